Context: an optimization exercise on an open-source flow, tuned for small area. The choices shown serve that exercise and are no tape-out recipe.
Function was checked by simulation only, so behaviour that the tests miss may differ from the original.
The runs stand in the order in which they began. Some may have run side by side, so a run need not build on the results above it, and the first need not be the original design.
The series may have gaps, and a smaller design here may also do less where the tests do not look.
Power is estimated from default activity; no workload was simulated.

### design.v
module lfsr_datapath #(
    parameter int WIDTH = 32,
    parameter int NREGS = 16,
    parameter int CNTW  = 16,
    parameter int AW    = $clog2(NREGS)
) (
    input  logic             clk,
    input  logic             rst,
    input  logic [AW-1:0]    raddr1,
    input  logic [AW-1:0]    raddr2,
    input  logic             wen,
    input  logic [AW-1:0]    waddr,
    input  logic             wdsrc,
    input  logic [3:0]       func,
    input  logic [WIDTH-1:0] constant,
    output logic             isZero,
    output logic [WIDTH-1:0] result,
    output logic             result_valid,
    output logic [CNTW-1:0]  op_count,
    input  logic [AW-1:0]    dbg_addr,
    output logic [WIDTH-1:0] dbg_data
);
    typedef enum logic [3:0] {
        FN_ADD   = 4'd0,
        FN_SUB   = 4'd1,
        FN_AND   = 4'd2,
        FN_OR    = 4'd3,
        FN_XOR   = 4'd4,
        FN_SHL   = 4'd5,
        FN_SHR   = 4'd6,
        FN_SLT   = 4'd7,
        FN_PASSB = 4'd8
    } func_e;
    logic [WIDTH-1:0] rf [NREGS];
    logic             s1_valid;
    logic             s1_wen;
    logic [AW-1:0]    s1_waddr;
    logic [3:0]       s1_func;
    logic [WIDTH-1:0] s1_opa;
    logic [WIDTH-1:0] s1_opb;
    logic [WIDTH-1:0] alu_res;
    logic             commit;
    logic             fwd_a;
    logic             fwd_b;
    logic [WIDTH-1:0] opa_next;
    logic [WIDTH-1:0] opb_next;
    always_comb begin
        alu_res = '0;
        case (s1_func)
            FN_ADD:   alu_res = s1_opa + s1_opb;
            FN_SUB:   alu_res = s1_opa - s1_opb;
            FN_AND:   alu_res = s1_opa & s1_opb;
            FN_OR:    alu_res = s1_opa | s1_opb;
            FN_XOR:   alu_res = s1_opa ^ s1_opb;
            FN_SHL:   alu_res = s1_opa << s1_opb[4:0];
            FN_SHR:   alu_res = s1_opa >> s1_opb[4:0];
            FN_SLT:   alu_res = {{(WIDTH-1){1'b0}}, (s1_opa < s1_opb)};
            FN_PASSB: alu_res = s1_opb;
            default:  alu_res = '0;
        endcase
    end
    assign commit = s1_valid && s1_wen;
    assign fwd_a  = commit && (s1_waddr == raddr1);
    assign fwd_b  = commit && (s1_waddr == raddr2);
    always_comb begin
        opa_next = fwd_a ? alu_res : rf[raddr1];
        opb_next = constant;
        if (wdsrc) begin
            opb_next = fwd_b ? alu_res : rf[raddr2];
        end
    end
    always_ff @(posedge clk) begin
        if (rst) begin
            for (int i = 0; i < NREGS; i++) begin
                rf[i] <= '0;
            end
            s1_valid     <= 1'b0;
            s1_wen       <= 1'b0;
            s1_waddr     <= '0;
            s1_func      <= '0;
            s1_opa       <= '0;
            s1_opb       <= '0;
            isZero       <= 1'b0;
            result       <= '0;
            result_valid <= 1'b0;
            op_count     <= '0;
        end else begin
            s1_valid <= 1'b1;
            s1_wen   <= wen;
            s1_waddr <= waddr;
            s1_func  <= func;
            s1_opa   <= opa_next;
            s1_opb   <= opb_next;
            if (commit) begin
                rf[s1_waddr] <= alu_res;
                result       <= alu_res;
                isZero       <= (alu_res == '0);
                result_valid <= 1'b1;
                op_count     <= op_count + CNTW'(1);
            end else begin
                result_valid <= 1'b0;
            end
        end
    end
    assign dbg_data = rf[dbg_addr];
endmodule
### run.sh
#!/bin/bash
# synth_recipe.tcl (not shown) runs the flow's synth.tcl, then flattens the netlist and writes it again
# the make line also repeats each setting of config.mk as NAME=value (left out here)
make -C /OpenROAD-flow-scripts/flow DESIGN_CONFIG=/design/flow/config.mk WORK_HOME=/design/flow/orfs CLKGATE_MAP_FILE= SYNTH_SCRIPT=/design/flow/synth_recipe.tcl finish
### config.mk
export PLATFORM = sky130hd
export DESIGN_NAME = lfsr_datapath
export DESIGN_NICKNAME = lfsr_datapath
export VERILOG_FILES = /design/flow/design.v
export SDC_FILE = /design/flow/constraint.sdc
export NUM_CORES = 4
export LEC_CHECK = 0
export CAP_MARGIN = 20
export CORE_MARGIN = 2
export CORE_UTILIZATION = 40
export SLEW_MARGIN = 20
### constraint.sdc
create_clock -name core_clock -period 4.5 [get_ports {clk}]
set_input_delay 0.9000 -clock core_clock [delete_from_list [all_inputs] [get_ports {clk}]]
set_output_delay 0.9000 -clock core_clock [all_outputs]
set_load 0.01 [all_outputs]
==> metrics.csv, run 1 <==
stage,metric,value,unit
die,die height,334,um
yosys,Synth Instances,3707,
yosys,"top cells by count, synth","sky130_fd_sc_hd__nor2_1 (805), sky130_fd_sc_hd__mux4_2 (519), sky130_fd_sc_hd__edfxtp_1 (512), sky130_fd_sc_hd__clkbuf_1 (241), sky130_fd_sc_hd__a21oi_1 (176)",
timing,final period demand of the worst path,4.41,ns
clock_network,number of buffers between clock root and the deepest sink,3,
worst_setup_path,kind of start point of the critical path,flop,
finish,count of nets after finishing,4020,
worst_setup_path,logic depth of the worst register-to-register path,12,
yosys,most used flip-flop cell after synthesis,sky130_fd_sc_hd__edfxtp_1,
worst_setup_path,Reg2Reg Capture Point,rf[2][30],
timing,Setup TNS,0,ns
timing,slew margin rel.,22.9,%
finish,synth-to-layout area growth,16.6,%
timing,worst slew pin tran,1.14,ns
clock_network,number of H-tree levels,3,
route,via density per instance,6.77,
timing,final hold vios,0,
timing,total count of max-transition violations in the final report,0,
yosys,post-synth top area cell,sky130_fd_sc_hd__edfxtp_1,
die,starting density of the core,40.5,%
worst_setup_path,largest fanout of any net on the critical path,16,
finish,fraction of layout cells with a size suffix above 1,26.7,%
yosys,sequential cell area fraction in the yosys report,41.1,%
yosys,nets in the synthesized netlist,3864,
placement,Port Buffers,137,
route,Final Routed Wirelength,182000,um
timing,Max Fclk,0.227,GHz
job,maximum capacitance violations,0,
clock_network,TritonCTS clock tree,done,
clock_network,clock latency on the worst-skew pair,0.68,ns
placement,final weighted congestion of routability-driven global placement,1.02,
clock_network,Inserted Clock Buffers,75,
clock_network,Post-CTS Hold Fix Bufs,0,
worst_setup_path,critical path data arrival time,4.81,ns
global_routing,antenna violations before repair,14,
yosys,proportion of register bits with asynchronous set or reset after synthesis,0,%
worst_hold_path,Hold Crit Endpoint,result[13],
placement,minimum setup slack after placement,0.0806,ns
die,DIE AREA,111000,um^2
die,count of pins on the block boundary,138,
route,post-detailed-route wirelength per cell,34.1,um
timing,final hold slack,0.495,ns
timing,setup violation total in the final timing report,0,
finish,utilization after layout,47.2,%
die,overall die width,334,um
route,DRC Markers,0,
yosys,syn_area_per_cell,11.7,um^2
worst_setup_path,Crit path required time,4.90,ns
timing,clock skew after layout,0.0470,ns
yosys,"EDFF count, synth",512,
worst_setup_path,slack of the worst reg-to-reg path,0.09,ns
global_routing,global-route wire length before repair,257000,um
clock_network,clock-pin slew on the worst setup and hold paths,0.06,ns
worst_hold_path,launch instance of the worst min-delay path,result[13],
yosys,post-synthesis sequential element count,636,
power_and_ir_drop,Max VDD drop,0.232,mV
power_and_ir_drop,static power due to leakage,17.7,nW
placement,total half-perimeter wirelength after legalization and detailed placement,122000,um
worst_setup_path,WS Path Type,reg2reg,
power_and_ir_drop,cell area power density,350,nW/um^2
yosys,share of the synthesized area in the top cell type,35.4,%
timing,unrepaired setup endpoints after global routing,no,
worst_hold_path,Hold WC Path Type,reg2reg,
clock_network,clock tree sinks,636,
route,via count,36100,
yosys,post-synthesis instance area,43500,um^2
global_routing,GRT overflow,0,
yosys,most frequently used cell type in the post-synthesis netlist,sky130_fd_sc_hd__nor2_1,
route,first-pass iteration count of the detailed router,7,
yosys,synth unique cells,90,
route,Detail Route Antenna Nets,0,
timing,Setup WS post-layout,0.0854,ns
placement,Placement Cell Area,48200,um^2
global_routing,GRT Resource Usage Total,32.2,%
timing,final clock period utilization by the worst path,98.1,%
worst_setup_path,source of the worst register-to-register timing path,s1_opa[9],
die,floorplan row count,120,
outcome,run status,finished clean,
yosys,Yosys Warn Count,1,
route,initial drt markers,5620,
clock_network,library cell used as clock root buffer,sky130_fd_sc_hd__clkbuf_16,
die,core region area,108000,um^2
global_routing,maximum number of pins on one net before global-route repair,69,
global_routing,number of global-route vias before repair,34800,
worst_setup_path,CP Capture Type,flop,
worst_setup_path,start point of the critical path,s1_opa[9],
finish,Post-Layout Inst Area,50700,um^2
worst_hold_path,worst hold stages,2,
yosys,main area contributors after synthesis,"sky130_fd_sc_hd__edfxtp_1 (35%), sky130_fd_sc_hd__mux4_2 (27%), sky130_fd_sc_hd__nor2_1 (6.9%)",
## per-layer routing
metal  up-vias  part of all wire [%]  GRT usage (%)
li1      14700                     -              -
met1     18300                    37           42.0
met2      2511                    46           51.6
met3       549                    11           6.90
met4        18                   5.4           15.0
met5         -                 0.066              0
## where the power goes
part           switching, mW  internal [mW]
clock network           2.66           3.58
logic                   2.89           1.83
registers              0.221           6.58
total                   5.78           12.0
## placed cells by master (no fill, tap or decap), types with 28 or more instances in the layout
cell type,n
sky130_fd_sc_hd__nor2_1,804
sky130_fd_sc_hd__mux4_2,519
sky130_fd_sc_hd__edfxtp_1,512
sky130_fd_sc_hd__buf_4,264
sky130_fd_sc_hd__a21oi_1,170
sky130_fd_sc_hd__nand2_1,133
sky130_fd_sc_hd__clkdlybuf4s50_1,123
sky130_fd_sc_hd__dfxtp_1,119
sky130_fd_sc_hd__inv_1,105
sky130_fd_sc_hd__ha_1,99
sky130_fd_sc_hd__o21ai_0,90
sky130_fd_sc_hd__a211oi_1,81
sky130_fd_sc_hd__clkbuf_16,79
sky130_fd_sc_hd__mux2i_1,66
sky130_fd_sc_hd__nand3_1,46
sky130_fd_sc_hd__buf_12,43
sky130_fd_sc_hd__nor3_1,39
sky130_fd_sc_hd__o211ai_1,32
sky130_fd_sc_hd__nand2_2,29
sky130_fd_sc_hd__a22oi_1,28
## state kept, by name, indices dropped and copies added (netlist names), 4 cells and up
register  count
rf          512
result       32
s1_opa       32
s1_opb       32
op_count     16
s1_func       4
s1_waddr      4
## repair_timing
item / in CTS / in global routing
endpoints found under the setup margin: 0 / 19
resized for setup: 0 / 3
setup buffers: 0 / 0
## worst max-delay path, stage by stage, from the launching register on
cell	delay (ns)
sky130_fd_sc_hd__dfxtp_1	0.34
sky130_fd_sc_hd__inv_1	0.13
sky130_fd_sc_hd__ha_1	0.55
sky130_fd_sc_hd__inv_2	0.18
sky130_fd_sc_hd__nor4_1	0.53
sky130_fd_sc_hd__o31ai_1	0.35
sky130_fd_sc_hd__a2111o_1	0.56
sky130_fd_sc_hd__a311oi_1	0.34
sky130_fd_sc_hd__o41ai_1	0.14
sky130_fd_sc_hd__a221oi_1	0.31
sky130_fd_sc_hd__o21a_1	0.41
sky130_fd_sc_hd__buf_12	0.21
sky130_fd_sc_hd__nor2_1	0.05
## area by class of cell
type / count / area (um^2)
Clock inverter: 39 / 414
Multi-Input combinational cell: 2600 / 24000
Inverter: 110 / 413
Fill cell: 9655 / 56800
Antenna cell: 2 / 5.00
Timing Repair Buffer: 440 / 4170
Tap cell: 1403 / 1760
Sequential cell: 636 / 17900
Clock buffer: 99 / 2070
## kinds of logic (layout without fill, tap and decap cells)
kind of cell | Yosys count | after routing | synth area share, %
compound gates | 642 | 642 | 9.97
mux | 607 | 607 | 29.0
flops | 636 | 636 | 41.1
buf+inv | 471 | 688 | 4.45
other cells | 0 | 2 | 0
simple gates | 1215 | 1215 | 11.9
fa+ha+maj | 101 | 101 | 2.94
xor+xnor | 35 | 35 | 0.705
## worst max path at each step
stage	to	depth (start not counted)	slack (ns)
global route	isZero	15	0.003
finish	rf[2][30]	12	0.09
CTS	isZero	14	0.07
global placement	isZero	14	0.14
detailed placement	isZero	14	0.08
floorplan	rf[10][27]	17	0.17
## through the flow
stage	std cells	power, mW
after floorplan	3707	9.49
after global placement	5189	11.5
after detailed placement	5189	11.5
after CTS	5327	17.7
after global routing	5327	18.2
final	5329	17.8
==> run 2: changes to the inputs <==
==> design.v (replaced) <==
module ldp_aoi222 (
    input  logic a1, a2, b1, b2, c1, c2,
    output logic y
);
    assign y = ~(a1 & a2 | b1 & b2 | c1 & c2);
endmodule
module ldp_nand2 (
    input  logic a, b,
    output logic y
);
    assign y = ~(a & b);
endmodule
module ldp_and3 (
    input  logic a, b, c,
    output logic y
);
    assign y = a & b & c;
endmodule
module ldp_nand4 (
    input  logic a, b, c, d,
    output logic y
);
    assign y = ~(a & b & c & d);
endmodule
module ldp_rd16 (
    input  logic [15:0] s,
    input  logic [15:0] d,
    output logic        y
);
    logic [5:0] t;
    ldp_aoi222 u0 (.a1(s[0]),  .a2(d[0]),  .b1(s[1]),  .b2(d[1]),  .c1(s[2]),  .c2(d[2]),  .y(t[0]));
    ldp_aoi222 u1 (.a1(s[3]),  .a2(d[3]),  .b1(s[4]),  .b2(d[4]),  .c1(s[5]),  .c2(d[5]),  .y(t[1]));
    ldp_aoi222 u2 (.a1(s[6]),  .a2(d[6]),  .b1(s[7]),  .b2(d[7]),  .c1(s[8]),  .c2(d[8]),  .y(t[2]));
    ldp_aoi222 u3 (.a1(s[9]),  .a2(d[9]),  .b1(s[10]), .b2(d[10]), .c1(s[11]), .c2(d[11]), .y(t[3]));
    ldp_aoi222 u4 (.a1(s[12]), .a2(d[12]), .b1(s[13]), .b2(d[13]), .c1(s[14]), .c2(d[14]), .y(t[4]));
    ldp_nand2  u5 (.a(s[15]), .b(d[15]), .y(t[5]));
    logic       t012;
    ldp_and3   u6 (.a(t[0]), .b(t[1]), .c(t[2]), .y(t012));
    ldp_nand4  u7 (.a(t012), .b(t[3]), .c(t[4]), .d(t[5]), .y(y));
endmodule
module ldp_comb17 (
    input  logic [4:0] t,
    input  logic       a1, a2, b1, b2,
    output logic       y
);
    assign y = ~(&t) | a1 & a2 | b1 & b2;
endmodule
module ldp_rd17 (
    input  logic [15:0] s,
    input  logic [15:0] d,
    input  logic        sc,
    input  logic        dc,
    output logic        y
);
    logic [4:0] t;
    ldp_aoi222 u0 (.a1(s[0]),  .a2(d[0]),  .b1(s[1]),  .b2(d[1]),  .c1(s[2]),  .c2(d[2]),  .y(t[0]));
    ldp_aoi222 u1 (.a1(s[3]),  .a2(d[3]),  .b1(s[4]),  .b2(d[4]),  .c1(s[5]),  .c2(d[5]),  .y(t[1]));
    ldp_aoi222 u2 (.a1(s[6]),  .a2(d[6]),  .b1(s[7]),  .b2(d[7]),  .c1(s[8]),  .c2(d[8]),  .y(t[2]));
    ldp_aoi222 u3 (.a1(s[9]),  .a2(d[9]),  .b1(s[10]), .b2(d[10]), .c1(s[11]), .c2(d[11]), .y(t[3]));
    ldp_aoi222 u4 (.a1(s[12]), .a2(d[12]), .b1(s[13]), .b2(d[13]), .c1(s[14]), .c2(d[14]), .y(t[4]));
    ldp_comb17 u5 (.t(t[4:0]), .a1(s[15]), .a2(d[15]), .b1(sc), .b2(dc), .y(y));
endmodule
module ldp_dec16e (
    input  logic [3:0]  a,
    input  logic        en,
    output logic [15:0] y
);
    assign y = en ? 16'd1 << a : 16'd0;
endmodule
module ldp_rdopb #(
    parameter int WIDTH = 32,
    parameter int NREGS = 16
) (
    input  logic [3:0]             addr,
    input  logic                   wdsrc,
    input  logic [WIDTH*NREGS-1:0] regs,
    input  logic [WIDTH-1:0]       k,
    output logic [WIDTH-1:0]       y
);
    logic [15:0] sel;
    logic        selk;
    ldp_dec16e u_dec (.a(addr), .en(wdsrc), .y(sel));
    ldp_inv    u_inv (.a(wdsrc), .y(selk));
    for (genvar i = 0; i < WIDTH; i++) begin : g_bit
        logic [15:0] col;
        for (genvar j = 0; j < NREGS; j++) begin : g_reg
            assign col[j] = regs[j*WIDTH+i];
        end
        ldp_rd17 u_rd (.s(sel), .d(col), .sc(selk), .dc(k[i]), .y(y[i]));
    end
endmodule
module ldp_dec16 (
    input  logic [3:0]  a,
    output logic [15:0] y
);
    assign y = 16'd1 << a;
endmodule
module ldp_rdsel #(
    parameter int WIDTH = 32,
    parameter int NREGS = 16
) (
    input  logic [NREGS-1:0]       sel,
    input  logic [WIDTH*NREGS-1:0] regs,
    output logic [WIDTH-1:0]       y
);
    for (genvar i = 0; i < WIDTH; i++) begin : g_bit
        logic [15:0] col;
        for (genvar j = 0; j < NREGS; j++) begin : g_reg
            assign col[j] = regs[j*WIDTH+i];
        end
        ldp_rd16 u_rd (.s(sel), .d(col), .y(y[i]));
    end
endmodule
module ldp_rdport #(
    parameter int WIDTH = 32,
    parameter int NREGS = 16
) (
    input  logic [3:0]             addr,
    input  logic [WIDTH*NREGS-1:0] regs,
    output logic [WIDTH-1:0]       y
);
    logic [15:0] sel;
    ldp_dec16 u_dec (.a(addr), .y(sel));
    for (genvar i = 0; i < WIDTH; i++) begin : g_bit
        logic [15:0] col;
        for (genvar j = 0; j < NREGS; j++) begin : g_reg
            assign col[j] = regs[j*WIDTH+i];
        end
        ldp_rd16 u_rd (.s(sel), .d(col), .y(y[i]));
    end
endmodule
module ldp_inv (
    input  logic a,
    output logic y
);
    assign y = ~a;
endmodule
module ldp_and2 (
    input  logic a, b,
    output logic y
);
    assign y = a & b;
endmodule
module ldp_nor2 (
    input  logic a, b,
    output logic y
);
    assign y = ~(a | b);
endmodule
module ldp_xor2 (
    input  logic a, b,
    output logic y
);
    assign y = a ^ b;
endmodule
module ldp_xnor2 (
    input  logic a, b,
    output logic y
);
    assign y = ~(a ^ b);
endmodule
module ldp_aoi21 (
    input  logic a1, a2, b1,
    output logic y
);
    assign y = ~(a1 & a2 | b1);
endmodule
module ldp_oai21 (
    input  logic a1, a2, b1,
    output logic y
);
    assign y = ~((a1 | a2) & b1);
endmodule
module ldp_mux2i (
    input  logic s, a, b,
    output logic y
);
    assign y = ~(s ? b : a);
endmodule
module ldp_add32 (
    input  logic [31:0] a,
    input  logic [31:0] b,
    input  logic        cin,
    output logic [31:0] s,
    output logic        cout,
    output logic [31:0] pn,
    output logic [31:0] gn
);
    logic p_1;
    logic g_2;
    logic gc_3;
    logic G_68;
    logic G_69;
    logic P_70;
    logic G_71;
    logic P_72;
    logic G_73;
    logic P_74;
    logic G_75;
    logic P_76;
    logic G_77;
    logic P_78;
    logic G_79;
    logic P_80;
    logic G_81;
    logic P_82;
    logic G_83;
    logic P_84;
    logic G_85;
    logic P_86;
    logic G_87;
    logic P_88;
    logic G_89;
    logic P_90;
    logic G_91;
    logic P_92;
    logic G_93;
    logic P_94;
    logic G_95;
    logic P_96;
    logic G_97;
    logic P_98;
    logic G_99;
    logic G_100;
    logic P_101;
    logic G_102;
    logic P_103;
    logic G_104;
    logic P_105;
    logic G_106;
    logic P_107;
    logic G_108;
    logic P_109;
    logic G_110;
    logic P_111;
    logic G_112;
    logic P_113;
    logic G_114;
    logic G_115;
    logic P_116;
    logic G_117;
    logic P_118;
    logic G_119;
    logic P_120;
    logic G_121;
    logic G_122;
    logic P_123;
    logic iv_125;
    logic G_126;
    logic iv_127;
    logic G_128;
    logic G_129;
    logic G_130;
    logic iv_131;
    logic G_132;
    logic G_133;
    logic G_134;
    logic G_135;
    logic G_136;
    logic iv_137;
    logic G_138;
    logic G_139;
    logic iv_140;
    logic G_141;
    logic G_142;
    logic G_143;
    logic G_144;
    logic G_145;
    logic iv_146;
    logic G_147;
    logic G_148;
    logic G_149;
    logic G_150;
    logic iv_151;
    logic G_152;
    logic G_153;
    logic G_154;
    logic G_155;
    logic iv_156;
    logic G_157;
    logic G_158;
    ldp_xor2 u1 (.a(a[0]), .b(b[0]), .y(p_1));
    ldp_and2 u2 (.a(a[0]), .b(b[0]), .y(g_2));
    ldp_aoi21 u3 (.a1(p_1), .a2(cin), .b1(g_2), .y(gc_3));
    ldp_inv u4 (.a(p_1), .y(pn[0]));
    ldp_inv u5 (.a(g_2), .y(gn[0]));
    ldp_nand2 u6 (.a(a[1]), .b(b[1]), .y(gn[1]));
    ldp_xnor2 u7 (.a(a[1]), .b(b[1]), .y(pn[1]));
    ldp_nand2 u8 (.a(a[2]), .b(b[2]), .y(gn[2]));
    ldp_xnor2 u9 (.a(a[2]), .b(b[2]), .y(pn[2]));
    ldp_nand2 u10 (.a(a[3]), .b(b[3]), .y(gn[3]));
    ldp_xnor2 u11 (.a(a[3]), .b(b[3]), .y(pn[3]));
    ldp_nand2 u12 (.a(a[4]), .b(b[4]), .y(gn[4]));
    ldp_xnor2 u13 (.a(a[4]), .b(b[4]), .y(pn[4]));
    ldp_nand2 u14 (.a(a[5]), .b(b[5]), .y(gn[5]));
    ldp_xnor2 u15 (.a(a[5]), .b(b[5]), .y(pn[5]));
    ldp_nand2 u16 (.a(a[6]), .b(b[6]), .y(gn[6]));
    ldp_xnor2 u17 (.a(a[6]), .b(b[6]), .y(pn[6]));
    ldp_nand2 u18 (.a(a[7]), .b(b[7]), .y(gn[7]));
    ldp_xnor2 u19 (.a(a[7]), .b(b[7]), .y(pn[7]));
    ldp_nand2 u20 (.a(a[8]), .b(b[8]), .y(gn[8]));
    ldp_xnor2 u21 (.a(a[8]), .b(b[8]), .y(pn[8]));
    ldp_nand2 u22 (.a(a[9]), .b(b[9]), .y(gn[9]));
    ldp_xnor2 u23 (.a(a[9]), .b(b[9]), .y(pn[9]));
    ldp_nand2 u24 (.a(a[10]), .b(b[10]), .y(gn[10]));
    ldp_xnor2 u25 (.a(a[10]), .b(b[10]), .y(pn[10]));
    ldp_nand2 u26 (.a(a[11]), .b(b[11]), .y(gn[11]));
    ldp_xnor2 u27 (.a(a[11]), .b(b[11]), .y(pn[11]));
    ldp_nand2 u28 (.a(a[12]), .b(b[12]), .y(gn[12]));
    ldp_xnor2 u29 (.a(a[12]), .b(b[12]), .y(pn[12]));
    ldp_nand2 u30 (.a(a[13]), .b(b[13]), .y(gn[13]));
    ldp_xnor2 u31 (.a(a[13]), .b(b[13]), .y(pn[13]));
    ldp_nand2 u32 (.a(a[14]), .b(b[14]), .y(gn[14]));
    ldp_xnor2 u33 (.a(a[14]), .b(b[14]), .y(pn[14]));
    ldp_nand2 u34 (.a(a[15]), .b(b[15]), .y(gn[15]));
    ldp_xnor2 u35 (.a(a[15]), .b(b[15]), .y(pn[15]));
    ldp_nand2 u36 (.a(a[16]), .b(b[16]), .y(gn[16]));
    ldp_xnor2 u37 (.a(a[16]), .b(b[16]), .y(pn[16]));
    ldp_nand2 u38 (.a(a[17]), .b(b[17]), .y(gn[17]));
    ldp_xnor2 u39 (.a(a[17]), .b(b[17]), .y(pn[17]));
    ldp_nand2 u40 (.a(a[18]), .b(b[18]), .y(gn[18]));
    ldp_xnor2 u41 (.a(a[18]), .b(b[18]), .y(pn[18]));
    ldp_nand2 u42 (.a(a[19]), .b(b[19]), .y(gn[19]));
    ldp_xnor2 u43 (.a(a[19]), .b(b[19]), .y(pn[19]));
    ldp_nand2 u44 (.a(a[20]), .b(b[20]), .y(gn[20]));
    ldp_xnor2 u45 (.a(a[20]), .b(b[20]), .y(pn[20]));
    ldp_nand2 u46 (.a(a[21]), .b(b[21]), .y(gn[21]));
    ldp_xnor2 u47 (.a(a[21]), .b(b[21]), .y(pn[21]));
    ldp_nand2 u48 (.a(a[22]), .b(b[22]), .y(gn[22]));
    ldp_xnor2 u49 (.a(a[22]), .b(b[22]), .y(pn[22]));
    ldp_nand2 u50 (.a(a[23]), .b(b[23]), .y(gn[23]));
    ldp_xnor2 u51 (.a(a[23]), .b(b[23]), .y(pn[23]));
    ldp_nand2 u52 (.a(a[24]), .b(b[24]), .y(gn[24]));
    ldp_xnor2 u53 (.a(a[24]), .b(b[24]), .y(pn[24]));
    ldp_nand2 u54 (.a(a[25]), .b(b[25]), .y(gn[25]));
    ldp_xnor2 u55 (.a(a[25]), .b(b[25]), .y(pn[25]));
    ldp_nand2 u56 (.a(a[26]), .b(b[26]), .y(gn[26]));
    ldp_xnor2 u57 (.a(a[26]), .b(b[26]), .y(pn[26]));
    ldp_nand2 u58 (.a(a[27]), .b(b[27]), .y(gn[27]));
    ldp_xnor2 u59 (.a(a[27]), .b(b[27]), .y(pn[27]));
    ldp_nand2 u60 (.a(a[28]), .b(b[28]), .y(gn[28]));
    ldp_xnor2 u61 (.a(a[28]), .b(b[28]), .y(pn[28]));
    ldp_nand2 u62 (.a(a[29]), .b(b[29]), .y(gn[29]));
    ldp_xnor2 u63 (.a(a[29]), .b(b[29]), .y(pn[29]));
    ldp_nand2 u64 (.a(a[30]), .b(b[30]), .y(gn[30]));
    ldp_xnor2 u65 (.a(a[30]), .b(b[30]), .y(pn[30]));
    ldp_nand2 u66 (.a(a[31]), .b(b[31]), .y(gn[31]));
    ldp_xnor2 u67 (.a(a[31]), .b(b[31]), .y(pn[31]));
    ldp_oai21 u68 (.a1(pn[1]), .a2(gc_3), .b1(gn[1]), .y(G_68));
    ldp_oai21 u69 (.a1(pn[3]), .a2(gn[2]), .b1(gn[3]), .y(G_69));
    ldp_nor2 u70 (.a(pn[3]), .b(pn[2]), .y(P_70));
    ldp_oai21 u71 (.a1(pn[5]), .a2(gn[4]), .b1(gn[5]), .y(G_71));
    ldp_nor2 u72 (.a(pn[5]), .b(pn[4]), .y(P_72));
    ldp_oai21 u73 (.a1(pn[7]), .a2(gn[6]), .b1(gn[7]), .y(G_73));
    ldp_nor2 u74 (.a(pn[7]), .b(pn[6]), .y(P_74));
    ldp_oai21 u75 (.a1(pn[9]), .a2(gn[8]), .b1(gn[9]), .y(G_75));
    ldp_nor2 u76 (.a(pn[9]), .b(pn[8]), .y(P_76));
    ldp_oai21 u77 (.a1(pn[11]), .a2(gn[10]), .b1(gn[11]), .y(G_77));
    ldp_nor2 u78 (.a(pn[11]), .b(pn[10]), .y(P_78));
    ldp_oai21 u79 (.a1(pn[13]), .a2(gn[12]), .b1(gn[13]), .y(G_79));
    ldp_nor2 u80 (.a(pn[13]), .b(pn[12]), .y(P_80));
    ldp_oai21 u81 (.a1(pn[15]), .a2(gn[14]), .b1(gn[15]), .y(G_81));
    ldp_nor2 u82 (.a(pn[15]), .b(pn[14]), .y(P_82));
    ldp_oai21 u83 (.a1(pn[17]), .a2(gn[16]), .b1(gn[17]), .y(G_83));
    ldp_nor2 u84 (.a(pn[17]), .b(pn[16]), .y(P_84));
    ldp_oai21 u85 (.a1(pn[19]), .a2(gn[18]), .b1(gn[19]), .y(G_85));
    ldp_nor2 u86 (.a(pn[19]), .b(pn[18]), .y(P_86));
    ldp_oai21 u87 (.a1(pn[21]), .a2(gn[20]), .b1(gn[21]), .y(G_87));
    ldp_nor2 u88 (.a(pn[21]), .b(pn[20]), .y(P_88));
    ldp_oai21 u89 (.a1(pn[23]), .a2(gn[22]), .b1(gn[23]), .y(G_89));
    ldp_nor2 u90 (.a(pn[23]), .b(pn[22]), .y(P_90));
    ldp_oai21 u91 (.a1(pn[25]), .a2(gn[24]), .b1(gn[25]), .y(G_91));
    ldp_nor2 u92 (.a(pn[25]), .b(pn[24]), .y(P_92));
    ldp_oai21 u93 (.a1(pn[27]), .a2(gn[26]), .b1(gn[27]), .y(G_93));
    ldp_nor2 u94 (.a(pn[27]), .b(pn[26]), .y(P_94));
    ldp_oai21 u95 (.a1(pn[29]), .a2(gn[28]), .b1(gn[29]), .y(G_95));
    ldp_nor2 u96 (.a(pn[29]), .b(pn[28]), .y(P_96));
    ldp_oai21 u97 (.a1(pn[31]), .a2(gn[30]), .b1(gn[31]), .y(G_97));
    ldp_nor2 u98 (.a(pn[31]), .b(pn[30]), .y(P_98));
    ldp_aoi21 u99 (.a1(P_70), .a2(G_68), .b1(G_69), .y(G_99));
    ldp_aoi21 u100 (.a1(P_74), .a2(G_71), .b1(G_73), .y(G_100));
    ldp_nand2 u101 (.a(P_74), .b(P_72), .y(P_101));
    ldp_aoi21 u102 (.a1(P_78), .a2(G_75), .b1(G_77), .y(G_102));
    ldp_nand2 u103 (.a(P_78), .b(P_76), .y(P_103));
    ldp_aoi21 u104 (.a1(P_82), .a2(G_79), .b1(G_81), .y(G_104));
    ldp_nand2 u105 (.a(P_82), .b(P_80), .y(P_105));
    ldp_aoi21 u106 (.a1(P_86), .a2(G_83), .b1(G_85), .y(G_106));
    ldp_nand2 u107 (.a(P_86), .b(P_84), .y(P_107));
    ldp_aoi21 u108 (.a1(P_90), .a2(G_87), .b1(G_89), .y(G_108));
    ldp_nand2 u109 (.a(P_90), .b(P_88), .y(P_109));
    ldp_aoi21 u110 (.a1(P_94), .a2(G_91), .b1(G_93), .y(G_110));
    ldp_nand2 u111 (.a(P_94), .b(P_92), .y(P_111));
    ldp_aoi21 u112 (.a1(P_98), .a2(G_95), .b1(G_97), .y(G_112));
    ldp_nand2 u113 (.a(P_98), .b(P_96), .y(P_113));
    ldp_oai21 u114 (.a1(P_101), .a2(G_99), .b1(G_100), .y(G_114));
    ldp_oai21 u115 (.a1(P_105), .a2(G_102), .b1(G_104), .y(G_115));
    ldp_nor2 u116 (.a(P_105), .b(P_103), .y(P_116));
    ldp_oai21 u117 (.a1(P_109), .a2(G_106), .b1(G_108), .y(G_117));
    ldp_nor2 u118 (.a(P_109), .b(P_107), .y(P_118));
    ldp_oai21 u119 (.a1(P_113), .a2(G_110), .b1(G_112), .y(G_119));
    ldp_nor2 u120 (.a(P_113), .b(P_111), .y(P_120));
    ldp_aoi21 u121 (.a1(P_116), .a2(G_114), .b1(G_115), .y(G_121));
    ldp_aoi21 u122 (.a1(P_120), .a2(G_117), .b1(G_119), .y(G_122));
    ldp_nand2 u123 (.a(P_120), .b(P_118), .y(P_123));
    ldp_oai21 u124 (.a1(P_123), .a2(G_121), .b1(G_122), .y(cout));
    ldp_inv u125 (.a(G_121), .y(iv_125));
    ldp_aoi21 u126 (.a1(P_118), .a2(iv_125), .b1(G_117), .y(G_126));
    ldp_inv u127 (.a(G_114), .y(iv_127));
    ldp_oai21 u128 (.a1(P_103), .a2(iv_127), .b1(G_102), .y(G_128));
    ldp_oai21 u129 (.a1(P_107), .a2(G_121), .b1(G_106), .y(G_129));
    ldp_oai21 u130 (.a1(P_111), .a2(G_126), .b1(G_110), .y(G_130));
    ldp_inv u131 (.a(G_99), .y(iv_131));
    ldp_aoi21 u132 (.a1(P_72), .a2(iv_131), .b1(G_71), .y(G_132));
    ldp_aoi21 u133 (.a1(P_76), .a2(G_114), .b1(G_75), .y(G_133));
    ldp_aoi21 u134 (.a1(P_80), .a2(G_128), .b1(G_79), .y(G_134));
    ldp_aoi21 u135 (.a1(P_84), .a2(iv_125), .b1(G_83), .y(G_135));
    ldp_aoi21 u136 (.a1(P_88), .a2(G_129), .b1(G_87), .y(G_136));
    ldp_inv u137 (.a(G_126), .y(iv_137));
    ldp_aoi21 u138 (.a1(P_92), .a2(iv_137), .b1(G_91), .y(G_138));
    ldp_aoi21 u139 (.a1(P_96), .a2(G_130), .b1(G_95), .y(G_139));
    ldp_inv u140 (.a(G_68), .y(iv_140));
    ldp_oai21 u141 (.a1(pn[2]), .a2(iv_140), .b1(gn[2]), .y(G_141));
    ldp_oai21 u142 (.a1(pn[4]), .a2(G_99), .b1(gn[4]), .y(G_142));
    ldp_oai21 u143 (.a1(pn[6]), .a2(G_132), .b1(gn[6]), .y(G_143));
    ldp_oai21 u144 (.a1(pn[8]), .a2(iv_127), .b1(gn[8]), .y(G_144));
    ldp_oai21 u145 (.a1(pn[10]), .a2(G_133), .b1(gn[10]), .y(G_145));
    ldp_inv u146 (.a(G_128), .y(iv_146));
    ldp_oai21 u147 (.a1(pn[12]), .a2(iv_146), .b1(gn[12]), .y(G_147));
    ldp_oai21 u148 (.a1(pn[14]), .a2(G_134), .b1(gn[14]), .y(G_148));
    ldp_oai21 u149 (.a1(pn[16]), .a2(G_121), .b1(gn[16]), .y(G_149));
    ldp_oai21 u150 (.a1(pn[18]), .a2(G_135), .b1(gn[18]), .y(G_150));
    ldp_inv u151 (.a(G_129), .y(iv_151));
    ldp_oai21 u152 (.a1(pn[20]), .a2(iv_151), .b1(gn[20]), .y(G_152));
    ldp_oai21 u153 (.a1(pn[22]), .a2(G_136), .b1(gn[22]), .y(G_153));
    ldp_oai21 u154 (.a1(pn[24]), .a2(G_126), .b1(gn[24]), .y(G_154));
    ldp_oai21 u155 (.a1(pn[26]), .a2(G_138), .b1(gn[26]), .y(G_155));
    ldp_inv u156 (.a(G_130), .y(iv_156));
    ldp_oai21 u157 (.a1(pn[28]), .a2(iv_156), .b1(gn[28]), .y(G_157));
    ldp_oai21 u158 (.a1(pn[30]), .a2(G_139), .b1(gn[30]), .y(G_158));
    ldp_xor2 u159 (.a(p_1), .b(cin), .y(s[0]));
    ldp_xor2 u160 (.a(pn[1]), .b(gc_3), .y(s[1]));
    ldp_xnor2 u161 (.a(pn[2]), .b(G_68), .y(s[2]));
    ldp_xnor2 u162 (.a(pn[3]), .b(G_141), .y(s[3]));
    ldp_xor2 u163 (.a(pn[4]), .b(G_99), .y(s[4]));
    ldp_xnor2 u164 (.a(pn[5]), .b(G_142), .y(s[5]));
    ldp_xor2 u165 (.a(pn[6]), .b(G_132), .y(s[6]));
    ldp_xnor2 u166 (.a(pn[7]), .b(G_143), .y(s[7]));
    ldp_xnor2 u167 (.a(pn[8]), .b(G_114), .y(s[8]));
    ldp_xnor2 u168 (.a(pn[9]), .b(G_144), .y(s[9]));
    ldp_xor2 u169 (.a(pn[10]), .b(G_133), .y(s[10]));
    ldp_xnor2 u170 (.a(pn[11]), .b(G_145), .y(s[11]));
    ldp_xnor2 u171 (.a(pn[12]), .b(G_128), .y(s[12]));
    ldp_xnor2 u172 (.a(pn[13]), .b(G_147), .y(s[13]));
    ldp_xor2 u173 (.a(pn[14]), .b(G_134), .y(s[14]));
    ldp_xnor2 u174 (.a(pn[15]), .b(G_148), .y(s[15]));
    ldp_xor2 u175 (.a(pn[16]), .b(G_121), .y(s[16]));
    ldp_xnor2 u176 (.a(pn[17]), .b(G_149), .y(s[17]));
    ldp_xor2 u177 (.a(pn[18]), .b(G_135), .y(s[18]));
    ldp_xnor2 u178 (.a(pn[19]), .b(G_150), .y(s[19]));
    ldp_xnor2 u179 (.a(pn[20]), .b(G_129), .y(s[20]));
    ldp_xnor2 u180 (.a(pn[21]), .b(G_152), .y(s[21]));
    ldp_xor2 u181 (.a(pn[22]), .b(G_136), .y(s[22]));
    ldp_xnor2 u182 (.a(pn[23]), .b(G_153), .y(s[23]));
    ldp_xor2 u183 (.a(pn[24]), .b(G_126), .y(s[24]));
    ldp_xnor2 u184 (.a(pn[25]), .b(G_154), .y(s[25]));
    ldp_xor2 u185 (.a(pn[26]), .b(G_138), .y(s[26]));
    ldp_xnor2 u186 (.a(pn[27]), .b(G_155), .y(s[27]));
    ldp_xnor2 u187 (.a(pn[28]), .b(G_130), .y(s[28]));
    ldp_xnor2 u188 (.a(pn[29]), .b(G_157), .y(s[29]));
    ldp_xor2 u189 (.a(pn[30]), .b(G_139), .y(s[30]));
    ldp_xnor2 u190 (.a(pn[31]), .b(G_158), .y(s[31]));
endmodule
module ldp_shl32 (
    input  logic [31:0] x,
    input  logic        shr,
    input  logic [4:0]  n,
    input  logic [4:0]  nn,
    output logic [31:0] y
);
    logic r_1;
    logic r_2;
    logic r_3;
    logic r_4;
    logic r_5;
    logic r_6;
    logic r_7;
    logic r_8;
    logic r_9;
    logic r_10;
    logic r_11;
    logic r_12;
    logic r_13;
    logic r_14;
    logic r_15;
    logic r_16;
    logic r_17;
    logic r_18;
    logic r_19;
    logic r_20;
    logic r_21;
    logic r_22;
    logic r_23;
    logic r_24;
    logic r_25;
    logic r_26;
    logic r_27;
    logic r_28;
    logic r_29;
    logic r_30;
    logic r_31;
    logic r_32;
    logic z_33;
    logic m_34;
    logic m_35;
    logic m_36;
    logic m_37;
    logic m_38;
    logic m_39;
    logic m_40;
    logic m_41;
    logic m_42;
    logic m_43;
    logic m_44;
    logic m_45;
    logic m_46;
    logic m_47;
    logic m_48;
    logic m_49;
    logic m_50;
    logic m_51;
    logic m_52;
    logic m_53;
    logic m_54;
    logic m_55;
    logic m_56;
    logic m_57;
    logic m_58;
    logic m_59;
    logic m_60;
    logic m_61;
    logic m_62;
    logic m_63;
    logic m_64;
    logic z_65;
    logic z_66;
    logic m_67;
    logic m_68;
    logic m_69;
    logic m_70;
    logic m_71;
    logic m_72;
    logic m_73;
    logic m_74;
    logic m_75;
    logic m_76;
    logic m_77;
    logic m_78;
    logic m_79;
    logic m_80;
    logic m_81;
    logic m_82;
    logic m_83;
    logic m_84;
    logic m_85;
    logic m_86;
    logic m_87;
    logic m_88;
    logic m_89;
    logic m_90;
    logic m_91;
    logic m_92;
    logic m_93;
    logic m_94;
    logic m_95;
    logic m_96;
    logic z_97;
    logic z_98;
    logic z_99;
    logic z_100;
    logic m_101;
    logic m_102;
    logic m_103;
    logic m_104;
    logic m_105;
    logic m_106;
    logic m_107;
    logic m_108;
    logic m_109;
    logic m_110;
    logic m_111;
    logic m_112;
    logic m_113;
    logic m_114;
    logic m_115;
    logic m_116;
    logic m_117;
    logic m_118;
    logic m_119;
    logic m_120;
    logic m_121;
    logic m_122;
    logic m_123;
    logic m_124;
    logic m_125;
    logic m_126;
    logic m_127;
    logic m_128;
    logic z_129;
    logic z_130;
    logic z_131;
    logic z_132;
    logic z_133;
    logic z_134;
    logic z_135;
    logic z_136;
    logic m_137;
    logic m_138;
    logic m_139;
    logic m_140;
    logic m_141;
    logic m_142;
    logic m_143;
    logic m_144;
    logic m_145;
    logic m_146;
    logic m_147;
    logic m_148;
    logic m_149;
    logic m_150;
    logic m_151;
    logic m_152;
    logic m_153;
    logic m_154;
    logic m_155;
    logic m_156;
    logic m_157;
    logic m_158;
    logic m_159;
    logic m_160;
    ldp_mux2i u1 (.s(shr), .a(x[0]), .b(x[31]), .y(r_1));
    ldp_mux2i u2 (.s(shr), .a(x[1]), .b(x[30]), .y(r_2));
    ldp_mux2i u3 (.s(shr), .a(x[2]), .b(x[29]), .y(r_3));
    ldp_mux2i u4 (.s(shr), .a(x[3]), .b(x[28]), .y(r_4));
    ldp_mux2i u5 (.s(shr), .a(x[4]), .b(x[27]), .y(r_5));
    ldp_mux2i u6 (.s(shr), .a(x[5]), .b(x[26]), .y(r_6));
    ldp_mux2i u7 (.s(shr), .a(x[6]), .b(x[25]), .y(r_7));
    ldp_mux2i u8 (.s(shr), .a(x[7]), .b(x[24]), .y(r_8));
    ldp_mux2i u9 (.s(shr), .a(x[8]), .b(x[23]), .y(r_9));
    ldp_mux2i u10 (.s(shr), .a(x[9]), .b(x[22]), .y(r_10));
    ldp_mux2i u11 (.s(shr), .a(x[10]), .b(x[21]), .y(r_11));
    ldp_mux2i u12 (.s(shr), .a(x[11]), .b(x[20]), .y(r_12));
    ldp_mux2i u13 (.s(shr), .a(x[12]), .b(x[19]), .y(r_13));
    ldp_mux2i u14 (.s(shr), .a(x[13]), .b(x[18]), .y(r_14));
    ldp_mux2i u15 (.s(shr), .a(x[14]), .b(x[17]), .y(r_15));
    ldp_mux2i u16 (.s(shr), .a(x[15]), .b(x[16]), .y(r_16));
    ldp_mux2i u17 (.s(shr), .a(x[16]), .b(x[15]), .y(r_17));
    ldp_mux2i u18 (.s(shr), .a(x[17]), .b(x[14]), .y(r_18));
    ldp_mux2i u19 (.s(shr), .a(x[18]), .b(x[13]), .y(r_19));
    ldp_mux2i u20 (.s(shr), .a(x[19]), .b(x[12]), .y(r_20));
    ldp_mux2i u21 (.s(shr), .a(x[20]), .b(x[11]), .y(r_21));
    ldp_mux2i u22 (.s(shr), .a(x[21]), .b(x[10]), .y(r_22));
    ldp_mux2i u23 (.s(shr), .a(x[22]), .b(x[9]), .y(r_23));
    ldp_mux2i u24 (.s(shr), .a(x[23]), .b(x[8]), .y(r_24));
    ldp_mux2i u25 (.s(shr), .a(x[24]), .b(x[7]), .y(r_25));
    ldp_mux2i u26 (.s(shr), .a(x[25]), .b(x[6]), .y(r_26));
    ldp_mux2i u27 (.s(shr), .a(x[26]), .b(x[5]), .y(r_27));
    ldp_mux2i u28 (.s(shr), .a(x[27]), .b(x[4]), .y(r_28));
    ldp_mux2i u29 (.s(shr), .a(x[28]), .b(x[3]), .y(r_29));
    ldp_mux2i u30 (.s(shr), .a(x[29]), .b(x[2]), .y(r_30));
    ldp_mux2i u31 (.s(shr), .a(x[30]), .b(x[1]), .y(r_31));
    ldp_mux2i u32 (.s(shr), .a(x[31]), .b(x[0]), .y(r_32));
    ldp_nor2 u33 (.a(n[0]), .b(r_1), .y(z_33));
    ldp_mux2i u34 (.s(n[0]), .a(r_2), .b(r_1), .y(m_34));
    ldp_mux2i u35 (.s(n[0]), .a(r_3), .b(r_2), .y(m_35));
    ldp_mux2i u36 (.s(n[0]), .a(r_4), .b(r_3), .y(m_36));
    ldp_mux2i u37 (.s(n[0]), .a(r_5), .b(r_4), .y(m_37));
    ldp_mux2i u38 (.s(n[0]), .a(r_6), .b(r_5), .y(m_38));
    ldp_mux2i u39 (.s(n[0]), .a(r_7), .b(r_6), .y(m_39));
    ldp_mux2i u40 (.s(n[0]), .a(r_8), .b(r_7), .y(m_40));
    ldp_mux2i u41 (.s(n[0]), .a(r_9), .b(r_8), .y(m_41));
    ldp_mux2i u42 (.s(n[0]), .a(r_10), .b(r_9), .y(m_42));
    ldp_mux2i u43 (.s(n[0]), .a(r_11), .b(r_10), .y(m_43));
    ldp_mux2i u44 (.s(n[0]), .a(r_12), .b(r_11), .y(m_44));
    ldp_mux2i u45 (.s(n[0]), .a(r_13), .b(r_12), .y(m_45));
    ldp_mux2i u46 (.s(n[0]), .a(r_14), .b(r_13), .y(m_46));
    ldp_mux2i u47 (.s(n[0]), .a(r_15), .b(r_14), .y(m_47));
    ldp_mux2i u48 (.s(n[0]), .a(r_16), .b(r_15), .y(m_48));
    ldp_mux2i u49 (.s(n[0]), .a(r_17), .b(r_16), .y(m_49));
    ldp_mux2i u50 (.s(n[0]), .a(r_18), .b(r_17), .y(m_50));
    ldp_mux2i u51 (.s(n[0]), .a(r_19), .b(r_18), .y(m_51));
    ldp_mux2i u52 (.s(n[0]), .a(r_20), .b(r_19), .y(m_52));
    ldp_mux2i u53 (.s(n[0]), .a(r_21), .b(r_20), .y(m_53));
    ldp_mux2i u54 (.s(n[0]), .a(r_22), .b(r_21), .y(m_54));
    ldp_mux2i u55 (.s(n[0]), .a(r_23), .b(r_22), .y(m_55));
    ldp_mux2i u56 (.s(n[0]), .a(r_24), .b(r_23), .y(m_56));
    ldp_mux2i u57 (.s(n[0]), .a(r_25), .b(r_24), .y(m_57));
    ldp_mux2i u58 (.s(n[0]), .a(r_26), .b(r_25), .y(m_58));
    ldp_mux2i u59 (.s(n[0]), .a(r_27), .b(r_26), .y(m_59));
    ldp_mux2i u60 (.s(n[0]), .a(r_28), .b(r_27), .y(m_60));
    ldp_mux2i u61 (.s(n[0]), .a(r_29), .b(r_28), .y(m_61));
    ldp_mux2i u62 (.s(n[0]), .a(r_30), .b(r_29), .y(m_62));
    ldp_mux2i u63 (.s(n[0]), .a(r_31), .b(r_30), .y(m_63));
    ldp_mux2i u64 (.s(n[0]), .a(r_32), .b(r_31), .y(m_64));
    ldp_nand2 u65 (.a(nn[1]), .b(z_33), .y(z_65));
    ldp_nand2 u66 (.a(nn[1]), .b(m_34), .y(z_66));
    ldp_mux2i u67 (.s(n[1]), .a(m_35), .b(z_33), .y(m_67));
    ldp_mux2i u68 (.s(n[1]), .a(m_36), .b(m_34), .y(m_68));
    ldp_mux2i u69 (.s(n[1]), .a(m_37), .b(m_35), .y(m_69));
    ldp_mux2i u70 (.s(n[1]), .a(m_38), .b(m_36), .y(m_70));
    ldp_mux2i u71 (.s(n[1]), .a(m_39), .b(m_37), .y(m_71));
    ldp_mux2i u72 (.s(n[1]), .a(m_40), .b(m_38), .y(m_72));
    ldp_mux2i u73 (.s(n[1]), .a(m_41), .b(m_39), .y(m_73));
    ldp_mux2i u74 (.s(n[1]), .a(m_42), .b(m_40), .y(m_74));
    ldp_mux2i u75 (.s(n[1]), .a(m_43), .b(m_41), .y(m_75));
    ldp_mux2i u76 (.s(n[1]), .a(m_44), .b(m_42), .y(m_76));
    ldp_mux2i u77 (.s(n[1]), .a(m_45), .b(m_43), .y(m_77));
    ldp_mux2i u78 (.s(n[1]), .a(m_46), .b(m_44), .y(m_78));
    ldp_mux2i u79 (.s(n[1]), .a(m_47), .b(m_45), .y(m_79));
    ldp_mux2i u80 (.s(n[1]), .a(m_48), .b(m_46), .y(m_80));
    ldp_mux2i u81 (.s(n[1]), .a(m_49), .b(m_47), .y(m_81));
    ldp_mux2i u82 (.s(n[1]), .a(m_50), .b(m_48), .y(m_82));
    ldp_mux2i u83 (.s(n[1]), .a(m_51), .b(m_49), .y(m_83));
    ldp_mux2i u84 (.s(n[1]), .a(m_52), .b(m_50), .y(m_84));
    ldp_mux2i u85 (.s(n[1]), .a(m_53), .b(m_51), .y(m_85));
    ldp_mux2i u86 (.s(n[1]), .a(m_54), .b(m_52), .y(m_86));
    ldp_mux2i u87 (.s(n[1]), .a(m_55), .b(m_53), .y(m_87));
    ldp_mux2i u88 (.s(n[1]), .a(m_56), .b(m_54), .y(m_88));
    ldp_mux2i u89 (.s(n[1]), .a(m_57), .b(m_55), .y(m_89));
    ldp_mux2i u90 (.s(n[1]), .a(m_58), .b(m_56), .y(m_90));
    ldp_mux2i u91 (.s(n[1]), .a(m_59), .b(m_57), .y(m_91));
    ldp_mux2i u92 (.s(n[1]), .a(m_60), .b(m_58), .y(m_92));
    ldp_mux2i u93 (.s(n[1]), .a(m_61), .b(m_59), .y(m_93));
    ldp_mux2i u94 (.s(n[1]), .a(m_62), .b(m_60), .y(m_94));
    ldp_mux2i u95 (.s(n[1]), .a(m_63), .b(m_61), .y(m_95));
    ldp_mux2i u96 (.s(n[1]), .a(m_64), .b(m_62), .y(m_96));
    ldp_nor2 u97 (.a(n[2]), .b(z_65), .y(z_97));
    ldp_nor2 u98 (.a(n[2]), .b(z_66), .y(z_98));
    ldp_nor2 u99 (.a(n[2]), .b(m_67), .y(z_99));
    ldp_nor2 u100 (.a(n[2]), .b(m_68), .y(z_100));
    ldp_mux2i u101 (.s(n[2]), .a(m_69), .b(z_65), .y(m_101));
    ldp_mux2i u102 (.s(n[2]), .a(m_70), .b(z_66), .y(m_102));
    ldp_mux2i u103 (.s(n[2]), .a(m_71), .b(m_67), .y(m_103));
    ldp_mux2i u104 (.s(n[2]), .a(m_72), .b(m_68), .y(m_104));
    ldp_mux2i u105 (.s(n[2]), .a(m_73), .b(m_69), .y(m_105));
    ldp_mux2i u106 (.s(n[2]), .a(m_74), .b(m_70), .y(m_106));
    ldp_mux2i u107 (.s(n[2]), .a(m_75), .b(m_71), .y(m_107));
    ldp_mux2i u108 (.s(n[2]), .a(m_76), .b(m_72), .y(m_108));
    ldp_mux2i u109 (.s(n[2]), .a(m_77), .b(m_73), .y(m_109));
    ldp_mux2i u110 (.s(n[2]), .a(m_78), .b(m_74), .y(m_110));
    ldp_mux2i u111 (.s(n[2]), .a(m_79), .b(m_75), .y(m_111));
    ldp_mux2i u112 (.s(n[2]), .a(m_80), .b(m_76), .y(m_112));
    ldp_mux2i u113 (.s(n[2]), .a(m_81), .b(m_77), .y(m_113));
    ldp_mux2i u114 (.s(n[2]), .a(m_82), .b(m_78), .y(m_114));
    ldp_mux2i u115 (.s(n[2]), .a(m_83), .b(m_79), .y(m_115));
    ldp_mux2i u116 (.s(n[2]), .a(m_84), .b(m_80), .y(m_116));
    ldp_mux2i u117 (.s(n[2]), .a(m_85), .b(m_81), .y(m_117));
    ldp_mux2i u118 (.s(n[2]), .a(m_86), .b(m_82), .y(m_118));
    ldp_mux2i u119 (.s(n[2]), .a(m_87), .b(m_83), .y(m_119));
    ldp_mux2i u120 (.s(n[2]), .a(m_88), .b(m_84), .y(m_120));
    ldp_mux2i u121 (.s(n[2]), .a(m_89), .b(m_85), .y(m_121));
    ldp_mux2i u122 (.s(n[2]), .a(m_90), .b(m_86), .y(m_122));
    ldp_mux2i u123 (.s(n[2]), .a(m_91), .b(m_87), .y(m_123));
    ldp_mux2i u124 (.s(n[2]), .a(m_92), .b(m_88), .y(m_124));
    ldp_mux2i u125 (.s(n[2]), .a(m_93), .b(m_89), .y(m_125));
    ldp_mux2i u126 (.s(n[2]), .a(m_94), .b(m_90), .y(m_126));
    ldp_mux2i u127 (.s(n[2]), .a(m_95), .b(m_91), .y(m_127));
    ldp_mux2i u128 (.s(n[2]), .a(m_96), .b(m_92), .y(m_128));
    ldp_nand2 u129 (.a(nn[3]), .b(z_97), .y(z_129));
    ldp_nand2 u130 (.a(nn[3]), .b(z_98), .y(z_130));
    ldp_nand2 u131 (.a(nn[3]), .b(z_99), .y(z_131));
    ldp_nand2 u132 (.a(nn[3]), .b(z_100), .y(z_132));
    ldp_nand2 u133 (.a(nn[3]), .b(m_101), .y(z_133));
    ldp_nand2 u134 (.a(nn[3]), .b(m_102), .y(z_134));
    ldp_nand2 u135 (.a(nn[3]), .b(m_103), .y(z_135));
    ldp_nand2 u136 (.a(nn[3]), .b(m_104), .y(z_136));
    ldp_mux2i u137 (.s(n[3]), .a(m_105), .b(z_97), .y(m_137));
    ldp_mux2i u138 (.s(n[3]), .a(m_106), .b(z_98), .y(m_138));
    ldp_mux2i u139 (.s(n[3]), .a(m_107), .b(z_99), .y(m_139));
    ldp_mux2i u140 (.s(n[3]), .a(m_108), .b(z_100), .y(m_140));
    ldp_mux2i u141 (.s(n[3]), .a(m_109), .b(m_101), .y(m_141));
    ldp_mux2i u142 (.s(n[3]), .a(m_110), .b(m_102), .y(m_142));
    ldp_mux2i u143 (.s(n[3]), .a(m_111), .b(m_103), .y(m_143));
    ldp_mux2i u144 (.s(n[3]), .a(m_112), .b(m_104), .y(m_144));
    ldp_mux2i u145 (.s(n[3]), .a(m_113), .b(m_105), .y(m_145));
    ldp_mux2i u146 (.s(n[3]), .a(m_114), .b(m_106), .y(m_146));
    ldp_mux2i u147 (.s(n[3]), .a(m_115), .b(m_107), .y(m_147));
    ldp_mux2i u148 (.s(n[3]), .a(m_116), .b(m_108), .y(m_148));
    ldp_mux2i u149 (.s(n[3]), .a(m_117), .b(m_109), .y(m_149));
    ldp_mux2i u150 (.s(n[3]), .a(m_118), .b(m_110), .y(m_150));
    ldp_mux2i u151 (.s(n[3]), .a(m_119), .b(m_111), .y(m_151));
    ldp_mux2i u152 (.s(n[3]), .a(m_120), .b(m_112), .y(m_152));
    ldp_mux2i u153 (.s(n[3]), .a(m_121), .b(m_113), .y(m_153));
    ldp_mux2i u154 (.s(n[3]), .a(m_122), .b(m_114), .y(m_154));
    ldp_mux2i u155 (.s(n[3]), .a(m_123), .b(m_115), .y(m_155));
    ldp_mux2i u156 (.s(n[3]), .a(m_124), .b(m_116), .y(m_156));
    ldp_mux2i u157 (.s(n[3]), .a(m_125), .b(m_117), .y(m_157));
    ldp_mux2i u158 (.s(n[3]), .a(m_126), .b(m_118), .y(m_158));
    ldp_mux2i u159 (.s(n[3]), .a(m_127), .b(m_119), .y(m_159));
    ldp_mux2i u160 (.s(n[3]), .a(m_128), .b(m_120), .y(m_160));
    ldp_nor2 u161 (.a(n[4]), .b(z_129), .y(y[0]));
    ldp_nor2 u162 (.a(n[4]), .b(z_130), .y(y[1]));
    ldp_nor2 u163 (.a(n[4]), .b(z_131), .y(y[2]));
    ldp_nor2 u164 (.a(n[4]), .b(z_132), .y(y[3]));
    ldp_nor2 u165 (.a(n[4]), .b(z_133), .y(y[4]));
    ldp_nor2 u166 (.a(n[4]), .b(z_134), .y(y[5]));
    ldp_nor2 u167 (.a(n[4]), .b(z_135), .y(y[6]));
    ldp_nor2 u168 (.a(n[4]), .b(z_136), .y(y[7]));
    ldp_nor2 u169 (.a(n[4]), .b(m_137), .y(y[8]));
    ldp_nor2 u170 (.a(n[4]), .b(m_138), .y(y[9]));
    ldp_nor2 u171 (.a(n[4]), .b(m_139), .y(y[10]));
    ldp_nor2 u172 (.a(n[4]), .b(m_140), .y(y[11]));
    ldp_nor2 u173 (.a(n[4]), .b(m_141), .y(y[12]));
    ldp_nor2 u174 (.a(n[4]), .b(m_142), .y(y[13]));
    ldp_nor2 u175 (.a(n[4]), .b(m_143), .y(y[14]));
    ldp_nor2 u176 (.a(n[4]), .b(m_144), .y(y[15]));
    ldp_mux2i u177 (.s(n[4]), .a(m_145), .b(z_129), .y(y[16]));
    ldp_mux2i u178 (.s(n[4]), .a(m_146), .b(z_130), .y(y[17]));
    ldp_mux2i u179 (.s(n[4]), .a(m_147), .b(z_131), .y(y[18]));
    ldp_mux2i u180 (.s(n[4]), .a(m_148), .b(z_132), .y(y[19]));
    ldp_mux2i u181 (.s(n[4]), .a(m_149), .b(z_133), .y(y[20]));
    ldp_mux2i u182 (.s(n[4]), .a(m_150), .b(z_134), .y(y[21]));
    ldp_mux2i u183 (.s(n[4]), .a(m_151), .b(z_135), .y(y[22]));
    ldp_mux2i u184 (.s(n[4]), .a(m_152), .b(z_136), .y(y[23]));
    ldp_mux2i u185 (.s(n[4]), .a(m_153), .b(m_137), .y(y[24]));
    ldp_mux2i u186 (.s(n[4]), .a(m_154), .b(m_138), .y(y[25]));
    ldp_mux2i u187 (.s(n[4]), .a(m_155), .b(m_139), .y(y[26]));
    ldp_mux2i u188 (.s(n[4]), .a(m_156), .b(m_140), .y(y[27]));
    ldp_mux2i u189 (.s(n[4]), .a(m_157), .b(m_141), .y(y[28]));
    ldp_mux2i u190 (.s(n[4]), .a(m_158), .b(m_142), .y(y[29]));
    ldp_mux2i u191 (.s(n[4]), .a(m_159), .b(m_143), .y(y[30]));
    ldp_mux2i u192 (.s(n[4]), .a(m_160), .b(m_144), .y(y[31]));
endmodule
module lfsr_datapath #(
    parameter int WIDTH = 32,
    parameter int NREGS = 16,
    parameter int CNTW  = 16,
    parameter int AW    = $clog2(NREGS)
) (
    input  logic             clk,
    input  logic             rst,
    input  logic [AW-1:0]    raddr1,
    input  logic [AW-1:0]    raddr2,
    input  logic             wen,
    input  logic [AW-1:0]    waddr,
    input  logic             wdsrc,
    input  logic [3:0]       func,
    input  logic [WIDTH-1:0] constant,
    output logic             isZero,
    output logic [WIDTH-1:0] result,
    output logic             result_valid,
    output logic [CNTW-1:0]  op_count,
    input  logic [AW-1:0]    dbg_addr,
    output logic [WIDTH-1:0] dbg_data
);
    logic [WIDTH-1:0] rf [NREGS];
    logic [WIDTH*NREGS-1:0] rf_flat;
    logic             s1_wen;
    logic [AW-1:0]    s1_waddr;
    logic [NREGS-1:0] s1_sel1;
    logic             s1_arith, s1_kg, s1_kp, s1_shl, s1_shr, s1_slt, s1_passb, s1_sub;
    logic [WIDTH-1:0] s1_opb;
    logic             s1_fwdb;
    logic             written;
    logic [WIDTH-1:0] opa, opb_next, opb, bx;
    logic             commit;
    logic [WIDTH-1:0] alu_z;
    always_comb begin
        for (int i = 0; i < NREGS; i++) rf_flat[i*WIDTH +: WIDTH] = rf[i];
    end
    ldp_rdsel  u_rda (.sel(s1_sel1),   .regs(rf_flat), .y(opa));
    ldp_rdopb  u_rdb (.addr(raddr2), .wdsrc(wdsrc), .regs(rf_flat), .k(constant), .y(opb_next));
    ldp_rdport u_rdd (.addr(dbg_addr), .regs(rf_flat), .y(dbg_data));
    assign opb = s1_fwdb ? result : s1_opb;
    logic f_arith, f_kg, f_kp, f_shl, f_shr, f_slt, f_passb, do_sub;
    assign f_arith = !rst && s1_arith;
    assign f_kg    = !rst && s1_kg;
    assign f_kp    = !rst && s1_kp;
    assign f_shl   = !rst && s1_shl;
    assign f_shr   = !rst && s1_shr;
    assign f_slt   = !rst && s1_slt;
    assign f_passb = !rst && s1_passb;
    assign do_sub  = s1_sub;
    logic [WIDTH-1:0] sum, prop_n, gen_n;
    logic             cout;
    assign bx = opb ^ {WIDTH{do_sub}};
    ldp_add32 u_add (.a(opa), .b(bx), .cin(do_sub), .s(sum), .cout(cout), .pn(prop_n), .gn(gen_n));
    logic [WIDTH-1:0] sh_out;
    ldp_shl32 u_shl (.x(opa), .shr(s1_shr), .n(opb[4:0]), .nn(~opb[4:0]), .y(sh_out));
    always_comb begin
        for (int i = 0; i < WIDTH; i++) begin
            alu_z[i] = f_arith & sum[i]
                     | f_kg & !gen_n[i]
                     | f_kp & !prop_n[i]
                     | f_shl & sh_out[i]
                     | f_shr & sh_out[WIDTH-1-i]
                     | f_passb & opb[i];
        end
        alu_z[0] = alu_z[0] | f_slt & !cout;
    end
    assign commit = s1_wen && !rst;
    always_ff @(posedge clk) begin
        s1_wen   <= wen && !rst;
        s1_waddr <= waddr;
        s1_sel1  <= NREGS'(1) << raddr1;
        s1_arith <= func == 4'd0 || func == 4'd1;
        s1_kg    <= func == 4'd2 || func == 4'd3;
        s1_kp    <= func == 4'd3 || func == 4'd4;
        s1_shl   <= func == 4'd5;
        s1_shr   <= func == 4'd6;
        s1_slt   <= func == 4'd7;
        s1_passb <= func == 4'd8;
        s1_sub   <= func == 4'd1 || func == 4'd7;
        s1_opb   <= opb_next;
        s1_fwdb  <= wdsrc && commit && s1_waddr == raddr2;
        for (int i = 0; i < NREGS; i++) begin
            if (rst || (commit && s1_waddr == AW'(i))) rf[i] <= alu_z;
        end
        if (rst || commit) result <= alu_z;
        result_valid <= commit;
        written      <= !rst && (written || commit);
        if (rst)         op_count <= '0;
        else if (commit) op_count <= op_count + CNTW'(1);
    end
    assign isZero = written && (result == '0);
endmodule
--- a/config.mk
+++ b/config.mk
@@ -8,4 +8,10 @@
 export CAP_MARGIN = 20
 export CORE_MARGIN = 2
-export CORE_UTILIZATION = 40
+export CORE_UTILIZATION = 35
+export CTS_BUF_LIST = sky130_fd_sc_hd__clkbuf_8 sky130_fd_sc_hd__clkbuf_16
+export CTS_CLUSTER_DIAMETER = 60
+export CTS_CLUSTER_SIZE = 30
+export SETUP_SLACK_MARGIN = 0.15
 export SLEW_MARGIN = 20
+export SYNTH_HIERARCHICAL = 1
+export SYNTH_MINIMUM_KEEP_SIZE = 0
==> run 2 against run 1 <==
Effect of this change: sequential share of layout area grew 12 points; largest power group unchanged; first-iteration DRC count grew 45%; core utilization shrank 3.2 points; cell count shrank 27%; global-route usage shrank 2.3 points; routed wire length shrank 22%; still clean on timing, DRC and antenna; clock power shrank 21%; maximum frequency grew 1.2%; setup slack gained 0.053 ns; non-clock buffer count shrank 11; die area shrank 20%; clock-buffer cell count shrank 48.
==> metrics.csv, run 2 <==
stage,metric,value,unit,change
outcome,run status,finished clean,,
worst_setup_path,critical path data arrival time,3.46,ns,-1.35 ns
route,post-detailed-route wirelength per cell,36.1,um,+5.9%
yosys,Synth Instances,2274,,-39%
placement,total half-perimeter wirelength after legalization and detailed placement,93100,um,-24%
worst_setup_path,logic depth of the worst register-to-register path,20,,+8
finish,max reg flops,512,,unchanged
worst_hold_path,worst hold stages,2,,unchanged
timing,Setup TNS,0,ns,unchanged
timing,slew margin rel.,20.4,%,-2.5 points
route,initial drt markers,8163,,+45%
worst_setup_path,Crit path top cell by count,sky130_fd_sc_hd__buf_12,,
route,Final Routed Wirelength,141000,um,-22%
power_and_ir_drop,cell area power density,422,nW/um^2,+20%
yosys,post-synthesis instance area,30500,um^2,-30%
power_and_ir_drop,Max VDD drop,0.285,mV,+23%
worst_setup_path,kind of start point of the critical path,input pin,,
clock_network,Post-CTS Hold Fix Bufs,0,,unchanged
timing,clock skew after layout,0.0514,ns,+0.00438 ns
timing,worst slew pin tran,1.19,ns,+0.0533 ns
clock_network,Inserted Clock Buffers,50,,-33%
yosys,synth unique cells,58,,-36%
route,via density per instance,7.25,,+7.2%
die,starting density of the core,35.2,%,-5.2 points
finish,biggest registers after layout,"rf (512), result (32), s1_opb (32)",,
placement,final weighted congestion of routability-driven global placement,0.977,,-4.5%
power_and_ir_drop,static power due to leakage,13.2,nW,-25%
finish,count of nets after finishing,2769,,-31%
yosys,post-synth top area cell,sky130_fd_sc_hd__edfxtp_1,,
route,first-pass iteration count of the detailed router,15,,+8
worst_setup_path,CP Capture Type,primary output,,
route,Detail Route Antenna Nets,0,,unchanged
yosys,most used flip-flop cell after synthesis,sky130_fd_sc_hd__edfxtp_1,,
global_routing,maximum number of pins on one net before global-route repair,48,,-30%
timing,final hold vios,0,,unchanged
die,DIE AREA,89500,um^2,-20%
clock_network,TritonCTS clock tree,done,,
global_routing,global-route wire length before repair,194000,um,-25%
yosys,syn_area_per_cell,13.4,um^2,+14%
die,core region area,86600,um^2,-19%
yosys,sequential cell area fraction in the yosys report,58.8,%,+18 points
timing,final hold slack,0.499,ns,+0.00454 ns
yosys,"top cells by count, synth","sky130_fd_sc_hd__edfxtp_1 (544), sky130_fd_sc_hd__a222oi_1 (484), sky130_fd_sc_hd__mux2i_1 (194), sky130_fd_sc_hd__nand2_1 (186), sky130_fd_sc_hd__nor2_1 (110)",,
timing,Max Fclk,0.229,GHz,+1.2%
clock_network,clock tree sinks,624,,-1.9%
placement,placed cell count,3798,,-27%
global_routing,antenna violations before repair,3,,-11
worst_setup_path,"Largest delay share family, worst path",buffers and inverters,,
finish,Reg with most FFs,rf,,
finish,final cell count without fillers,3909,,-27%
timing,unrepaired setup endpoints after global routing,no,,
yosys,Yosys Warn Count,8,,+7
worst_hold_path,launch instance of the worst min-delay path,op_count[15],,
clock_network,clock latency on the worst-skew pair,0.64,ns,-0.04 ns
route,DRC Markers,0,,unchanged
clock_network,library cell used as clock root buffer,sky130_fd_sc_hd__clkbuf_16,,
yosys,"EDFF count, synth",544,,+6.3%
worst_setup_path,Reg2Reg Capture Point,rf[6][31],,
worst_hold_path,Hold Crit Endpoint,op_count[15],,
die,overall die width,299,um,-10%
yosys,proportion of register bits with asynchronous set or reset after synthesis,0,%,unchanged
yosys,most frequently used cell type in the post-synthesis netlist,sky130_fd_sc_hd__edfxtp_1,,
timing,total count of max-transition violations in the final report,0,,unchanged
yosys,main area contributors after synthesis,"sky130_fd_sc_hd__edfxtp_1 (54%), sky130_fd_sc_hd__a222oi_1 (16%), sky130_fd_sc_hd__mux2i_1 (6.4%)",,
worst_setup_path,critical path's largest stage delay,0.53,ns,-0.03 ns
die,die height,299,um,-10%
worst_setup_path,largest fanout of any net on the critical path,16,,unchanged
global_routing,GRT overflow,0,,unchanged
worst_setup_path,slack of the worst reg-to-reg path,0.25,ns,+0.16 ns
global_routing,GRT Resource Usage Total,29.9,%,-2.3 points
worst_setup_path,worst-path cell with the longest stage delay,sky130_fd_sc_hd__clkdlybuf4s50_1,,
clock_network,number of buffers between clock root and the deepest sink,3,,unchanged
worst_hold_path,Hold WC Path Type,reg2reg,,
worst_setup_path,WS Path Type,in2out,,
timing,setup violation total in the final timing report,0,,unchanged
worst_setup_path,source of the worst register-to-register timing path,s1_sel1[9],,
finish,synth-to-layout area growth,24.9,%,
worst_setup_path,Crit path required time,3.60,ns,-1.30 ns
yosys,share of the synthesized area in the top cell type,53.6,%,+18 points
finish,"most common cell after layout, fill and taps aside",sky130_fd_sc_hd__edfxtp_1,,
clock_network,clock-pin slew on the worst setup and hold paths,0.07,ns,about the same
yosys,nets in the synthesized netlist,2331,,-40%
job,maximum capacitance violations,0,,unchanged
yosys,post-synthesis sequential element count,624,,-1.9%
worst_setup_path,cell-by-cell listing of the critical path,clkdlybuf4s50_1 > buf_12 > buf_4 > and4bb_4 > buf_12 > a222oi_1 > and3_1 > nand4_1 > dlygate4sd2_1,,
die,floorplan row count,108,,-10%
placement,Port Buffers,137,,unchanged
global_routing,number of global-route vias before repair,26900,,-23%
timing,final period demand of the worst path,4.36,ns,-0.0528 ns
die,count of pins on the block boundary,138,,unchanged
finish,most frequent cells in the layout,"sky130_fd_sc_hd__edfxtp_1 (544), sky130_fd_sc_hd__a222oi_1 (484), sky130_fd_sc_hd__buf_4 (239), sky130_fd_sc_hd__mux2i_1 (192), sky130_fd_sc_hd__nand2_1 (185)",,
clock_network,number of H-tree levels,2,,-1
timing,final clock period utilization by the worst path,96.9,%,-1.2 points
finish,fraction of layout cells with a size suffix above 1,17.8,%,-8.9 points
route,via count,28300,,-21%
worst_setup_path,Critical path buffers and inverters,5,,+2
run 2: cell count changes after synthesis, moves of 50 or more:
cell                       delta
sky130_fd_sc_hd__a211oi_1    -84
sky130_fd_sc_hd__mux4_2     -519
sky130_fd_sc_hd__a21oi_1    -154
sky130_fd_sc_hd__nand4_1     +50
sky130_fd_sc_hd__ha_1        -98
sky130_fd_sc_hd__xnor2_1     +71
sky130_fd_sc_hd__nor2_1     -695
sky130_fd_sc_hd__o21ai_0     -74
sky130_fd_sc_hd__buf_1       -56
sky130_fd_sc_hd__mux2i_1    +128
sky130_fd_sc_hd__clkbuf_1   -214
sky130_fd_sc_hd__inv_1       -83
sky130_fd_sc_hd__a222oi_1   +483
run 2: cell type report:
class	count	area, um^2
Clock buffer	51	1280
Tap cell	1155	1450
Antenna cell	1	2.50
Sequential cell	624	18000
Timing Repair Buffer	429	4090
Multi-Input combinational cell	1585	12700
Clock inverter	42	581
Inverter	22	82.6
Fill cell	7743	48500
run 2: worst max-delay path by stage:
stage | startpoint | endpoint | slack [ns] | cells after the start
after floorplan | s1_sel1[6] | result[31] | 0.43 | 17
after global placement | dbg_addr[3] | dbg_data[31] | -0.44 | 7
after detailed placement | dbg_addr[1] | dbg_data[26] | -0.03 | 8
after CTS | dbg_addr[3] | dbg_data[11] | 0.06 | 9
after global routing | s1_sel1[6] | result[0] | 0.15 | 16
final | dbg_addr[3] | dbg_data[20] | 0.14 | 9
run 2: per-stage QoR:
step / util [%] / area (um^2) / power, mW / worst slack [ns]
6_report: 44.0 / 38100 / 16.1 / 0.138
5_1_grt: 44.0 / 38100 / 16.5 / 0.152
4_1_cts: 43.7 / 37900 / 15.9 / 0.0551
3_5_place_dp: 41.5 / 35900 / 11.1 / -0.0269
3_3_place_gp: 41.5 / 35900 / 11.0 / -0.441
2_1_floorplan: - / 30500 / 9.24 / 0.429
run 2: cells by family after synthesis:
logic type / Yosys count / synth area share, %
AO/OA/AOI/OAI: 692 / 20.8
flip-flops: 624 / 58.8
AND/OR/NAND/NOR: 586 / 9.89
multiplexers: 196 / 6.44
XOR/XNOR: 110 / 3.16
buffers and inverters: 65 / 0.878
adder cells (fa/ha/maj): 1 / 0.0410
run 2: where the power goes:
group | switching [mW] | leakage, nW | internal, mW
logic | 2.18 | 6.06 | 1.40
clock network | 2.52 | 0.898 | 2.43
registers | 0.499 | 6.28 | 7.05
run 2: modules after synthesis, one instance, submodules excluded, a selection:
module,flops+latches,times used,cells,cell area (um^2)
ldp_dec16e,0,1,23,120
ldp_dec16,0,1,20,226
ldp_nor2,0,39,1,3.75
ldp_xor2,0,13,1,8.76
ldp_nand4,0,64,1,6.26
ldp_aoi21,0,19,1,8.76
ldp_inv,0,11,1,3.75
ldp_mux2i,0,161,1,10.0
ldp_and3,0,64,1,6.26
ldp_aoi222,0,480,1,10.0
ldp_xnor2,0,51,1,8.76
ldp_nand2,0,113,1,3.75
ldp_comb17,0,32,4,23.8
ldp_and2,0,1,1,6.26
lfsr_datapath,624,1,1048,20600
ldp_oai21,0,39,1,5.00
run 2: repair_timing:
item / CTS / global route
setup endpoints to repair: 112 / 473
gates cloned: 1 / 2
pin swaps: 9 / 39
gates resized for setup: 36 / 46
setup buffers: 0 / 14
run 2: tightest hold or removal path, delay by kind of cell, from the launching register on:
family	cells	cell delay [ns]
AO/OA/AOI/OAI	2	0.13
flip-flops	1	0.32
run 2: layer usage:
layer / part of all wire (%) / wire length (um) / GRT usage, % / vias to the layer above
met5: 0.040 / 56 / 0 / -
met1: 35 / 49300 / 38.7 / 13800
met2: 44 / 62400 / 46.5 / 2809
li1: - / - / - / 11200
met4: 5.7 / 8100 / 14.5 / 6
met3: 15 / 21200 / 8.17 / 547
==> run 3: changes to the inputs <==
==> flow/run.sh (new file) <==
#!/bin/bash
# The standard layout (standard.sh, with the standard synthesis unchanged),
# with two changes to how the layout is made:
#  - each port's buffer is the smallest buffer cell (buf_1) rather than
#    clkdlybuf4s50_1; every input and output port still gets its own buffer;
#  - clock tree synthesis inserts no dummy loads (same clustering and buffer
#    list as config.mk's CTS settings).
# Everything standard.sh runs logs to standard.log here, and ORFS keeps each
# step's full log under orfs/logs/.
set -euo pipefail
export BUFFER_PORTS_ARGS="-buffer_cell sky130_fd_sc_hd__buf_1"
export CTS_ARGS="-sink_clustering_enable -repair_clock_nets -sink_clustering_size 30 -sink_clustering_max_diameter 60 -buf_list {sky130_fd_sc_hd__clkbuf_8 sky130_fd_sc_hd__clkbuf_16} -dont_use_dummy_load"
bash standard.sh > standard.log 2>&1
==> standard.sh (new file) <==
#!/bin/bash
# synth_recipe.tcl (not shown) runs the flow's synth.tcl, then flattens the netlist and writes it again
# the make line also repeats each setting of config.mk as NAME=value (left out here)
make -C /OpenROAD-flow-scripts/flow DESIGN_CONFIG=/design/flow/config.mk WORK_HOME=/design/flow/orfs CLKGATE_MAP_FILE= SYNTH_SCRIPT=/design/flow/synth_recipe.tcl "${@:-finish}"
removed: run.sh
==> run 3 against run 2 <==
Effect of this change: non-clock buffer count is 25 lower; highest routed layer unchanged; clock-buffer cell count is the same; largest power group unchanged; sequential share of layout area up 1.9 points; via count increased by 0.52%; setup slack improved by 0.030 ns; still clean on timing, DRC and antenna; critical endpoint is now rf[15][9]; clock power is 19% lower; routed wire length is 3.4% higher.
==> metrics.csv, run 3 <==
stage,metric,value,unit,change
clock_network,Post-CTS Hold Fix Bufs,0,,unchanged
timing,final hold vios,0,,unchanged
global_routing,layer with the highest usage,met2,,
route,first-pass iteration count of the detailed router,15,,unchanged
route,post-detailed-route wirelength per cell,37.9,um,+5.1%
finish,number of fill cells in the layout,7859,,+1.5%
finish,register cell area after layout,17900,um^2,about the same
global_routing,maximum number of pins on one net before global-route repair,35,,-27%
yosys,proportion of register bits with asynchronous set or reset after synthesis,0,%,unchanged
yosys,post-synthesis sequential element count,624,,unchanged
timing,final hold slack,0.420,ns,-0.0788 ns
clock_network,number of buffers between clock root and the deepest sink,3,,unchanged
die,core region area,86600,um^2,unchanged
die,DIE AREA,89500,um^2,unchanged
route,via density per instance,7.41,,+2.2%
finish,biggest registers after layout,"rf (512), result (32), s1_opb (32)",,
clock_network,number of H-tree levels,2,,unchanged
global_routing,met2 Track Usage GR,45.7,%,-0.79 points
yosys,"EDFF count, synth",544,,unchanged
worst_setup_path,kind of start point of the critical path,flop,,
die,overall die width,299,um,unchanged
global_routing,number of global-route vias before repair,26900,,-0.12%
power_and_ir_drop,cell area power density,412,nW/um^2,-2.4%
clock_network,clock latency on the worst-skew pair,0.66,ns,+0.02 ns
route,Final Routed Wirelength,146000,um,+3.4%
global_routing,global-route wire length before repair,196000,um,+0.96%
finish,synth-to-layout area growth,20.1,%,
route,DRC Markers,0,,unchanged
finish,count of nets after finishing,2745,,-0.87%
power_and_ir_drop,Max VDD drop,0.303,mV,+6.5%
placement,Port Buffers,137,,unchanged
yosys,synth unique cells,58,,unchanged
timing,clock skew after layout,0.117,ns,+0.0657 ns
worst_setup_path,largest fanout of any net on the critical path,17,,+1
timing,total count of max-transition violations in the final report,0,,unchanged
yosys,post-synth top area cell,sky130_fd_sc_hd__edfxtp_1,,
global_routing,antenna violations before repair,8,,+5
route,Detail Route Antenna Nets,0,,unchanged
worst_setup_path,critical path data arrival time,4.65,ns,+1.19 ns
power_and_ir_drop,"sum of internal, switching and leakage power",15.1,mW,-6.2%
timing,Setup TNS,0,ns,unchanged
clock_network,TritonCTS clock tree,done,,
route,initial drt markers,7881,,-3.5%
outcome,run status,finished clean,,
yosys,most used flip-flop cell after synthesis,sky130_fd_sc_hd__edfxtp_1,,
placement,final weighted congestion of routability-driven global placement,0.989,,+1.3%
die,starting density of the core,35.2,%,unchanged
timing,unrepaired setup endpoints after global routing,yes,,
power_and_ir_drop,static power due to leakage,12.4,nW,-6.6%
timing,final clock period utilization by the worst path,96.3,%,-0.67 points
global_routing,met3 Use GR,9.55,%,+1.4 points
finish,most frequent cells in the layout,"sky130_fd_sc_hd__edfxtp_1 (544), sky130_fd_sc_hd__a222oi_1 (484), sky130_fd_sc_hd__buf_4 (215), sky130_fd_sc_hd__mux2i_1 (190), sky130_fd_sc_hd__nand2_1 (183)",,
yosys,post-synthesis instance area,30500,um^2,unchanged
global_routing,GRT overflow,0,,unchanged
global_routing,GRT Resource Usage Total,30.5,%,+0.58 points
worst_setup_path,WS Path Type,reg2reg,,
yosys,syn_area_per_cell,13.4,um^2,unchanged
clock_network,clock-pin slew on the worst setup and hold paths,0.08,ns,about the same
job,maximum capacitance violations,0,,unchanged
yosys,"top cells by count, synth","sky130_fd_sc_hd__edfxtp_1 (544), sky130_fd_sc_hd__a222oi_1 (484), sky130_fd_sc_hd__mux2i_1 (194), sky130_fd_sc_hd__nand2_1 (186), sky130_fd_sc_hd__nor2_1 (110)",,
route,via count,28500,,+0.52%
finish,Reg with most FFs,rf,,
finish,area taken by multi-input logic gates,12800,um^2,+1.2%
worst_setup_path,CP Capture Type,flop,,
finish,"most common cell after layout, fill and taps aside",sky130_fd_sc_hd__edfxtp_1,,
finish,Post-Layout Inst Area,36600,um^2,-3.8%
timing,worst slew pin tran,1.12,ns,-0.0701 ns
yosys,main area contributors after synthesis,"sky130_fd_sc_hd__edfxtp_1 (54%), sky130_fd_sc_hd__a222oi_1 (16%), sky130_fd_sc_hd__mux2i_1 (6.4%)",,
clock_network,clock tree sinks,624,,unchanged
global_routing,met1 usage in global routing,38.4,%,-0.21 points
worst_hold_path,Hold WC Path Type,in2reg,,
timing,setup violation total in the final timing report,0,,unchanged
yosys,most frequently used cell type in the post-synthesis netlist,sky130_fd_sc_hd__edfxtp_1,,
finish,max reg flops,512,,unchanged
worst_setup_path,Crit path required time,4.81,ns,+1.21 ns
placement,Placement Cell Area,34800,um^2,-3.2%
die,floorplan row count,108,,unchanged
die,die height,299,um,unchanged
placement,minimum setup slack after placement,0.0367,ns,+0.0635 ns
placement,total half-perimeter wirelength after legalization and detailed placement,91000,um,-2.2%
clock_network,library cell used as clock root buffer,sky130_fd_sc_hd__clkbuf_16,,
timing,slew margin rel.,24.9,%,+4.5 points
yosys,nets in the synthesized netlist,2331,,unchanged
yosys,share of the synthesized area in the top cell type,53.6,%,unchanged
yosys,sequential cell area fraction in the yosys report,58.8,%,unchanged
timing,Max Fclk,0.231,GHz,+0.69%
timing,final period demand of the worst path,4.33,ns,-0.0300 ns
finish,fraction of layout cells with a size suffix above 1,16.4,%,-1.4 points
clock_network,Inserted Clock Buffers,51,,+2.0%
yosys,Synth Instances,2274,,unchanged
die,count of pins on the block boundary,138,,unchanged
yosys,Yosys Warn Count,8,,unchanged
timing,Setup WS post-layout,0.168,ns,+0.0300 ns
## run 3: cell counts after synthesis
Identical to the previous run, type by type.
## run 3: timing repair
action / in CTS / in global routing
setup buffers: 4 / 21
pin swaps: 3 / 30
endpoints found under the hold margin: 0 / 0
gates cloned: 0 / 6
resized for setup: 3 / 60
setup endpoints to repair: 156 / 458
## run 3: cells by family (layout without fill, tap and decap cells)
group | Yosys count | after routing | synth area share [%]
other cells | 0 | 4 | 0
mux | 196 | 196 | 6.44
simple gates | 586 | 586 | 9.89
compound gates | 692 | 692 | 20.8
buf+inv | 65 | 477 | 0.878
xor+xnor | 110 | 110 | 3.16
fa+ha+maj | 1 | 1 | 0.0410
flops | 624 | 624 | 58.8
## run 3: routing by layer
layer  wire, um  vias up
li1           -    11000
met3      22500      742
met4      11600        8
met5         80        -
met1      50400    13700
met2      61200     2974
## run 3: cell type report
cell class,instances,share of cell area [%]
Clock buffer,51,3.48
Tap cell,1155,3.94
Antenna cell,4,0.0273
Inverter,22,0.225
Multi-Input combinational cell,1585,35.0
Timing Repair Buffer,404,8.37
Sequential cell,624,49.0
## run 3: final timing paths
| kind | startpoint | endpoint | slack, ns | cells past startpoint |
|---|---|---|---|---|
| min | waddr[1] | s1_waddr[1] | 0.42 | 1 |
| max | s1_sel1[7] | rf[15][9] | 0.17 | 17 |
| max reg2reg | s1_sel1[7] | rf[15][9] | 0.17 | 17 |
| min reg2reg | op_count[15] | op_count[15] | 0.49 | 2 |
## run 3: worst max-delay path, stage by stage, from the launching register on
cell                       delay (ns)
sky130_fd_sc_hd__dfxtp_1         0.32
sky130_fd_sc_hd__buf_4           0.21
sky130_fd_sc_hd__buf_4           0.20
sky130_fd_sc_hd__a222oi_1        0.40
sky130_fd_sc_hd__and3_1          0.24
sky130_fd_sc_hd__nand4_1         0.21
sky130_fd_sc_hd__buf_4           0.25
sky130_fd_sc_hd__mux2i_1         0.19
sky130_fd_sc_hd__buf_4           0.15
sky130_fd_sc_hd__mux2i_1         0.09
sky130_fd_sc_hd__mux2i_1         0.29
sky130_fd_sc_hd__mux2i_1         0.15
sky130_fd_sc_hd__buf_4           0.16
sky130_fd_sc_hd__mux2i_1         0.11
sky130_fd_sc_hd__mux2i_1         0.22
sky130_fd_sc_hd__a221oi_1        0.34
sky130_fd_sc_hd__o211ai_1        0.19
sky130_fd_sc_hd__buf_4           0.25
## run 3: per-module statistics from Yosys, one instance, submodules excluded, excerpt
module	times used	area, um^2	flip-flops and latches	cells
ldp_aoi21	19	8.76	0	1
ldp_dec16e	1	120	0	23
ldp_dec16	1	226	0	20
ldp_xor2	13	8.76	0	1
ldp_nor2	39	3.75	0	1
ldp_oai21	39	5.00	0	1
ldp_and3	64	6.26	0	1
ldp_aoi222	480	10.0	0	1
ldp_and2	1	6.26	0	1
ldp_mux2i	161	10.0	0	1
ldp_nand2	113	3.75	0	1
ldp_comb17	32	23.8	0	4
ldp_xnor2	51	8.76	0	1
## run 3: report_power, final
part           internal (mW)  switching [mW]  leakage [nW]  total (mW)
clock                   1.98            2.01         0.628        3.99
sequential              7.06           0.508          6.28        7.57
combinational           1.31            2.22          5.45        3.53
total                   10.4            4.74          12.4        15.1
## run 3: per-stage QoR
stage          utilization, %  std cells
6_report                 42.3       3845
5_1_grt                  42.3       3842
4_1_cts                  41.7       3813
3_5_place_dp             40.1       3758
3_3_place_gp             40.1       3758
2_1_floorplan               -       2274
==> run 4: changes to the inputs <==
--- a/flow/run.sh
+++ b/flow/run.sh
@@ -10,4 +10,4 @@
 set -euo pipefail
 export BUFFER_PORTS_ARGS="-buffer_cell sky130_fd_sc_hd__buf_1"
-export CTS_ARGS="-sink_clustering_enable -repair_clock_nets -sink_clustering_size 30 -sink_clustering_max_diameter 60 -buf_list {sky130_fd_sc_hd__clkbuf_8 sky130_fd_sc_hd__clkbuf_16} -dont_use_dummy_load"
+export CTS_ARGS="-sink_clustering_enable -repair_clock_nets -sink_clustering_size 25 -sink_clustering_max_diameter 60 -buf_list {sky130_fd_sc_hd__clkbuf_8} -dont_use_dummy_load"
 bash standard.sh > standard.log 2>&1
--- a/config.mk
+++ b/config.mk
@@ -9,7 +9,8 @@
 export CORE_MARGIN = 2
 export CORE_UTILIZATION = 35
-export CTS_BUF_LIST = sky130_fd_sc_hd__clkbuf_8 sky130_fd_sc_hd__clkbuf_16
+export CTS_BUF_LIST = sky130_fd_sc_hd__clkbuf_8
 export CTS_CLUSTER_DIAMETER = 60
-export CTS_CLUSTER_SIZE = 30
+export CTS_CLUSTER_SIZE = 25
+export PLACE_DENSITY = 0.5
 export SETUP_SLACK_MARGIN = 0.15
 export SLEW_MARGIN = 20
==> run 4 against run 3 <==
Effect of this change: combinational power shrank 9.3%; register-to-register slack gained 0.08 ns; core utilization shrank 1.3 points; largest power group unchanged; critical path type unchanged.
==> metrics.csv, run 4 <==
stage,metric,value,unit,change
worst_setup_path,largest fanout of any net on the critical path,21,,+4
yosys,"top cells by count, synth","sky130_fd_sc_hd__edfxtp_1 (544), sky130_fd_sc_hd__a222oi_1 (484), sky130_fd_sc_hd__mux2i_1 (194), sky130_fd_sc_hd__nand2_1 (186), sky130_fd_sc_hd__nor2_1 (110)",,
yosys,nets in the synthesized netlist,2331,,unchanged
power_and_ir_drop,cell area power density,390,nW/um^2,-5.4%
finish,fraction of layout cells with a size suffix above 1,14.8,%,-1.6 points
global_routing,met2 Track Usage GR,48.7,%,+3.0 points
global_routing,antenna violations before repair,1,,-7
global_routing,GRT Resource Usage Total,31.2,%,+0.69 points
die,core region area,86600,um^2,unchanged
placement,Port Buffers,137,,unchanged
global_routing,met3 Use GR,6.43,%,-3.1 points
route,DRC Markers,0,,unchanged
finish,most frequent cells in the layout,"sky130_fd_sc_hd__edfxtp_1 (544), sky130_fd_sc_hd__a222oi_1 (484), sky130_fd_sc_hd__mux2i_1 (188), sky130_fd_sc_hd__nand2_1 (186), sky130_fd_sc_hd__buf_4 (176)",,
timing,clock skew after layout,0.117,ns,+0.000110 ns
power_and_ir_drop,net switching power figure,4.50,mW,-5.0%
clock_network,clock-pin slew on the worst setup and hold paths,0.07,ns,about the same
placement,final weighted congestion of routability-driven global placement,0.975,,-1.4%
yosys,syn_area_per_cell,13.4,um^2,unchanged
timing,final period demand of the worst path,4.25,ns,-0.0849 ns
yosys,post-synth top area cell,sky130_fd_sc_hd__edfxtp_1,,
yosys,synth unique cells,58,,unchanged
clock_network,TritonCTS clock tree,done,,
worst_setup_path,cell-by-cell listing of the critical path,a222oi_1 > and3_1 > nand4_1 > mux2i_1 > mux2i_1 > mux2i_1 > mux2i_1 > mux2i_1 > buf_4 > nor2_1 > a221oi_1 > buf_4 > o211ai_1 > buf_4,,
route,Final Routed Wirelength,145000,um,-0.35%
route,post-detailed-route wirelength per cell,38.3,um,+1.0%
die,DIE AREA,89500,um^2,unchanged
timing,unrepaired setup endpoints after global routing,yes,,
finish,synth-to-layout area growth,16.3,%,
yosys,most frequently used cell type in the post-synthesis netlist,sky130_fd_sc_hd__edfxtp_1,,
power_and_ir_drop,Max VDD drop,0.248,mV,-18%
worst_setup_path,Critical path buffers and inverters,3,,-3
worst_setup_path,critical path's largest stage delay,0.48,ns,+0.08 ns
placement,Placement Cell Area,34500,um^2,-0.78%
route,Detail Route Antenna Nets,0,,unchanged
finish,max reg flops,512,,unchanged
route,via density per instance,7.27,,-1.8%
worst_setup_path,worst-path cell with the longest stage delay,sky130_fd_sc_hd__dfxtp_4,,
worst_setup_path,slack of the worst reg-to-reg path,0.25,ns,+0.08 ns
finish,count of nets after finishing,2696,,-1.8%
yosys,main area contributors after synthesis,"sky130_fd_sc_hd__edfxtp_1 (54%), sky130_fd_sc_hd__a222oi_1 (16%), sky130_fd_sc_hd__mux2i_1 (6.4%)",,
timing,setup violation total in the final timing report,0,,unchanged
worst_setup_path,WS Path Type,reg2reg,,
route,initial drt markers,6877,,-13%
power_and_ir_drop,register share of total power,54.8,%,+4.7 points
die,overall die width,299,um,unchanged
finish,biggest registers after layout,"rf (512), result (32), s1_opb (32)",,
placement,minimum setup slack after placement,-0.0618,ns,-0.0985 ns
clock_network,Post-CTS Hold Fix Bufs,0,,unchanged
worst_setup_path,Crit path required time,4.96,ns,+0.15 ns
yosys,Synth Instances,2274,,unchanged
timing,slew margin rel.,22.6,%,-2.2 points
worst_setup_path,number of logic stages on the critical path including buffering,14,,-3
timing,Setup WS post-layout,0.253,ns,+0.0849 ns
yosys,most used flip-flop cell after synthesis,sky130_fd_sc_hd__edfxtp_1,,
global_routing,met1 usage in global routing,41.7,%,+3.3 points
power_and_ir_drop,switching part of the total,32.6,%,+1.2 points
worst_hold_path,Hold WC Path Type,in2reg,,
timing,final hold slack,0.281,ns,-0.139 ns
global_routing,maximum number of pins on one net before global-route repair,41,,+17%
yosys,sequential cell area fraction in the yosys report,58.8,%,unchanged
yosys,"EDFF count, synth",544,,unchanged
yosys,post-synthesis instance area,30500,um^2,unchanged
worst_setup_path,CP Capture Type,flop,,
yosys,share of the synthesized area in the top cell type,53.6,%,unchanged
die,floorplan row count,108,,unchanged
global_routing,number of global-route vias before repair,26200,,-2.5%
global_routing,global-route wire length before repair,200000,um,+2.1%
finish,Post-Layout Inst Area,35500,um^2,-3.2%
timing,final clock period utilization by the worst path,94.4,%,-1.9 points
outcome,run status,finished clean,,
worst_setup_path,Reg2Reg Capture Point,rf[4][18],,
die,starting density of the core,35.2,%,unchanged
clock_network,number of H-tree levels,2,,unchanged
timing,worst slew pin tran,1.16,ns,+0.0331 ns
global_routing,layer with the highest usage,met2,,
worst_setup_path,start point of the critical path,s1_sel1[3],,
worst_setup_path,termination of the worst setup path,rf[4][18],,
die,die height,299,um,unchanged
route,first-pass iteration count of the detailed router,12,,-3
power_and_ir_drop,static power due to leakage,11.8,nW,-4.8%
placement,total half-perimeter wirelength after legalization and detailed placement,94300,um,+3.6%
timing,Setup TNS,0,ns,unchanged
global_routing,GRT overflow,0,,unchanged
timing,total count of max-transition violations in the final report,0,,unchanged
job,maximum capacitance violations,0,,unchanged
power_and_ir_drop,share of total power in the clock network,22.0,%,-4.5 points
finish,"most common cell after layout, fill and taps aside",sky130_fd_sc_hd__edfxtp_1,,
clock_network,Inserted Clock Buffers,57,,+12%
route,via count,27600,,-3.2%
yosys,proportion of register bits with asynchronous set or reset after synthesis,0,%,unchanged
clock_network,library cell used as clock root buffer,sky130_fd_sc_hd__clkbuf_8,,
worst_setup_path,Crit path top cell by count,sky130_fd_sc_hd__mux2i_1,,
worst_setup_path,source of the worst register-to-register timing path,s1_sel1[3],,
die,count of pins on the block boundary,138,,unchanged
worst_setup_path,critical path data arrival time,4.70,ns,+0.05 ns
timing,final hold vios,0,,unchanged
finish,Reg with most FFs,rf,,
clock_network,clock latency on the worst-skew pair,0.79,ns,+0.13 ns
yosys,Yosys Warn Count,8,,unchanged
clock_network,clock tree sinks,624,,unchanged
worst_setup_path,kind of start point of the critical path,flop,,
power_and_ir_drop,internal cell power,9.32,mW,-10%
worst_setup_path,logic depth of the worst register-to-register path,14,,-3
worst_setup_path,"Largest delay share family, worst path",multiplexers,,
power_and_ir_drop,relative contribution of combinational cells to total power,23.1,%,-0.3 points
finish,utilization after layout,41.0,%,-1.3 points
timing,Max Fclk,0.235,GHz,+2.0%
yosys,post-synthesis sequential element count,624,,unchanged
clock_network,number of buffers between clock root and the deepest sink,3,,unchanged
==> run 4: cell counts after synthesis <==
No cell type changed its count.
==> run 4: power groups by stage <==
| stage | sequential [mW] | clock (mW) | combinational, mW |
|---|---|---|---|
| 5_1_grt | 7.62 | 3.28 | 3.37 |
| 4_1_cts | 7.54 | 3.08 | 3.09 |
| 6_report | 7.58 | 3.04 | 3.20 |
| 3_3_place_gp | 7.66 | 0 | 3.06 |
| 2_1_floorplan | 7.51 | 0 | 1.73 |
| 3_5_place_dp | 7.67 | 0 | 3.07 |
==> run 4: final cells by class <==
type | count | area, um^2
diodes | 1 | 2.50
inverters | 22 | 82.6
clock buffers | 57 | 785
fillers | 8072 | 51100
repair buffers | 349 | 2560
multi-input cells | 1585 | 12600
well taps | 1155 | 1450
flip-flops and latches | 624 | 18000
==> run 4: Yosys stat by module, one instance, submodules excluded, a selection <==
| module | cell area (um^2) | cells | copies in the design |
|---|---|---|---|
| ldp_inv | 3.75 | 1 | 11 |
| ldp_mux2i | 10.0 | 1 | 161 |
| ldp_aoi222 | 10.0 | 1 | 480 |
| ldp_xnor2 | 8.76 | 1 | 51 |
| ldp_dec16 | 226 | 20 | 1 |
| ldp_nand4 | 6.26 | 1 | 64 |
| ldp_xor2 | 8.76 | 1 | 13 |
| ldp_and3 | 6.26 | 1 | 64 |
| lfsr_datapath | 20600 | 1048 | 1 |
| ldp_and2 | 6.26 | 1 | 1 |
| ldp_nor2 | 3.75 | 1 | 39 |
==> run 4: worst min-delay path by stage <==
stage,from,to,slack (ns),cells after the start
floorplan,written,written,0.43,2
global placement,op_count[15],op_count[15],0.46,2
detailed placement,op_count[15],op_count[15],0.50,2
CTS,waddr[0],s1_waddr[0],0.24,1
global route,waddr[1],s1_waddr[1],0.29,1
finish,waddr[0],s1_waddr[0],0.28,1
==> run 4: timing repair <==
action | CTS | global route
setup endpoints to repair | 185 | 475
gates resized for setup | 8 | 23
setup buffers | 1 | 5
pin swaps | 1 | 11
==> run 4: kinds of logic after synthesis <==
logic type | share of synthesized area (%)
compound gates | 20.8
flops | 58.8
simple gates | 9.89
fa+ha+maj | 0.0410
mux | 6.44
buf+inv | 0.878
xor+xnor | 3.16
==> run 4: metal layers <==
layer	share of wire, %	up-vias
met4	5.6	0
met1	37	13700
li1	-	11000
met3	13	486
met5	0	-
met2	44	2445
==> run 4: through the flow <==
| step | power (mW) | std cells |
|---|---|---|
| 2_1_floorplan | 9.24 | 2274 |
| 5_1_grt | 14.3 | 3793 |
| 3_3_place_gp | 10.7 | 3728 |
| 3_5_place_dp | 10.7 | 3728 |
| 6_report | 13.8 | 3793 |
| 4_1_cts | 13.7 | 3786 |

afterwards: timing with drivers on the ports:
Ports are ideal in the flow. The routed layouts listed here were re-timed in OpenROAD.
Step 1 (the two cells are an assumption about what drives the block):
set clk [get_ports {clk}]
set_driving_cell -lib_cell sky130_fd_sc_hd__clkbuf_16 $clk
set_driving_cell -lib_cell sky130_fd_sc_hd__buf_2 [delete_from_list [all_inputs] $clk]
Step 2 also shifts input and output timing later by t, the mid clock arrival at the registers, as if the neighbouring blocks saw the same clock.
a / b / c = ideal / step 1 / step 2; a / b = the first two.
run | shift t [ns] | setup slack, ns | worst register clock-pin slew, ns
run 1 | 0.736 | 0.085 / 0.085 / 0.085 | 0.06 / 0.06
run 2 | 0.685 | 0.138 / 0.112 / 0.112 | 0.10 / 0.10
run 3 | 0.675 | 0.168 / 0.154 / 0.154 | 0.10 / 0.10
run 4 | 0.796 | 0.253 / 0.253 / 0.253 | 0.12 / 0.12
After both steps every run listed still meets setup and hold. For run 2, which loses most, drivers alone change the setup slack by -0.026 ns; drivers and shift together by -0.026 ns.
